This design comes from an exercise in tuning for small area, a short achievable clock period and few clock cycles per item on the open sky130 flow, not from production work.
Only simulation tests tie the RTL to the original design; equivalence was not proved.
Order is by start time. A run may have started before the one above it ended, and the first run may already hold edits.
Some runs may be left out. An edit can pass the tests and still lose a function that they never use.

### flow/config.mk
export PLATFORM = sky130hd
export DESIGN_NAME = key_slot_map_lru_evict
export DESIGN_NICKNAME = key_slot_map_lru_evict
export VERILOG_FILES = /design/flow/design.v
export SDC_FILE = /design/flow/constraint.sdc
export NUM_CORES = 4
export LEC_CHECK = 0
export CAP_MARGIN = 20
export CORE_MARGIN = 2
export CORE_UTILIZATION = 40
export SLEW_MARGIN = 20
### flow/constraint.sdc
create_clock -name core_clock -period 8.0 [get_ports {i_clk}]
set_input_delay 1.6000 -clock core_clock [delete_from_list [all_inputs] [get_ports {i_clk}]]
set_output_delay 1.6000 -clock core_clock [all_outputs]
set_load 0.01 [all_outputs]
### flow/design.v
`timescale 1ns / 1ps
`default_nettype none
package ksm_pkg;
    localparam int SLOTS      = 16;
    localparam int SLOT_W     = 4;
    localparam int CNT_W      = 5;
    localparam int KEY_W      = 64;
    localparam int STAMP_BITS = 32;
    localparam int CFG_W      = 5;
    localparam logic [CFG_W-1:0] OPEN_SLOTS_RST = CFG_W'(SLOTS);
    typedef struct packed {
        logic load;        
        logic scan_init;   
        logic scan_step;   
        logic finish;      
    } t_cmd;
    typedef struct packed {
        logic last_hit;    
        logic scan_end;    
        logic out_free;    
    } t_stat;
endpackage
`default_nettype wire
`timescale 1ns / 1ps
`default_nettype none
module ksm_ctrl (
    input  wire               i_clk,
    input  wire               i_rst_n,
    input  wire               i_in_valid,
    input  ksm_pkg::t_stat    i_stat,
    output logic              o_in_ready,
    output ksm_pkg::t_cmd     o_cmd
);
    localparam logic [1:0] S_IDLE = 2'd0;
    localparam logic [1:0] S_LOOK = 2'd1;
    localparam logic [1:0] S_SCAN = 2'd2;
    localparam logic [1:0] S_FIN  = 2'd3;
    logic [1:0] r_state;
    logic [1:0] n_state;
    always_ff @(posedge i_clk) begin
        if (!i_rst_n) begin
            r_state <= S_IDLE;
        end else begin
            r_state <= n_state;
        end
    end
    always_comb begin
        n_state         = r_state;
        o_cmd           = '0;
        o_in_ready      = 1'b0;
        case (r_state)
            S_IDLE: begin
                o_in_ready = i_rst_n;
                if (i_in_valid && i_rst_n) begin
                    o_cmd.load = 1'b1;
                    n_state    = S_LOOK;
                end
            end
            S_LOOK: begin
                o_cmd.scan_init = 1'b1;
                n_state = i_stat.last_hit ? S_FIN : S_SCAN;
            end
            S_SCAN: begin
                o_cmd.scan_step = 1'b1;
                if (i_stat.scan_end) begin
                    n_state = S_FIN;
                end
            end
            S_FIN: begin
                if (i_stat.out_free) begin
                    o_cmd.finish = 1'b1;
                    n_state      = S_IDLE;
                end
            end
            default: begin
                n_state = S_IDLE;
            end
        endcase
    end
endmodule
`default_nettype wire
`timescale 1ns / 1ps
`default_nettype none
module ksm_dp (
    input  wire                               i_clk,
    input  wire                               i_rst_n,
    input  ksm_pkg::t_cmd                     i_cmd,
    output ksm_pkg::t_stat                    o_stat,
    input  wire  [ksm_pkg::KEY_W-1:0]         i_key,
    input  wire                               i_row_counted,
    input  wire                               i_cfg_valid,
    input  wire  [ksm_pkg::CFG_W-1:0]         i_cfg_data,
    input  wire                               i_out_ready,
    output logic                              o_out_valid,
    output logic [ksm_pkg::SLOT_W-1:0]        o_slot,
    output logic                              o_slot_new,
    output logic                              o_slot_evicted,
    output logic [ksm_pkg::KEY_W-1:0]         o_evicted_key
);
    logic [ksm_pkg::KEY_W-1:0]      r_slot_key   [ksm_pkg::SLOTS];
    logic [ksm_pkg::STAMP_BITS-1:0] r_slot_stamp [ksm_pkg::SLOTS];
    logic [ksm_pkg::CFG_W-1:0]      r_open_slots;
    logic [ksm_pkg::CNT_W-1:0]      r_used;
    logic [ksm_pkg::KEY_W-1:0]      r_last_key;
    logic [ksm_pkg::SLOT_W-1:0]     r_last_slot;
    logic                           r_last_valid;
    logic [ksm_pkg::STAMP_BITS-1:0] r_row_count;
    logic [ksm_pkg::KEY_W-1:0]      r_key;
    logic                           r_counted;
    logic [ksm_pkg::CNT_W-1:0]      r_idx;
    logic                           r_found;
    logic [ksm_pkg::SLOT_W-1:0]     r_match;
    logic [ksm_pkg::SLOT_W-1:0]     r_best_idx;
    logic [ksm_pkg::STAMP_BITS-1:0] r_best_stamp;
    logic [ksm_pkg::KEY_W-1:0]      r_best_key;
    logic [ksm_pkg::SLOT_W-1:0]     scan_addr;
    logic                           in_range;
    logic                           cur_hit;
    logic                           last_hit;
    logic                           out_free;
    logic [ksm_pkg::CNT_W-1:0]      limit;
    logic                           fresh;
    logic [ksm_pkg::SLOT_W-1:0]     f_slot;
    logic                           f_new;
    logic                           f_evict;
    logic [ksm_pkg::KEY_W-1:0]      f_old_key;
    assign scan_addr = r_idx[ksm_pkg::SLOT_W-1:0];
    assign in_range  = (r_idx < r_used);
    assign cur_hit   = in_range && (r_slot_key[scan_addr] == r_key);
    assign last_hit  = r_last_valid && (r_last_key == r_key);
    assign out_free  = !o_out_valid || i_out_ready;
    assign o_stat.last_hit = last_hit;
    assign o_stat.scan_end = !in_range || cur_hit;
    assign o_stat.out_free = out_free;
    always_comb begin
        if (r_open_slots == '0) begin
            limit = ksm_pkg::CNT_W'(1);
        end else if (ksm_pkg::CNT_W'(r_open_slots) > ksm_pkg::CNT_W'(ksm_pkg::SLOTS)) begin
            limit = ksm_pkg::CNT_W'(ksm_pkg::SLOTS);
        end else begin
            limit = ksm_pkg::CNT_W'(r_open_slots);
        end
    end
    assign fresh = (r_used < limit);
    always_comb begin
        f_slot    = r_last_slot;
        f_new     = 1'b0;
        f_evict   = 1'b0;
        f_old_key = '0;
        if (!last_hit) begin
            if (r_found) begin
                f_slot = r_match;
            end else if (fresh) begin
                f_slot = r_used[ksm_pkg::SLOT_W-1:0];
                f_new  = 1'b1;
            end else begin
                f_slot    = r_best_idx;
                f_new     = 1'b1;
                f_evict   = 1'b1;
                f_old_key = r_best_key;
            end
        end
    end
    always_ff @(posedge i_clk) begin
        if (!i_rst_n) begin
            r_open_slots <= ksm_pkg::OPEN_SLOTS_RST;
            r_used       <= '0;
            r_last_slot  <= '0;
            r_last_valid <= 1'b0;
            r_row_count  <= '0;
            o_out_valid  <= 1'b0;
        end else begin
            if (i_cfg_valid) begin
                r_open_slots <= i_cfg_data;
            end
            if (o_out_valid && i_out_ready) begin
                o_out_valid <= 1'b0;
            end
            if (i_cmd.finish) begin
                o_out_valid <= 1'b1;
                if (!last_hit) begin
                    if (!r_found && fresh) begin
                        r_used <= r_used + ksm_pkg::CNT_W'(1);
                    end
                    r_last_slot  <= f_slot;
                    r_last_valid <= 1'b1;
                end
                if (r_counted && (r_row_count != '1)) begin
                    r_row_count <= r_row_count + ksm_pkg::STAMP_BITS'(1);
                end
            end
        end
    end
    always_ff @(posedge i_clk) begin
        if (i_cmd.load) begin
            r_key     <= i_key;
            r_counted <= i_row_counted;
        end
        if (i_cmd.scan_init) begin
            r_idx   <= '0;
            r_found <= 1'b0;
        end
        if (i_cmd.scan_step && in_range && !cur_hit) begin
            if ((r_idx == '0) || (r_slot_stamp[scan_addr] < r_best_stamp)) begin
                r_best_stamp <= r_slot_stamp[scan_addr];
                r_best_idx   <= scan_addr;
                r_best_key   <= r_slot_key[scan_addr];
            end
            r_idx <= r_idx + ksm_pkg::CNT_W'(1);
        end
        if (i_cmd.scan_step && cur_hit) begin
            r_found <= 1'b1;
            r_match <= scan_addr;
        end
        if (i_cmd.finish) begin
            o_slot         <= f_slot;
            o_slot_new     <= f_new;
            o_slot_evicted <= f_evict;
            o_evicted_key  <= f_old_key;
            if (!last_hit) begin
                if (!r_found) begin
                    r_slot_key[f_slot] <= r_key;
                end
                r_slot_stamp[f_slot] <= r_row_count;
                r_last_key           <= r_key;
            end
        end
    end
endmodule
`default_nettype wire
`timescale 1ns / 1ps
`default_nettype none
module key_slot_map_lru_evict (
    input  wire         i_clk,
    input  wire         i_rst_n,
    input  wire         i_s_tvalid,
    output logic        o_s_tready,
    input  wire  [63:0] i_s_tdata,    
    input  wire  [0:0]  i_s_tuser,    
    output logic        o_m_tvalid,
    input  wire         i_m_tready,
    output logic [71:0] o_m_tdata,    
    output logic [1:0]  o_m_tuser,    
    input  wire         i_cfg_valid,
    output logic        o_cfg_ready,
    input  wire  [4:0]  i_cfg_data    
);
    ksm_pkg::t_cmd  cmd;
    ksm_pkg::t_stat stat;
    logic [ksm_pkg::SLOT_W-1:0] slot;
    logic                       slot_new;
    logic                       slot_evicted;
    logic [ksm_pkg::KEY_W-1:0]  evicted_key;
    assign o_cfg_ready = i_rst_n;
    ksm_ctrl u_ctrl (
        .i_clk      (i_clk),
        .i_rst_n    (i_rst_n),
        .i_in_valid (i_s_tvalid),
        .i_stat     (stat),
        .o_in_ready (o_s_tready),
        .o_cmd      (cmd)
    );
    ksm_dp u_dp (
        .i_clk          (i_clk),
        .i_rst_n        (i_rst_n),
        .i_cmd          (cmd),
        .o_stat         (stat),
        .i_key          (i_s_tdata),
        .i_row_counted  (i_s_tuser[0]),
        .i_cfg_valid    (i_cfg_valid),
        .i_cfg_data     (i_cfg_data),
        .i_out_ready    (i_m_tready),
        .o_out_valid    (o_m_tvalid),
        .o_slot         (slot),
        .o_slot_new     (slot_new),
        .o_slot_evicted (slot_evicted),
        .o_evicted_key  (evicted_key)
    );
    assign o_m_tdata = {4'b0000, evicted_key, slot};
    assign o_m_tuser = {slot_evicted, slot_new};
endmodule
`default_nettype wire
### flow/run.sh
#!/bin/bash
# synth_recipe.tcl (not shown) runs the flow's synth.tcl, then flattens the netlist and writes it again
# the make line also repeats each setting of config.mk as NAME=value (left out here)
make -C /OpenROAD-flow-scripts/flow DESIGN_CONFIG=/design/flow/config.mk WORK_HOME=/design/flow/orfs CLKGATE_MAP_FILE= SYNTH_SCRIPT=/design/flow/synth_recipe.tcl finish
==> results.json, run 1 <==
{
  "status": "no timing/DRC/antenna violations",
  "max_cap_violations": 0,
  "cts_made_buffers": 196,
  "drt-vias-per-instance": 5.577,
  "drive_above_1_share_pct": 20.11,
  "syn_inst": 3788,
  "yosysSeqAreaShare_pct": 75.38,
  "root_buffer": "clkbuf_16",
  "clk_latency_ns": 0.86,
  "dieWidth_um": 436.8,
  "fmax_mhz": 165.2,
  "worst_slack_ns": 1.945,
  "tightest_slew_ns": 1.101,
  "antenna_found_initial": 5,
  "yosysWarnings": 2,
  "cts_tree": "built",
  "grt-ovfl-total": 0,
  "post-dp-hpwl_um": 110400,
  "cts_setup_buffers": 0,
  "start_util_pct": 40.32,
  "fin_nets": 4223,
  "firstDrtPassIters": 6,
  "synth_flop_cell": "edfxtp_1",
  "end_kind": "flip-flop",
  "final_core_util_pct": 46.64,
  "core_area_um2": 185800,
  "htreeDepth": 4,
  "final_cells": 6752,
  "start_kind": "flip-flop",
  "critPathArrivalTime_ns": 6.46,
  "drt_wl_total_um": 195800,
  "synth_cell_types": 81,
  "post-place-ws_ns": 1.942,
  "ios": 152,
  "dpl.cell_count": 6381,
  "cts-resized-gates": 0,
  "tns_ns": 0,
  "cp.required_ns": 8.41,
  "finalSetupViolations": 0,
  "ant_nets": 0,
  "final_cell_mix": "1844 x edfxtp_1, 328 x mux4_2, 246 x mux2i_1",
  "die_height_um": 436.8,
  "hold_viol": 0,
  "min_path_type": "reg2reg",
  "async_reset_ff_share_pct": 0,
  "synth-edff-count": 1844,
  "num_rows": 158,
  "cts_sinks": 1899,
  "finClkSkew_ns": 0.05199,
  "drc": 0,
  "syn_to_final_growth_pct": 15.70,
  "layout_commonest_cell": "edfxtp_1",
  "hold_buffers": 0,
  "relSlewSlack_pct": 26.37,
  "first_iter_violations": 3816,
  "rsz0062_at_grt": "false",
  "worstSetupPathType": "reg2reg",
  "grt.total_usage_pct": 20.44,
  "wire_per_inst_um": 29.00,
  "critPathMaxFanout": 61,
  "fin_crit_ns": 6.055,
  "cts_buffer_depth": 3,
  "diodes": 0,
  "grt_pass1_wl_um": 281100,
  "syn_avg_cell_area_um2": 19.78,
  "grt_pass1_vias": 38144,
  "place.gp.congestion": 0.8109,
  "num_vias": 37658,
  "grt_max_degree": 92,
  "path_clk_slew_ns": 0.06,
  "slew_viol_final": 0,
  "die_area_um2": 190800,
  "synth.cell_area_um2": 74920,
  "ys_seq_elements": 1899,
  "numPortBuffers": 147,
  "fin_crit_sh_pct": 75.69
}
-- area by class of cell --
cell class	count	area, um2
clock buffers	255	5259
clock inverters	115	1328
fillers	15535	99150
inverters	70	269.0
multi-input cells	1650	17470
flip-flops and latches	1899	56490
well taps	2480	3103
repair buffers	283	2763
-- state kept, by name, indices dropped and copies added (netlist names), 2 cells and up, named ones only --
signal / cells
u_dp.r_row_count: 32
u_dp.r_slot_stamp: 512
u_dp.r_used: 5
u_dp.r_key: 64
u_dp.r_last_slot: 4
u_dp.r_best_stamp: 32
u_dp.r_idx: 5
u_dp.o_slot: 4
u_dp.r_slot_key: 1024
u_dp.r_best_idx: 4
u_dp.r_last_key: 64
u_dp.r_match: 4
u_dp.o_evicted_key: 64
u_dp.r_best_key: 64
u_ctrl.r_state: 2
u_dp.r_open_slots: 5
-- worst max-delay path, stage by stage (launching register included) --
cell and delay [ns]:
dfxtp_4 1.05, buf_4 0.41, buf_4 0.35, mux4_2 0.60, xor2_1 0.16, o41ai_1 0.60
nand4_1 0.35, a221o_1 0.40, or4_4 0.50, o21bai_4 0.51, nor4_4 0.10, buf_4 0.38
-- cells in the mapped netlist, drive strengths merged, types with 14 or more instances --
| master | instances | area, um2 |
|---|---|---|
| a21o | 18 | 135.1 |
| a21oi | 39 | 195.2 |
| and2 | 70 | 437.9 |
| mux2 | 42 | 473.0 |
| o21ai | 55 | 275.3 |
| nor2 | 132 | 498.0 |
| a31oi | 14 | 87.58 |
| nand2b | 22 | 137.6 |
| mux4 | 328 | 7387 |
| nand4 | 32 | 200.2 |
| ha | 48 | 600.6 |
| dfxtp | 55 | 1101 |
| nand2 | 96 | 367.8 |
| or3 | 14 | 87.58 |
| mux2i | 247 | 2485 |
| nor4 | 24 | 150.1 |
| buf | 115 | 845.8 |
| a22oi | 56 | 420.4 |
| nand3 | 38 | 190.2 |
| nor3 | 22 | 110.1 |
| xnor2 | 76 | 665.6 |
| o22ai | 17 | 112.6 |
| edfxtp | 1844 | 55370 |
| inv | 70 | 262.8 |
| a221oi | 15 | 137.6 |
| clkbuf | 57 | 214.0 |
| xor2 | 85 | 744.5 |
| and3 | 15 | 93.84 |
| nor2b | 31 | 193.9 |
-- per-stage QoR --
step                      hold WS (ns)  cell area (um2)
final                           0.5029            86680
after global routing            0.5025            86680
after CTS                       0.4987            86640
after detailed placement        0.4855            80060
after global placement          0.4648            80040
after floorplan                 0.4337            75020
-- per-layer routing --
metal / track usage [%] / vias to the layer above / wire length, um
li1: - / 15962 / -
met1: 27.74 / 20085 / 81560
met2: 34.30 / 1330 / 97800
met3: 2.818 / 281 / 11030
met4: 6.257 / 0 / 5405
met5: 0 / - / 0
-- logic make-up (layout without fill, tap and decap cells) --
| family | count (synthesis) | after routing | share of synthesized area (%) |
|---|---|---|---|
| AOI/OAI and AO/OA | 288 | 288 | 2.674 |
| xor gates and xnor gates | 161 | 161 | 1.882 |
| adders and majority gates | 48 | 48 | 0.8016 |
| buffers and inverters | 242 | 723 | 1.765 |
| DFF | 1899 | 1899 | 75.38 |
| muxes | 617 | 617 | 13.81 |
| other | 1 | 4 | 0.005005 |
| and+or+nand+nor | 532 | 532 | 3.684 |
-- final timing paths --
kind | from | depth (start not counted) | to | slack, ns
worst min-delay path | u_dp.r_last_slot[0] | 2 | u_dp.r_last_slot[0] | 0.50
worst min register to register | u_dp.r_last_slot[0] | 2 | u_dp.r_last_slot[0] | 0.50
worst max register to register | flip-flop | 11 | u_dp.r_best_key[13] | 1.95
worst max-delay path | flip-flop | 11 | u_dp.r_best_key[13] | 1.95
Testbench counts, summed over its fixed seeds: cycles 42,162, items 3,200.
Power of run 1 is not shown: the default activity estimate is doubtful for this run.
==> inputs of run 2 (changes only) <==
==> flow/design.v (replaced) <==
`timescale 1ns / 1ps
`default_nettype none
package ksm_pkg;
    localparam int SLOTS      = 16;
    localparam int SLOT_W     = 4;
    localparam int CNT_W      = 5;
    localparam int KEY_W      = 64;
    localparam int STAMP_BITS = 32;
    localparam int CFG_W      = 5;
    localparam logic [CFG_W-1:0] OPEN_SLOTS_RST = CFG_W'(SLOTS);
endpackage
`default_nettype wire
`timescale 1ns / 1ps
`default_nettype none
module key_slot_map_lru_evict (
    input  wire         i_clk,
    input  wire         i_rst_n,
    input  wire         i_s_tvalid,
    output logic        o_s_tready,
    input  wire  [63:0] i_s_tdata,    
    input  wire  [0:0]  i_s_tuser,    
    output logic        o_m_tvalid,
    input  wire         i_m_tready,
    output logic [71:0] o_m_tdata,    
    output logic [1:0]  o_m_tuser,    
    input  wire         i_cfg_valid,
    output logic        o_cfg_ready,
    input  wire  [4:0]  i_cfg_data    
);
    localparam int N = 16;
    logic [63:0] r_tkey [N];
    logic [N-1:0] r_le [N];    
    logic [N-1:0] r_cur;
    logic [N-1:0] r_u;           
    logic [4:0]   r_used;
    logic [4:0]   r_open;
    logic [31:0]  r_row;
    logic [3:0]   r_last_slot;
    logic         r_bv;
    logic [63:0]  r_key;         
    logic         r_key_v;
    logic         r_cnt;
    logic [N-1:0] r_match;
    logic         r_eq;
    logic [3:0]   r_o_slot;
    logic [63:0]  r_o_key;
    logic         r_o_new;
    logic         r_o_ev;
    logic         out_free;
    logic         resolve;
    logic         accept;
    assign o_cfg_ready = i_rst_n;
    assign out_free    = !o_m_tvalid || i_m_tready;
    assign resolve     = r_bv && out_free;
    assign o_s_tready  = i_rst_n && (!r_bv || out_free);
    assign accept      = i_s_tvalid && o_s_tready;
    assign o_m_tdata = {4'b0000, r_o_key, r_o_slot};
    assign o_m_tuser = {r_o_ev, r_o_new};
    logic [N-1:0] ksel;          
    logic [N-1:0] a_match;
    always_comb begin
        for (int i = 0; i < N; i++) a_match[i] = (r_tkey[i] == i_s_tdata);
    end
    always_ff @(posedge i_clk) begin
        if (accept) begin
            r_key   <= i_s_tdata;
            r_cnt   <= i_s_tuser[0];
            r_match <= a_match & r_u & ~(resolve ? ksel : '0);
            r_eq    <= r_key_v && (r_key == i_s_tdata);
        end
    end
    logic [N-1:0] hv;
    logic         hit;
    logic [3:0]   hit_slot;
    logic [N-1:0] victim;
    logic [3:0]   victim_slot;
    logic [N-1:0] new_oh;
    logic [4:0]   limit;
    logic         fresh;
    logic         miss;
    logic [N-1:0] wsel;          
    logic [3:0]   f_slot;
    logic [63:0]  ev_key;
    logic         inc;
    assign hv  = r_match;
    assign hit = |hv;
    always_comb begin
        hit_slot = '0;
        for (int i = 0; i < N; i++) if (hv[i]) hit_slot = hit_slot | 4'(i);
    end
    always_comb begin
        for (int i = 0; i < N; i++) begin
            victim[i] = r_u[i];
            for (int j = 0; j < N; j++) begin
                if (j < i) victim[i] = victim[i] & !r_le[j][i];
                if (j > i) victim[i] = victim[i] & (!r_u[j] | r_le[i][j]);
            end
        end
    end
    always_comb begin
        victim_slot = '0;
        for (int i = 0; i < N; i++) if (victim[i]) victim_slot = victim_slot | 4'(i);
    end
    always_comb begin
        for (int i = 0; i < N; i++) new_oh[i] = !r_u[i] && ((i == 0) || r_u[(i == 0) ? 0 : i - 1]);
    end
    always_comb begin
        if (r_open == '0)        limit = 5'd1;
        else if (r_open > 5'd16) limit = 5'd16;
        else                     limit = r_open;
    end
    assign fresh = (r_used < limit);
    assign miss  = !r_eq && !hit;
    always_comb begin
        if (r_eq)       f_slot = r_last_slot;
        else if (hit)   f_slot = hit_slot;
        else if (fresh) f_slot = r_used[3:0];
        else            f_slot = victim_slot;
    end
    assign ksel = !miss ? '0 : (fresh ? new_oh : victim);
    assign wsel = r_eq ? '0 : (hit ? hv : ksel);
    always_comb begin
        ev_key = '0;
        for (int i = 0; i < N; i++) if (victim[i]) ev_key = ev_key | r_tkey[i];
        if (!(miss && !fresh)) ev_key = '0;
    end
    assign inc = r_cnt && (r_row != '1);
    always_ff @(posedge i_clk) begin
        if (!i_rst_n) begin
            r_open     <= 5'd16;
            r_used     <= '0;
            r_u        <= '0;
            r_last_slot <= '0;
            r_row      <= '0;
            r_bv       <= 1'b0;
            r_key_v    <= 1'b0;
            o_m_tvalid <= 1'b0;
        end else begin
            if (i_cfg_valid) r_open <= i_cfg_data;
            if (accept) r_key_v <= 1'b1;
            if (accept) r_bv <= 1'b1;
            else if (resolve) r_bv <= 1'b0;
            if (resolve) o_m_tvalid <= 1'b1;
            else if (i_m_tready) o_m_tvalid <= 1'b0;
            if (resolve) begin
                r_last_slot <= f_slot;
                if (miss && fresh) begin
                    r_used <= r_used + 5'd1;
                    r_u    <= r_u | new_oh;
                end
                if (inc) r_row <= r_row + 32'd1;
            end
        end
    end
    always_ff @(posedge i_clk) begin
        if (resolve) begin
            r_o_slot <= f_slot;
            r_o_key  <= ev_key;
            r_o_new  <= miss;
            r_o_ev   <= miss && !fresh;
            for (int i = 0; i < N; i++) begin
                if (ksel[i]) r_tkey[i] <= r_key;
                for (int j = 0; j < N; j++) begin
                    if (j > i) begin
                        if (wsel[i])      r_le[i][j] <= r_cur[j];
                        else if (wsel[j]) r_le[i][j] <= 1'b1;
                    end
                end
            end
            r_cur <= inc ? '0 : (r_cur | wsel);
        end
    end
endmodule
`default_nettype wire
--- a/flow/config.mk
+++ b/flow/config.mk
@@ -8,4 +8,5 @@
 export CAP_MARGIN = 20
 export CORE_MARGIN = 2
 export CORE_UTILIZATION = 40
+export SETUP_SLACK_MARGIN = 4.4
 export SLEW_MARGIN = 20
==> run 2 against run 1 <==
Effect of this change:
- clock skew increased by 0.0043 ns
- synthesized area decreased by 14%
- first-iteration DRC count increased to 3.3 times the previous value
==> results.json, run 2 <==
{
  "fin_nets": 5272,
  "hold_buffers": 0,
  "largestRegisters": "r_tkey (1024), r_le (120)",
  "synth_cell_types": 74,
  "yosysSeqAreaShare_pct": 63.31,
  "clk_latency_ns": 0.87,
  "layout_commonest_cell": "edfxtp_1",
  "grt.total_usage_pct": 53.35,
  "largest_register_ff_count": 1024,
  "antenna_found_initial": 67,
  "finClkSkew_ns": 0.05627,
  "cp.required_ns": 8.64,
  "ios": 152,
  "yosysMostFrequentCell": "edfxtp_1",
  "tns_ns": 0,
  "slew_viol_final": 0,
  "ys_top_cells_by_count": "1311 x edfxtp_1, 515 x xnor2_1, 368 x xor2_1",
  "grt-ovfl-total": 0,
  "grt_pass1_vias": 49303,
  "end_kind": "flip-flop",
  "final_cell_mix": "1311 x edfxtp_1, 441 x xnor2_1, 352 x xor2_1",
  "num_rows": 147,
  "path_clk_slew_ns": 0.06,
  "synth_flop_cell": "edfxtp_1",
  "yosysWarnings": 3,
  "place.gp.congestion": 1.170,
  "cts_sinks": 1376,
  "grt_max_degree": 122,
  "fin_crit_ns": 3.954,
  "async_reset_ff_share_pct": 0,
  "met1_usage_pct": 64.63,
  "numPortBuffers": 147,
  "drive_above_1_share_pct": 18.40,
  "critPathArrivalTime_ns": 4.60,
  "htreeDepth": 4,
  "min_path_type": "reg2reg",
  "grt-busiest-layer": "met2",
  "grt_pass1_wl_um": 553400,
  "largest_register": "r_tkey",
  "synth.cell_area_um2": 64240,
  "drc": 0,
  "finalSetupViolations": 0,
  "rsz0062_at_grt": "true",
  "ys_seq_elements": 1376,
  "synth_top_area_share_pct": 61.28,
  "critPathMaxFanout": 16,
  "cts_made_buffers": 158,
  "max_cap_violations": 0,
  "dieWidth_um": 404.8,
  "start_util_pct": 40.15,
  "firstDrtPassIters": 6,
  "syn_avg_cell_area_um2": 13.42,
  "die_height_um": 404.8,
  "die_area_um2": 163800,
  "fmax_mhz": 252.9,
  "num_vias": 56077,
  "syn_to_final_growth_pct": 23.04,
  "tightest_slew_ns": 1.349,
  "cts_buffer_depth": 3,
  "post-dp-hpwl_um": 319400,
  "met2_usage_pct": 71.87,
  "grt_use_met3_pct": 25.31,
  "first_iter_violations": 12427,
  "drt-vias-per-instance": 7.519,
  "wire_per_inst_um": 60.00,
  "root_buffer": "clkbuf_16",
  "relSlewSlack_pct": 9.265,
  "yosysTopAreaCell": "edfxtp_1",
  "ant_nets": 0,
  "hold_viol": 0,
  "core_area_um2": 160000,
  "worstSetupPathType": "in2reg",
  "start_kind": "input pin",
  "cts_tree": "built",
  "status": "no timing/DRC/antenna violations",
  "ys_top_cells_by_area": "edfxtp_1 61%, xnor2_1 7.0%, xor2_1 5.0%, a221oi_1 2.9%, a22o_1 2.5%",
  "fin_crit_sh_pct": 49.42,
  "syn_inst": 4786,
  "drt_wl_total_um": 447500,
  "synth-edff-count": 1311
}
run 2: cell count changes in the layout (fill, tap and decap cells not counted), sizes merged, moves of 81 or more:
cell,delta
edfxtp,-533
xnor2,+439
mux4,-328
buf,+288
xor2,+283
mux2i,-239
a221oi,+201
a22o,+173
nor4,+149
nand4,+137
a22oi,+135
a21oi,+82
nor2,-81
o22ai,+81
run 2: through the flow:
stage | hold WS (ns) | util (%) | instance area [um2] | instances | worst slack (ns)
6_report | 0.4586 | 49.39 | 79040 | 7458 | 4.046
5_1_grt | 0.4679 | 49.33 | 78940 | 7419 | 4.180
4_1_cts | 0.4553 | 48.43 | 77500 | 7342 | 4.229
3_5_place_dp | 0.4402 | 43.55 | 69690 | 6940 | 2.385
3_3_place_gp | 0.4348 | 43.47 | 69560 | 6937 | 2.383
2_1_floorplan | 0.4200 | - | 64460 | 4789 | 3.900
run 2: final timing paths:
| check | start | end | slack (ns) | cells after the start |
|---|---|---|---|---|
| setup reg to reg | r_match[9] | r_o_key[22] | 4.29 | 9 |
| setup / recovery | i_s_tdata[24] | r_eq | 4.05 | 6 |
| hold reg to reg | r_key[34] | r_tkey[15][34] | 0.46 | 0 |
| hold / removal | r_key[34] | r_tkey[15][34] | 0.46 | 0 |
run 2: logic make-up after synthesis:
kind of cell | synth area share [%]
other | 0.005837
adders and majority gates | 0.1169
and+or+nand+nor | 8.642
AOI/OAI and AO/OA | 12.51
muxes | 0.3000
buffers and inverters | 3.077
DFF | 63.31
xor gates and xnor gates | 12.04
run 2: critical path, cell delays in order:
cell             delay (ns)
clkdlybuf4s50_1        0.45
buf_4                  0.34
xor2_1                 0.37
nor4_1                 0.96
nand4_1                0.49
nor4_1                 0.34
run 2: repair_timing:
item,CTS,global route
setup buffers,97,62
pin swaps,43,48
gates cloned,11,5
gates resized for setup,328,140
setup endpoints to repair,1312,304
run 2: layout make-up:
cell class,count,area [um2]
diodes,47,117.6
clock buffers,197,4194
clock inverters,97,1064
fillers,14029,80980
inverters,164,730.7
multi-input cells,2913,23630
flip-flops and latches,1376,40680
well taps,2086,2610
repair buffers,578,6012
run 2: routing by layer:
layer	share of wire [%]	vias up
met5	0.079	-
met4	11	32
met3	16	1627
met2	39	6433
met1	34	28451
li1	-	19534
Testbench counts for the RTL of run 2, summed over its fixed seeds: cycles 3,216, items 3,200.
Power of run 2 is not shown: the default activity estimate is doubtful for this run.
==> inputs of run 3 (changes only) <==
--- a/flow/design.v
+++ b/flow/design.v
@@ -34,39 +34,53 @@
     logic [N-1:0] r_u;           
     logic [4:0]   r_used;
     logic [4:0]   r_open;
+    logic         r_fresh;       
     logic [31:0]  r_row;
     logic [3:0]   r_last_slot;
+    logic [N-1:0] r_victim;      
     logic         r_bv;
     logic [63:0]  r_key;         
     logic         r_key_v;
     logic         r_cnt;
-    logic [N-1:0] r_match;
-    logic         r_eq;
+    logic [N-1:0] r_match_lo;    
+    logic [N-1:0] r_match_hi;    
+    logic         r_eq_lo;
+    logic         r_eq_hi;
     logic [3:0]   r_o_slot;
     logic [63:0]  r_o_key;
     logic         r_o_new;
     logic         r_o_ev;
+    logic         r_eq;          
     logic         out_free;
+    logic         r_free;
+    logic         bv_next;
+    logic         ov_next;
     logic         resolve;
     logic         accept;
     assign o_cfg_ready = i_rst_n;
     assign out_free    = !o_m_tvalid || i_m_tready;
     assign resolve     = r_bv && out_free;
-    assign o_s_tready  = i_rst_n && (!r_bv || out_free);
+    assign o_s_tready  = i_rst_n && (r_free || i_m_tready);
     assign accept      = i_s_tvalid && o_s_tready;
     assign o_m_tdata = {4'b0000, r_o_key, r_o_slot};
     assign o_m_tuser = {r_o_ev, r_o_new};
     logic [N-1:0] ksel;          
-    logic [N-1:0] a_match;
-    always_comb begin
-        for (int i = 0; i < N; i++) a_match[i] = (r_tkey[i] == i_s_tdata);
+    logic [N-1:0] a_match_lo;
+    logic [N-1:0] a_match_hi;
+    always_comb begin
+        for (int i = 0; i < N; i++) begin
+            a_match_lo[i] = (r_tkey[i][31:0] == i_s_tdata[31:0]);
+            a_match_hi[i] = (r_tkey[i][63:32] == i_s_tdata[63:32]);
+        end
     end
     always_ff @(posedge i_clk) begin
         if (accept) begin
             r_key   <= i_s_tdata;
             r_cnt   <= i_s_tuser[0];
-            r_match <= a_match & r_u & ~(resolve ? ksel : '0);
-            r_eq    <= r_key_v && (r_key == i_s_tdata);
+            r_match_lo <= a_match_lo & r_u & ~(resolve ? ksel : '0);
+            r_match_hi <= a_match_hi;
+            r_eq_lo    <= r_key_v && (r_key[31:0] == i_s_tdata[31:0]);
+            r_eq_hi    <= (r_key[63:32] == i_s_tdata[63:32]);
         end
     end
     logic [N-1:0] hv;
@@ -75,28 +89,41 @@
     logic [N-1:0] victim;
     logic [3:0]   victim_slot;
     logic [N-1:0] new_oh;
-    logic [4:0]   limit;
     logic         fresh;
     logic         miss;
     logic [N-1:0] wsel;          
     logic [3:0]   f_slot;
     logic [63:0]  ev_key;
     logic         inc;
-    assign hv  = r_match;
+    assign hv  = r_match_lo & r_match_hi;
+    assign r_eq = r_eq_lo && r_eq_hi;
     assign hit = |hv;
     always_comb begin
         hit_slot = '0;
         for (int i = 0; i < N; i++) if (hv[i]) hit_slot = hit_slot | 4'(i);
     end
+    logic [N-1:0] sec;
+    logic [N-1:0] v_low;         
+    logic         v_first;
+    logic [N-1:0] v_after;
+    logic         v_empty;
+    assign victim = r_victim;
     always_comb begin
         for (int i = 0; i < N; i++) begin
-            victim[i] = r_u[i];
+            sec[i] = r_u[i] & !r_victim[i];
             for (int j = 0; j < N; j++) begin
-                if (j < i) victim[i] = victim[i] & !r_le[j][i];
-                if (j > i) victim[i] = victim[i] & (!r_u[j] | r_le[i][j]);
+                if (j < i) sec[i] = sec[i] & (!r_le[j][i] | r_victim[j]);
+                if (j > i) sec[i] = sec[i] & (!r_u[j] | r_victim[j] | r_le[i][j]);
             end
         end
     end
+    always_comb begin
+        v_low[0] = 1'b0;
+        for (int i = 1; i < N; i++) v_low[i] = v_low[i-1] | r_victim[i-1];
+    end
+    assign v_first = !(|sec) || (|(sec & v_low & r_cur));
+    assign v_after = v_first ? r_victim : sec;
+    assign v_empty = !r_u[0];
     always_comb begin
         victim_slot = '0;
         for (int i = 0; i < N; i++) if (victim[i]) victim_slot = victim_slot | 4'(i);
@@ -104,12 +131,18 @@
     always_comb begin
         for (int i = 0; i < N; i++) new_oh[i] = !r_u[i] && ((i == 0) || r_u[(i == 0) ? 0 : i - 1]);
     end
-    always_comb begin
-        if (r_open == '0)        limit = 5'd1;
-        else if (r_open > 5'd16) limit = 5'd16;
-        else                     limit = r_open;
-    end
-    assign fresh = (r_used < limit);
+    logic [4:0] open_next;
+    logic [4:0] lim_next;
+    logic       fresh_next;
+    assign open_next = i_cfg_valid ? i_cfg_data : r_open;
+    always_comb begin
+        if (open_next == '0)        lim_next = 5'd1;
+        else if (open_next > 5'd16) lim_next = 5'd16;
+        else                        lim_next = open_next;
+    end
+    assign fresh_next = (resolve && miss && fresh) ? ((r_used + 5'd1) < lim_next)
+                                                    : (r_used < lim_next);
+    assign fresh = r_fresh;
     assign miss  = !r_eq && !hit;
     always_comb begin
         if (r_eq)       f_slot = r_last_slot;
@@ -125,24 +158,33 @@
         if (!(miss && !fresh)) ev_key = '0;
     end
     assign inc = r_cnt && (r_row != '1);
+    assign bv_next = accept || (r_bv && !resolve);
+    assign ov_next = resolve || (o_m_tvalid && !i_m_tready);
     always_ff @(posedge i_clk) begin
         if (!i_rst_n) begin
             r_open     <= 5'd16;
+            r_fresh    <= 1'b1;
             r_used     <= '0;
             r_u        <= '0;
             r_last_slot <= '0;
+            r_victim    <= '0;
             r_row      <= '0;
             r_bv       <= 1'b0;
+            r_free     <= 1'b1;
             r_key_v    <= 1'b0;
             o_m_tvalid <= 1'b0;
         end else begin
-            if (i_cfg_valid) r_open <= i_cfg_data;
+            r_open  <= open_next;
+            r_fresh <= fresh_next;
             if (accept) r_key_v <= 1'b1;
-            if (accept) r_bv <= 1'b1;
-            else if (resolve) r_bv <= 1'b0;
-            if (resolve) o_m_tvalid <= 1'b1;
-            else if (i_m_tready) o_m_tvalid <= 1'b0;
+            r_bv       <= bv_next;
+            o_m_tvalid <= ov_next;
+            r_free     <= !(bv_next && ov_next);
             if (resolve) begin
+                if (v_empty)
+                    r_victim <= wsel;
+                else if (|(wsel & r_victim))
+                    r_victim <= v_after;
                 r_last_slot <= f_slot;
                 if (miss && fresh) begin
                     r_used <= r_used + 5'd1;
==> flow/flow/run.sh (new file) <==
#!/bin/bash
set -euo pipefail
bash standard.sh "BUFFER_PORTS_ARGS=-buffer_cell sky130_fd_sc_hd__buf_4" finish > standard_flow.log 2>&1
==> flow/standard.sh (new file) <==
#!/bin/bash
# synth_recipe.tcl (not shown) runs the flow's synth.tcl, then flattens the netlist and writes it again
# the make line also repeats each setting of config.mk as NAME=value (left out here)
make -C /OpenROAD-flow-scripts/flow DESIGN_CONFIG=/design/flow/config.mk WORK_HOME=/design/flow/orfs CLKGATE_MAP_FILE= SYNTH_SCRIPT=/design/flow/synth_recipe.tcl "${@:-finish}"
==> flow/config.mk (replaced) <==
export PLATFORM = sky130hd
export DESIGN_NAME = key_slot_map_lru_evict
export DESIGN_NICKNAME = key_slot_map_lru_evict
export VERILOG_FILES = /design/flow/design.v
export SDC_FILE = /design/flow/constraint.sdc
export NUM_CORES = 4
export LEC_CHECK = 0
export CAP_MARGIN = 25
export CORE_MARGIN = 2
export CORE_UTILIZATION = 65
export CTS_BUF_LIST = sky130_fd_sc_hd__clkbuf_16
export CTS_CLUSTER_DIAMETER = 80
export CTS_CLUSTER_SIZE = 30
export SETUP_SLACK_MARGIN = 4.3
export SLEW_MARGIN = 25
removed: flow/run.sh
==> run 3 against run 2 <==
Effect of this change:
- routed wire length decreased by 38%
- non-clock buffer count decreased by 307
- clock skew decreased by 0.014 ns
- cell count decreased by 14%
- still clean
- global-route usage decreased by 1.8 points
==> results.json, run 3 <==
{
  "status": "no timing/DRC/antenna violations",
  "layout_commonest_cell": "edfxtp_1",
  "die_area_um2": 104900,
  "grt_use_met3_pct": 26.58,
  "synth_top_area_share_pct": 59.95,
  "root_buffer": "clkbuf_16",
  "yosysSeqAreaShare_pct": 62.45,
  "wire_per_inst_um": 43.28,
  "num_vias": 50381,
  "synth_cell_types": 81,
  "tns_ns": 0,
  "grt_pass1_wl_um": 367600,
  "fin_crit_sh_pct": 47.87,
  "synth.cell_area_um2": 66520,
  "fmax_mhz": 261.1,
  "largest_register": "r_tkey",
  "die_height_um": 323.9,
  "final_cell_mix": "1328 x edfxtp_1, 832 x xor2_1, 285 x xnor2_1",
  "slew_viol_final": 0,
  "cts_sinks": 1411,
  "firstDrtPassIters": 7,
  "largest_register_ff_count": 1024,
  "rsz0062_at_grt": "false",
  "end_kind": "flip-flop",
  "yosysMostFrequentCell": "edfxtp_1",
  "grt-busiest-layer": "met2",
  "cp.required_ns": 8.43,
  "place.gp.congestion": 1.156,
  "path_clk_slew_ns": 0.12,
  "ys_seq_elements": 1411,
  "cts_buffer_depth": 3,
  "worst_slack_ns": 4.170,
  "met2_usage_pct": 71.16,
  "syn_avg_cell_area_um2": 13.32,
  "core_area_um2": 101600,
  "drive_above_1_share_pct": 9.145,
  "relSlewSlack_pct": 12.69,
  "post-dp-hpwl_um": 184000,
  "dieWidth_um": 323.9,
  "drt-vias-per-instance": 7.899,
  "hold_viol": 0,
  "antenna_found_initial": 28,
  "clk_latency_ns": 0.77,
  "num_rows": 117,
  "finClkSkew_ns": 0.04196,
  "min_path_type": "reg2reg",
  "yosysTopAreaCell": "edfxtp_1",
  "fin_nets": 5050,
  "numPortBuffers": 147,
  "grt.total_usage_pct": 51.51,
  "largestRegisters": "r_tkey (1024), r_le (120)",
  "ys_top_cells_by_count": "1328 x edfxtp_1, 832 x xor2_1, 285 x xnor2_1",
  "post-place-ws_ns": 3.093,
  "synth-edff-count": 1328,
  "grt_max_degree": 110,
  "syn_to_final_growth_pct": 7.246,
  "critPathMaxFanout": 33,
  "grt-ovfl-total": 0,
  "max_cap_violations": 0,
  "yosysWarnings": 3,
  "final_cells": 6378,
  "start_kind": "flip-flop",
  "first_iter_violations": 12123,
  "ios": 152,
  "critPathArrivalTime_ns": 4.26,
  "ys_top_cells_by_area": "edfxtp_1 60%, xor2_1 11%, xnor2_1 3.8%, a221oi_1 2.6%, a22o_1 2.6%",
  "tightest_slew_ns": 1.298,
  "async_reset_ff_share_pct": 0,
  "cts_tree": "built",
  "grt_pass1_vias": 45182,
  "start_util_pct": 65.47,
  "fin_crit_ns": 3.830,
  "worstSetupPathType": "reg2reg",
  "synth_flop_cell": "edfxtp_1",
  "htreeDepth": 2,
  "met1_usage_pct": 67.26,
  "ant_nets": 0,
  "finalSetupViolations": 0,
  "cts_made_buffers": 58,
  "dpl.cell_count": 6247,
  "drc": 0,
  "syn_inst": 4994,
  "drt_wl_total_um": 276000
}
run 3: timing repair:
action,CTS,global route
pin swaps,4,1
resized for setup,30,10
hold buffers,0,0
setup buffers,12,7
setup endpoints to repair,695,360
cloned,5,1
run 3: path summary, 6_finish.rpt:
check | start | end | slack, ns | cells after the start
setup / recovery | r_victim[5] | r_le[5][12] | 4.17 | 7
hold / removal | r_last_slot[3] | r_last_slot[3] | 0.49 | 2
setup reg to reg | r_victim[5] | r_le[5][12] | 4.17 | 7
hold reg to reg | r_last_slot[3] | r_last_slot[3] | 0.49 | 2
run 3: cells by family after synthesis:
| family | synth area share (%) |
|---|---|
| flip-flops | 62.45 |
| XOR/XNOR | 14.71 |
| AND/OR/NAND/NOR | 9.132 |
| AO/OA/AOI/OAI | 10.45 |
| buffers and inverters | 2.537 |
| multiplexers | 0.5267 |
| adder cells (fa/ha/maj) | 0.1881 |
| other | 0.005638 |
run 3: layer usage:
metal  wire length [um]  share of wire [%]
met5                341               0.12
met3              54980                 20
met2             111000                 40
met1              91230                 33
met4              18510                6.7
run 3: final cells by class:
| class | instances | area, um2 |
|---|---|---|
| clock buffers | 60 | 1501 |
| multi-input cells | 3174 | 23680 |
| diodes | 13 | 32.53 |
| clock inverters | 32 | 279.0 |
| well taps | 1368 | 1712 |
| repair buffers | 271 | 2308 |
| flip-flops and latches | 1411 | 41600 |
| inverters | 48 | 216.5 |
| fillers | 7179 | 30260 |
| repair inverters | 1 | 8.758 |
run 3: per-stage QoR:
stage	instance area (um2)	hold WS (ns)	utilization (%)
after floorplan	66750	0.4228	-
after global placement	68850	0.4551	67.77
after detailed placement	68970	0.4611	67.89
after CTS	71090	0.4774	69.97
after global routing	71300	0.4926	70.19
final	71340	0.4886	70.22
run 3: worst max-delay path, stage by stage, from the launching register on:
cell and delay [ns]:
dfxtp_4 0.69, buf_4 0.64, buf_6 0.52, mux2i_1 0.28
o21ai_0 0.28, buf_4 0.32, nand2_2 0.36, a21oi_1 0.32
Testbench counts for the RTL of run 3, summed over its fixed seeds: cycles 3,216, items 3,200.
Power of run 3 is not shown: the default activity estimate is doubtful for this run.
==> inputs of run 4 (changes only) <==
--- a/flow/design.v
+++ b/flow/design.v
@@ -38,6 +38,7 @@
     logic [31:0]  r_row;
     logic [3:0]   r_last_slot;
     logic [N-1:0] r_victim;      
+    logic [3:0]   r_vidx;        
     logic         r_bv;
     logic [63:0]  r_key;         
     logic         r_key_v;
@@ -113,7 +114,7 @@
             sec[i] = r_u[i] & !r_victim[i];
             for (int j = 0; j < N; j++) begin
                 if (j < i) sec[i] = sec[i] & (!r_le[j][i] | r_victim[j]);
-                if (j > i) sec[i] = sec[i] & (!r_u[j] | r_victim[j] | r_le[i][j]);
+                if (j > i) sec[i] = sec[i] & (r_victim[j] | r_le[i][j]);
             end
         end
     end
@@ -124,9 +125,15 @@
     assign v_first = !(|sec) || (|(sec & v_low & r_cur));
     assign v_after = v_first ? r_victim : sec;
     assign v_empty = !r_u[0];
-    always_comb begin
-        victim_slot = '0;
-        for (int i = 0; i < N; i++) if (victim[i]) victim_slot = victim_slot | 4'(i);
+    logic [N-1:0] vdec;
+    logic [3:0]   v_after_slot;
+    assign victim_slot = r_vidx;
+    always_comb begin
+        for (int i = 0; i < N; i++) vdec[i] = (r_vidx == 4'(i));
+    end
+    always_comb begin
+        v_after_slot = '0;
+        for (int i = 0; i < N; i++) if (v_after[i]) v_after_slot = v_after_slot | 4'(i);
     end
     always_comb begin
         for (int i = 0; i < N; i++) new_oh[i] = !r_u[i] && ((i == 0) || r_u[(i == 0) ? 0 : i - 1]);
@@ -150,7 +157,7 @@
         else if (fresh) f_slot = r_used[3:0];
         else            f_slot = victim_slot;
     end
-    assign ksel = !miss ? '0 : (fresh ? new_oh : victim);
+    assign ksel = !miss ? '0 : (fresh ? new_oh : vdec);
     assign wsel = r_eq ? '0 : (hit ? hv : ksel);
     always_comb begin
         ev_key = '0;
@@ -168,6 +175,7 @@
             r_u        <= '0;
             r_last_slot <= '0;
             r_victim    <= '0;
+            r_vidx      <= '0;
             r_row      <= '0;
             r_bv       <= 1'b0;
             r_free     <= 1'b1;
@@ -181,10 +189,13 @@
             o_m_tvalid <= ov_next;
             r_free     <= !(bv_next && ov_next);
             if (resolve) begin
-                if (v_empty)
+                if (v_empty) begin
                     r_victim <= wsel;
-                else if (|(wsel & r_victim))
+                    r_vidx   <= f_slot;
+                end else if (|(wsel & r_victim)) begin
                     r_victim <= v_after;
+                    r_vidx   <= v_after_slot;
+                end
                 r_last_slot <= f_slot;
                 if (miss && fresh) begin
                     r_used <= r_used + 5'd1;
@@ -204,7 +215,7 @@
                 if (ksel[i]) r_tkey[i] <= r_key;
                 for (int j = 0; j < N; j++) begin
                     if (j > i) begin
-                        if (wsel[i])      r_le[i][j] <= r_cur[j];
+                        if (wsel[i])      r_le[i][j] <= r_cur[j] | !r_u[j];
                         else if (wsel[j]) r_le[i][j] <= 1'b1;
                     end
                 end
--- a/flow/config.mk
+++ b/flow/config.mk
@@ -10,6 +10,6 @@
 export CORE_UTILIZATION = 65
 export CTS_BUF_LIST = sky130_fd_sc_hd__clkbuf_16
 export CTS_CLUSTER_DIAMETER = 80
-export CTS_CLUSTER_SIZE = 30
-export SETUP_SLACK_MARGIN = 4.3
+export CTS_CLUSTER_SIZE = 24
+export SETUP_SLACK_MARGIN = 4.4
 export SLEW_MARGIN = 25
==> run 4 against run 3 <==
Effect of this change:
- highest routed layer unchanged
- final area grew 1.2%
- core utilization up 0.76 points
- clock skew fell by 0.0017 ns
- synthesized area rose by 0.24%
- cell count grew 1.5%
- setup slack better by 0.12 ns
- register-to-register slack better by 0.18 ns
- global-route usage is 2.5 points higher
==> results.json, run 4 <==
{
  "whs_ns": 0.4828,
  "drt-vias-per-instance": 8.096,
  "slew_viol_final": 0,
  "largest_register": "r_tkey",
  "syn_avg_cell_area_um2": 13.17,
  "crit_slowest_cell": "nor4_1",
  "ys_seq_elements": 1415,
  "relSlewSlack_pct": 8.166,
  "fin_nets": 5160,
  "ios": 152,
  "cp.required_ns": 8.54,
  "grt-ovfl-total": 0,
  "finalSetupViolations": 0,
  "ys_top_cells_by_count": "1328 x edfxtp_1, 809 x xor2_1, 316 x xnor2_1",
  "finClkSkew_ns": 0.04027,
  "start_kind": "input pin",
  "drive_above_1_share_pct": 9.974,
  "largest_register_ff_count": 1024,
  "reg2reg_depth": 7,
  "status": "no timing/DRC/antenna violations",
  "tightest_slew_ns": 1.365,
  "final_cell_mix": "1328 x edfxtp_1, 808 x xor2_1, 316 x xnor2_1",
  "critPathMaxFanout": 18,
  "num_rows": 117,
  "rsz0062_at_grt": "true",
  "hold_viol": 0,
  "post-dp-hpwl_um": 190700,
  "yosysWarnings": 3,
  "synth-edff-count": 1328,
  "crit_chain": "buf_4 -> xnor2_1 -> nand4_1 -> nor4_1 -> nand4_1 -> nor3_1",
  "firstDrtPassIters": 8,
  "drt_wl_total_um": 287700,
  "antenna_found_initial": 23,
  "cts_tree": "built",
  "synth_flop_cell": "edfxtp_1",
  "largestRegisters": "r_tkey (1024), r_le (120)",
  "critPathArrivalTime_ns": 4.25,
  "grt_pass1_vias": 46725,
  "grt.total_usage_pct": 53.98,
  "cp_slowest_stage_delay_ns": 0.84,
  "htreeDepth": 3,
  "start_util_pct": 65.54,
  "grt_max_degree": 68,
  "fin_crit_sh_pct": 46.40,
  "dpl.cell_count": 6314,
  "max_cap_violations": 0,
  "final_cells": 6472,
  "syn_inst": 5064,
  "synth.cell_area_um2": 66680,
  "num_vias": 52397,
  "first_iter_violations": 12982,
  "fmax_mhz": 269.4,
  "cts_buffer_depth": 3,
  "place.gp.congestion": 1.126,
  "cts_sinks": 1415,
  "fin_crit_ns": 3.712,
  "async_reset_ff_share_pct": 0,
  "syn_to_final_growth_pct": 8.298,
  "min_path_type": "reg2reg",
  "ys_top_cells_by_area": "edfxtp_1 60%, xor2_1 11%, xnor2_1 4.2%, dfxtp_1 2.6%, a221oi_1 2.6%",
  "core_area_um2": 101700,
  "yosysSeqAreaShare_pct": 62.42,
  "root_buffer": "clkbuf_16",
  "grt_pass1_wl_um": 384500,
  "layout_commonest_cell": "edfxtp_1",
  "dieWidth_um": 324.3,
  "yosysTopAreaCell": "edfxtp_1",
  "path_clk_slew_ns": 0.10,
  "synth_top_area_share_pct": 59.81,
  "yosysMostFrequentCell": "edfxtp_1",
  "tns_ns": 0,
  "min_path_cells": 2,
  "die_area_um2": 105200,
  "wire_per_inst_um": 44.46,
  "clk_latency_ns": 0.73,
  "ant_nets": 0,
  "worstSetupPathType": "in2reg",
  "cts_made_buffers": 71,
  "worst_slack_ns": 4.288,
  "path_common_cell": "nand4_1",
  "synth_cell_types": 80,
  "numPortBuffers": 147,
  "die_height_um": 324.3,
  "post-place-ws_ns": 2.576,
  "drc": 0,
  "end_kind": "flip-flop"
}
-- run 4: cell count changes in the layout (fill, tap and decap cells not counted), moves of 15 or more --
cell | previous run | this run
nand4_1 | 147 | 173
and2_1 | 14 | 29
nand2_1 | 96 | 203
inv_1 | 49 | 33
nand3_1 | 132 | 43
buf_4 | 242 | 257
nor2_1 | 114 | 170
xor2_1 | 832 | 808
xnor2_1 | 285 | 316
mux2i_1 | 29 | 5
-- run 4: path summary, 6_finish.rpt --
path	start	end	slack, ns
worst max-delay path	i_s_tdata[5]	r_match_lo[4]	4.29
worst min-delay path	r_last_slot[3]	r_last_slot[3]	0.48
worst max register to register	r_match_lo[13]	r_match_lo[8]	4.35
worst min register to register	r_last_slot[3]	r_last_slot[3]	0.48
-- run 4: repair_timing --
action,in CTS,in global routing
hold buffers,0,0
cloned,8,0
resized for setup,54,18
pin swaps,11,9
hold endpoints to repair,0,0
endpoints found under the setup margin,1192,176
setup buffers,26,21
-- run 4: critical path, delay by kind of cell --
family / cells / cell delay [ns]
and+or+nand+nor: 4 / 1.76
xor gates and xnor gates: 1 / 0.64
buffers and inverters: 1 / 0.22
-- run 4: cell families (layout without fill, tap and decap cells) --
group / Yosys count / after routing / share of synthesized area [%]
other: 1 / 15 / 0.005624
AOI/OAI and AO/OA: 938 / 938 / 10.69
muxes: 8 / 8 / 0.1257
xor gates and xnor gates: 1125 / 1125 / 14.78
adders and majority gates: 10 / 10 / 0.1876
and+or+nand+nor: 1162 / 1166 / 9.360
buffers and inverters: 405 / 427 / 2.436
DFF: 1415 / 1415 / 62.42
-- run 4: per-stage QoR --
stage / utilization [%] / area (um2)
floorplan: - / 66840
global placement: 67.88 / 69060
detailed placement: 67.97 / 69150
CTS: 70.61 / 71840
global route: 70.95 / 72190
finish: 70.98 / 72210
-- run 4: layout make-up --
cell class              instances  area, um2
diodes                         11      27.53
clock buffers                  72       1802
clock inverters                19      182.7
fillers                      6911      29530
inverters                      35      185.2
multi-input cells            3251      23930
flip-flops and latches       1415      41680
well taps                    1368       1712
repair buffers                299       2661
repair inverters                2      32.53
-- run 4: routing by layer --
layer  track usage (%)  share of wire (%)  vias to the layer above
met1             69.40                 32                    25296
met4             25.06                7.2                       32
met2             74.05                 39                     6399
met3             29.49                 21                     1391
met5             5.278               0.30                        -
li1                  -                  -                    19279
Testbench counts for the RTL of run 4, summed over its fixed seeds: cycles 3,216, items 3,200.
Power of run 4 is not shown: the default activity estimate is doubtful for this run.
==> inputs of run 5 (changes only) <==
--- a/flow/design.v
+++ b/flow/design.v
@@ -63,7 +63,7 @@
     assign resolve     = r_bv && out_free;
     assign o_s_tready  = i_rst_n && (r_free || i_m_tready);
     assign accept      = i_s_tvalid && o_s_tready;
-    assign o_m_tdata = {4'b0000, r_o_key, r_o_slot};
+    assign o_m_tdata = {4'b0000, r_o_key & {64{r_o_ev}}, r_o_slot};
     assign o_m_tuser = {r_o_ev, r_o_new};
     logic [N-1:0] ksel;          
     logic [N-1:0] a_match_lo;
@@ -162,7 +162,6 @@
     always_comb begin
         ev_key = '0;
         for (int i = 0; i < N; i++) if (victim[i]) ev_key = ev_key | r_tkey[i];
-        if (!(miss && !fresh)) ev_key = '0;
     end
     assign inc = r_cnt && (r_row != '1);
     assign bv_next = accept || (r_bv && !resolve);
--- a/flow/config.mk
+++ b/flow/config.mk
@@ -11,5 +11,5 @@
 export CTS_BUF_LIST = sky130_fd_sc_hd__clkbuf_16
 export CTS_CLUSTER_DIAMETER = 80
 export CTS_CLUSTER_SIZE = 24
-export SETUP_SLACK_MARGIN = 4.4
+export SETUP_SLACK_MARGIN = 4.5
 export SLEW_MARGIN = 25
==> run 5 against run 4 <==
Effect of this change:
- sequential share of layout area fell by 0.20 points
- largest cell class unchanged
- synthesized area fell by 0.11%
- non-clock buffer count rose by 9
- critical path type unchanged
- fmax rose by 0.63%
- count of clock-buffer cells in the layout rose by 1
==> results.json, run 5 <==
{
  "status": "no timing/DRC/antenna violations",
  "synthXorXnorAreaFrac_pct": 14.73,
  "final_core_util_pct": 71.23,
  "cp_slowest_stage_delay_ns": 1.04,
  "largestRegisters": "r_tkey (1024), r_le (120)",
  "ios": 152,
  "final_cell_mix": "1328 x edfxtp_1, 809 x xor2_1, 311 x xnor2_1",
  "cts_made_buffers": 72,
  "tightest_slew_ns": 1.324,
  "yosysMostFrequentCell": "edfxtp_1",
  "synthAdderAreaFrac_pct": 0.1878,
  "drive_above_1_share_pct": 9.899,
  "path_clk_slew_ns": 0.10,
  "syn_inst": 5000,
  "hold_buffers": 0,
  "largest_register_ff_count": 1024,
  "start_kind": "input pin",
  "yosysSeqAreaShare_pct": 62.48,
  "htreeDepth": 3,
  "grt_max_degree": 96,
  "path_buf_inv": 1,
  "grt_pass1_wl_um": 384900,
  "antenna_found_initial": 20,
  "finalSetupViolations": 0,
  "crit_chain": "buf_4 -> xnor2_1 -> nand4_1 -> nor4_1 -> nand4_1 -> nor3_1",
  "final_cells": 6435,
  "first_iter_violations": 12751,
  "ys_top_cells_by_area": "edfxtp_1 60%, xor2_1 11%, xnor2_1 4.1%, a221oi_1 3.4%, a22o_1 3.4%",
  "path_common_cell": "nand4_1",
  "slew_viol_final": 0,
  "synth_flop_cell": "edfxtp_1",
  "min_path_type": "reg2reg",
  "ys_top_cells_by_count": "1328 x edfxtp_1, 809 x xor2_1, 314 x clkbuf_1",
  "fin_crit_sh_pct": 46.12,
  "fin_crit_ns": 3.689,
  "yosysWarnings": 3,
  "cts_buffer_depth": 3,
  "synth-edff-count": 1328,
  "die_area_um2": 105100,
  "cts_sinks": 1415,
  "synth_comb_area_leader": "XOR/XNOR gates",
  "synth.cell_area_um2": 66610,
  "drc": 0,
  "fin_nets": 5112,
  "dieWidth_um": 324.1,
  "dpl.cell_count": 6238,
  "num_vias": 52371,
  "synth_cell_types": 77,
  "place.gp.congestion": 1.131,
  "clk_latency_ns": 0.73,
  "rsz0062_at_grt": "true",
  "critPathTopFamily": "simple AND/OR/NAND/NOR gates",
  "synth_top_area_share_pct": 59.87,
  "finClkSkew_ns": 0.04266,
  "syn_avg_cell_area_um2": 13.32,
  "start_util_pct": 65.47,
  "fmax_mhz": 271.1,
  "firstDrtPassIters": 9,
  "fill_cells": 6844,
  "drt_wl_total_um": 291500,
  "end_kind": "flip-flop",
  "async_reset_ff_share_pct": 0,
  "grt.total_usage_pct": 54.24,
  "seqCellArea_um2": 41680,
  "whs_ns": 0.4840,
  "ant_nets": 0,
  "synth_compound_area_share_pct": 10.61,
  "relSlewSlack_pct": 10.91,
  "num_rows": 117,
  "post-dp-hpwl_um": 190600,
  "core_area_um2": 101700,
  "cts_tree": "built",
  "die_height_um": 324.1,
  "grt-ovfl-total": 0,
  "root_buffer": "clkbuf_16",
  "wire_per_inst_um": 45.31,
  "numPortBuffers": 147,
  "hold_viol": 0,
  "ys_seq_elements": 1415,
  "largest_register": "r_tkey",
  "critPathArrivalTime_ns": 4.25,
  "synth-simple-area-share_pct": 9.471,
  "multi_input_area_um2": 23860,
  "yosysTopAreaCell": "edfxtp_1",
  "cp.required_ns": 8.56,
  "tns_ns": 0,
  "worstSetupPathType": "in2reg",
  "crit_slowest_cell": "nor4_1",
  "max_cap_violations": 0,
  "synth_mux_area_share_pct": 0.1860,
  "layout_commonest_cell": "edfxtp_1",
  "drt-vias-per-instance": 8.138,
  "grt_pass1_vias": 46541,
  "critPathMaxFanout": 18,
  "syn_to_final_growth_pct": 8.797
}
## run 5: cell types whose count changed after synthesis, sizes merged, moves of 24 or more
cell / change
nor4: -25
and2: +79
nor2: -78
and3: -63
clkbuf: +24
a221oi: +55
nand4: +38
buf: -28
a22oi: -130
a22o: +67
a31oi: -72
## run 5: stage by stage
stage	setup slack [ns]	instance area, um2
after floorplan	4.251	66820
after detailed placement	3.147	69010
final	4.311	72470
after CTS	4.177	72020
after global placement	3.231	69000
after global routing	4.370	72430
## run 5: cell families after synthesis
kind of cell             count (synthesis)
AO/OA/AOI/OAI                          905
XOR/XNOR                              1120
adder cells (fa/ha/maj)                 10
buffers and inverters                  402
flip-flops                            1415
multiplexers                            12
other                                    1
AND/OR/NAND/NOR                       1135
## run 5: final cells by class
type                            count  share of cell area [%]
Antenna cell                       16                 0.05525
Multi-Input combinational cell   3193                   32.92
Sequential cell                  1415                   57.52
Clock buffer                       73                   2.521
Clock inverter                     25                  0.3885
Tap cell                         1368                   2.362
Timing Repair Buffer              308                   3.976
Timing Repair inverter              1                 0.01554
Inverter                           36                  0.2469
## run 5: metal layers
layer,up-vias,global-route usage [%],share of wire (%),wire [um]
li1,19133,-,-,-
met1,25285,71.04,33,94820
met2,6484,73.82,39,114100
met3,1439,28.41,20,59760
met4,30,25.78,7.7,22300
met5,-,3.148,0.20,576
## run 5: timing repair
item,CTS,global route
endpoints found under the setup margin,889,696
cloned,7,4
endpoints found under the hold margin,0,0
pin swaps,19,10
gates resized for setup,50,38
setup buffers,57,15
## run 5: final timing paths
| path | startpoint | endpoint | slack, ns | depth (start not counted) |
|---|---|---|---|---|
| max | i_s_tdata[21] | r_match_lo[4] | 4.31 | 6 |
| max reg2reg | r_eq_lo | r_tkey[14][50] | 4.42 | 4 |
| min | r_last_slot[3] | r_last_slot[3] | 0.48 | 2 |
| min reg2reg | r_last_slot[3] | r_last_slot[3] | 0.48 | 2 |
## run 5: worst register-to-register path: cells and delay by family (launching register included)
family / cells / cell delay [ns]
compound gates: 1 / 0.75
buf+inv: 1 / 0.70
flops: 1 / 0.53
simple gates: 2 / 1.16
Testbench counts for the RTL of run 5, summed over its fixed seeds: cycles 3,216, items 3,200.
Power of run 5 is not shown: the default activity estimate is doubtful for this run.
==> inputs of run 6 (changes only) <==
==> flow/flow/run.sh (replaced) <==
#!/bin/bash
set -euo pipefail
bash standard.sh "BUFFER_PORTS_ARGS=-buffer_cell sky130_fd_sc_hd__buf_4" MATCH_CELL_FOOTPRINT=0 finish > standard_flow.log 2>&1
==> run 6 against run 5 <==
Effect of this change:
- sequential share of layout area fell by 0.43 points
- critical path depth did not move
- setup slack got worse by 0.089 ns
- via count rose by 0.22%
- synthesized area did not move
- final area rose by 0.75%
- core utilization rose by 0.53 points
- synthesized cell count did not move
- sequential cell count did not move
- register-to-register slack improved by 0.02 ns
- highest routed layer unchanged
- largest cell class unchanged
- first-iteration DRC count rose by 1.0%
- non-clock buffer count rose by 41
==> results.json, run 6 <==
{
  "status": "no timing/DRC/antenna violations",
  "multi_input_area_um2": 23920,
  "final_cell_mix": "1328 x edfxtp_1, 809 x xor2_1, 309 x xnor2_1",
  "synth-edff-count": 1328,
  "layout_commonest_cell": "edfxtp_1",
  "cp_slowest_stage_delay_ns": 0.65,
  "post-dp-hpwl_um": 191100,
  "clk_latency_ns": 0.74,
  "min_path_type": "reg2reg",
  "drt-vias-per-instance": 8.102,
  "ys_seq_elements": 1415,
  "cts_tree": "built",
  "grt_max_degree": 74,
  "ys_top_cells_by_area": "edfxtp_1 60%, xor2_1 11%, xnor2_1 4.1%, a221oi_1 3.4%, a22o_1 3.4%",
  "place.gp.congestion": 1.116,
  "dpl.cell_count": 6247,
  "ant_nets": 0,
  "antenna_found_initial": 38,
  "drc": 0,
  "fmax_mhz": 264.6,
  "largest_register_ff_count": 1024,
  "hp-start": "r_last_slot[3]",
  "core_area_um2": 101700,
  "drive_above_1_share_pct": 11.27,
  "cts_made_buffers": 73,
  "hold_buffers": 0,
  "firstDrtPassIters": 12,
  "grt.total_usage_pct": 54.70,
  "yosysTopAreaCell": "edfxtp_1",
  "yosysSeqAreaShare_pct": 62.48,
  "synth_top_area_share_pct": 59.87,
  "root_buffer": "clkbuf_16",
  "synth_flop_cell": "edfxtp_1",
  "end_kind": "flip-flop",
  "path_clk_slew_ns": 0.10,
  "fin_nets": 5152,
  "grt_pass1_wl_um": 387600,
  "syn_avg_cell_area_um2": 13.32,
  "critPathArrivalTime_ns": 4.23,
  "num_vias": 52484,
  "max_cap_violations": 0,
  "grt-ovfl-total": 0,
  "slew_viol_final": 0,
  "fin_crit_ns": 3.779,
  "largestRegisters": "r_tkey (1024), r_le (120)",
  "finalSetupViolations": 0,
  "yosysMostFrequentCell": "edfxtp_1",
  "syn_to_final_growth_pct": 9.614,
  "synth.cell_area_um2": 66610,
  "syn_inst": 5000,
  "crit_slowest_cell": "nor4_4",
  "cts_sinks": 1415,
  "path_common_cell": "nand4_1",
  "first_iter_violations": 12879,
  "num_rows": 117,
  "die_area_um2": 105100,
  "wire_per_inst_um": 45.22,
  "tns_ns": 0,
  "grt_pass1_vias": 46616,
  "fin_crit_sh_pct": 47.23,
  "cp.required_ns": 8.45,
  "numPortBuffers": 147,
  "reg2reg_from": "r_match_lo[1]",
  "tightest_slew_ns": 1.251,
  "htreeDepth": 3,
  "drt_wl_total_um": 292900,
  "worstSetupPathType": "in2reg",
  "fill_cells": 6853,
  "async_reset_ff_share_pct": 0,
  "yosysWarnings": 3,
  "dieWidth_um": 324.1,
  "hold_viol": 0,
  "cp-startpoint": "i_s_tdata[13]",
  "seqCellArea_um2": 41680,
  "final_cells": 6478,
  "start_util_pct": 65.47,
  "die_height_um": 324.1,
  "cts_buffer_depth": 3,
  "synth_cell_types": 77,
  "largest_register": "r_tkey",
  "crit_chain": "buf_4 -> xnor2_2 -> nand4_1 -> nor4_4 -> nand4_1 -> nor3_1",
  "ios": 152,
  "finClkSkew_ns": 0.04387,
  "rsz0062_at_grt": "true",
  "worst_slack_ns": 4.221,
  "start_kind": "input pin",
  "ys_top_cells_by_count": "1328 x edfxtp_1, 809 x xor2_1, 314 x clkbuf_1",
  "relSlewSlack_pct": 15.81,
  "post-place-ws_ns": 2.776,
  "critPathMaxFanout": 18
}
==> run 6: cell counts after synthesis <==
No cell type changed its count.
==> run 6: cells by family after synthesis <==
family                     count (synthesis)  share of synthesized area (%)
other                                      1                       0.005630
muxes                                     12                         0.1860
DFF                                     1415                          62.48
adders and majority gates                 10                         0.1878
and+or+nand+nor                         1135                          9.471
buffers and inverters                    402                          2.333
xor gates and xnor gates                1120                          14.73
AOI/OAI and AO/OA                        905                          10.61
==> run 6: worst paths after layout <==
kind	slack, ns	end	cells past startpoint
max	4.22	r_match_lo[15]	6
min	0.48	r_last_slot[3]	2
max reg2reg	4.44	r_le[0][1]	6
min reg2reg	0.48	r_last_slot[3]	2
==> run 6: cell type report <==
class	instances	area share [%]
antenna	19	0.06512
clock buffer	73	2.502
clock inverter	26	0.4250
inverter	36	0.2211
multi-input combinational	3192	32.76
sequential	1415	57.09
tap	1368	2.344
timing repair buffer	349	4.593
==> run 6: critical path: cells and delay by family <==
kind	cells	cell delay, ns
xor gates and xnor gates	1	0.61
buffers and inverters	1	0.24
and+or+nand+nor	4	1.75
==> run 6: through the flow <==
stage	hold slack, ns	utilization (%)	instance area (um2)
5_1_grt	0.5161	71.73	72980
3_5_place_dp	0.4717	67.89	69070
2_1_floorplan	0.4224	-	66780
6_report	0.4828	71.76	73010
3_3_place_gp	0.4536	67.79	68970
4_1_cts	0.4813	71.17	72410
==> run 6: what timing repair did <==
item | CTS | global route
gates cloned | 11 | 3
setup buffers | 73 | 25
gates resized for setup | 74 | 66
endpoints found under the setup margin | 1119 | 302
pin swaps | 18 | 18
==> run 6: per-layer routing <==
layer | track usage [%] | routed length, um
met1 | 70.36 | 96050
met2 | 74.69 | 116200
met3 | 29.34 | 58080
met4 | 26.91 | 21520
met5 | 5.046 | 1069
Power of run 6 is not shown: the default activity estimate is doubtful for this run.
==> inputs of run 7 (changes only) <==
--- a/flow/config.mk
+++ b/flow/config.mk
@@ -11,5 +11,5 @@
 export CTS_BUF_LIST = sky130_fd_sc_hd__clkbuf_16
 export CTS_CLUSTER_DIAMETER = 80
 export CTS_CLUSTER_SIZE = 24
-export SETUP_SLACK_MARGIN = 4.5
+export SETUP_SLACK_MARGIN = 4.65
 export SLEW_MARGIN = 25
==> run 7 against run 6 <==
Effect of this change:
- routed wire length is 0.25% lower
- non-clock buffer count is 35 higher
- first-iteration DRC count is 0.91% higher
- synthesized area stayed put
- critical path type unchanged
==> results.json, run 7 <==
{
  "largest_register": "r_tkey",
  "crit_chain": "buf_4 -> xnor2_1 -> nand4_1 -> nor4_1 -> nand4_1 -> nor3_1",
  "num_vias": 52726,
  "syn_inst": 5000,
  "grt_pass1_wl_um": 388100,
  "cp.required_ns": 8.57,
  "antenna_found_initial": 30,
  "synth_cell_types": 77,
  "fin_nets": 5187,
  "dieWidth_um": 324.1,
  "largest_register_ff_count": 1024,
  "ys_top_cells_by_area": "edfxtp_1 60%, xor2_1 11%, xnor2_1 4.1%, a221oi_1 3.4%, a22o_1 3.4%",
  "ios": 152,
  "wl_met2_um": 113300,
  "path_clk_slew_ns": 0.11,
  "die_height_um": 324.1,
  "synth.cell_area_um2": 66610,
  "rsz0062_at_grt": "true",
  "drt_wl_total_um": 292200,
  "drive_above_1_share_pct": 12.46,
  "critPathArrivalTime_ns": 4.32,
  "yosysSeqAreaShare_pct": 62.48,
  "numPortBuffers": 147,
  "final_core_util_pct": 72.49,
  "met3_length_um": 59450,
  "grt-ovfl-total": 0,
  "tightest_slew_ns": 1.376,
  "worstSetupPathType": "in2reg",
  "max_cap_violations": 0,
  "async_reset_ff_share_pct": 0,
  "fill_cells": 6857,
  "core_area_um2": 101700,
  "first_iter_violations": 12996,
  "critPathMaxFanout": 18,
  "num_rows": 117,
  "fmax_mhz": 266.5,
  "post-dp-hpwl_um": 184200,
  "path_buf_inv": 1,
  "synth_flop_cell": "edfxtp_1",
  "min_path_type": "reg2reg",
  "hold_buffers": 0,
  "fin_crit_sh_pct": 46.91,
  "root_buffer": "clkbuf_16",
  "htreeDepth": 3,
  "crit_slowest_cell": "nor4_1",
  "cts_made_buffers": 71,
  "fin_crit_ns": 3.753,
  "yosysMostFrequentCell": "edfxtp_1",
  "yosysWarnings": 3,
  "place.gp.congestion": 1.162,
  "largestRegisters": "r_tkey (1024), r_le (120)",
  "critPathTopFamily": "simple AND/OR/NAND/NOR gates",
  "synth-edff-count": 1328,
  "end_kind": "flip-flop",
  "yosysTopAreaCell": "edfxtp_1",
  "start_kind": "input pin",
  "final_cell_mix": "1328 x edfxtp_1, 809 x xor2_1, 309 x xnor2_1",
  "ant_nets": 0,
  "start_util_pct": 65.47,
  "wire_per_inst_um": 44.89,
  "status": "no timing/DRC/antenna violations",
  "cts_sinks": 1415,
  "path_common_cell": "nand4_1",
  "seqCellArea_um2": 41680,
  "syn_to_final_growth_pct": 10.72,
  "top_layer": "met5",
  "ys_seq_elements": 1415,
  "multi_input_area_um2": 24100,
  "synth_top_area_share_pct": 59.87,
  "slew_viol_final": 0,
  "drc": 0,
  "drt-vias-per-instance": 8.099,
  "grt_pass1_vias": 47086,
  "finClkSkew_ns": 0.04755,
  "relSlewSlack_pct": 7.943,
  "syn_avg_cell_area_um2": 13.32,
  "placed_area_um2": 69040,
  "cts_tree": "built",
  "finalSetupViolations": 0,
  "cp_slowest_stage_delay_ns": 1.08,
  "clk_latency_ns": 0.74,
  "cts_buffer_depth": 3,
  "hold_viol": 0,
  "firstDrtPassIters": 12,
  "ys_top_cells_by_count": "1328 x edfxtp_1, 809 x xor2_1, 314 x clkbuf_1",
  "layout_commonest_cell": "edfxtp_1",
  "drt-met1-wl_um": 95050,
  "die_area_um2": 105100,
  "design_area_um2": 73750,
  "tns_ns": 0,
  "grt_max_degree": 70,
  "grt.total_usage_pct": 54.69
}
run 7: cell counts after synthesis:
Identical to the previous run, type by type.
run 7: worst register-to-register path: stages, from the launching register on:
cell and delay (ns):
edfxtp_1 0.43, a222oi_1 0.48, nand4_1 0.25, nor2_2 0.31, buf_4 0.35, nand3_4 0.13
buf_12 0.18, nor2_4 0.25, clkbuf_8 0.57
run 7: through the flow:
stage	setup slack (ns)	instances	hold WS, ns
floorplan	3.413	5003	0.4224
global placement	3.087	6243	0.4582
detailed placement	3.039	6247	0.4710
CTS	4.365	6458	0.4850
global route	4.379	6489	0.5227
finish	4.247	6510	0.4810
run 7: timing repair:
item	CTS	global route
resized for setup	208	47
pin swaps	27	23
gates cloned	24	1
setup endpoints to repair	1054	491
setup buffers	96	27
run 7: kinds of logic after synthesis:
| group | count (synthesis) | share of synthesized area, % |
|---|---|---|
| multiplexers | 12 | 0.1860 |
| AO/OA/AOI/OAI | 905 | 10.61 |
| flip-flops | 1415 | 62.48 |
| AND/OR/NAND/NOR | 1135 | 9.471 |
| adder cells (fa/ha/maj) | 10 | 0.1878 |
| XOR/XNOR | 1120 | 14.73 |
| other | 1 | 0.005630 |
| buffers and inverters | 402 | 2.333 |
run 7: per-layer routing:
metal  GRT usage, %  up-vias
li1               -    19285
met3          32.40     1474
met5          4.444        -
met1          68.83    25628
met2          73.27     6291
met4          28.63       48
run 7: final timing paths:
check / startpoint / to / slack [ns] / cells past startpoint
worst max register to register: r_match_lo[9] / r_tkey[15][50] / 4.57 / 8
worst max-delay path: i_s_tdata[30] / r_match_lo[15] / 4.25 / 6
worst min-delay path: r_last_slot[3] / r_last_slot[3] / 0.48 / 2
worst min register to register: r_last_slot[3] / r_last_slot[3] / 0.48 / 2
run 7: final cells by class:
cell class                 count  share of cell area (%)
antenna                       22                 0.07464
clock buffer                  74                   2.511
clock inverter                17                  0.1951
inverter                      36                  0.2188
multi-input combinational   3194                   32.68
sequential                  1415                   56.52
tap                         1368                   2.321
timing repair buffer         384                   5.483
Power of run 7 is not shown: the default activity estimate is doubtful for this run.

-- what the ideal ports hide --
The flow's constraints put no driver on any port. The routed layouts listed below were extracted and timed again, unchanged, in two steps.
Step 1: set_driving_cell puts a clkbuf_16 on i_clk and a buf_2 on each other input, an assumption about the parent block.
Step 2 times the ports against the registers' clock, not the clock port: input delays grow and output delays shrink by t, the midpoint of the rising clock arrivals with the driver on.
Three values: no drivers, after step 1, after step 2; two values: the first two.
run | shift t [ns] | setup slack, ns | hold slack, ns | cell pins on the clock port's net
run 1 | 0.931 | 1.945 / 1.945 / 1.945 | 0.503 / 0.503 / 0.503 | 1
run 2 | 0.935 | 4.046 / 4.112 / 3.177 | 0.459 / 0.459 / 0.459 | 1
run 3 | 0.820 | 4.170 / 4.170 / 3.603 | 0.489 / 0.489 / 0.489 | 1
run 4 | 0.790 | 4.288 / 4.209 / 3.551 | 0.483 / 0.483 / 0.483 | 1
run 5 | 0.786 | 4.311 / 4.199 / 3.556 | 0.484 / 0.484 / 0.484 | 1
run 6 | 0.795 | 4.221 / 4.187 / 3.463 | 0.483 / 0.483 / 0.483 | 1
run 7 | 0.790 | 4.247 / 4.202 / 3.509 | 0.481 / 0.481 / 0.481 | 1
After both steps every run listed still meets setup and hold. The setup slack of run 2, which loses most, moves by +0.066 ns with the drivers and by -0.869 ns with both steps.
